Source: an optimization exercise on an open RTL-to-GDS flow (aim: small area and a short achievable clock period). Production flows keep margins and buffers that such runs may drop. At most, simulation tests tie the RTL to the original design; equivalence was not proved. The runs stand in the order in which they began. Some may have run side by side, so a run need not build on the results above it, and the first need not be the original design. The series may have gaps, and a smaller design here may also do less where the tests do not look. No functional check of the RTL was part of run 2. The flow treats the clock pin as an ideal source, which a real chip does not have. Power figures rest on the tool's default switching activity, not on a simulated workload.

$ cat flow/constraint.sdc
create_clock -name core_clock -period 3.6 [get_ports {clk}]
set_input_delay 0.7200 -clock core_clock [delete_from_list [all_inputs] [get_ports {clk}]]
set_output_delay 0.7200 -clock core_clock [all_outputs]
set_load 0.01 [all_outputs]
$ cat flow/config.mk
export PLATFORM = sky130hd
export DESIGN_NAME = pcSequencer
export DESIGN_NICKNAME = pcSequencer
export VERILOG_FILES = /design/flow/design.v
export SDC_FILE = /design/flow/constraint.sdc
export NUM_CORES = 4
export LEC_CHECK = 0
export CAP_MARGIN = 20
export CORE_MARGIN = 2
export CORE_UTILIZATION = 40
export SLEW_MARGIN = 20
$ cat flow/run.sh
#!/bin/bash
# synth_recipe.tcl (not shown) runs the flow's synth.tcl, then flattens the netlist and writes it again
# the make line also repeats each setting of config.mk as NAME=value (left out here)
make -C /OpenROAD-flow-scripts/flow DESIGN_CONFIG=/design/flow/config.mk WORK_HOME=/design/flow/orfs CLKGATE_MAP_FILE= SYNTH_SCRIPT=/design/flow/synth_recipe.tcl finish
$ cat flow/design.v
package pcSequencerPkg;
	typedef logic [31:0] addrT;
	typedef logic [31:0] wordT;
	typedef logic [4:0] regIdxT;
	typedef logic [23:0] labelT;
	typedef enum logic [2:0] {
		brNone  = 3'b000,
		brReg   = 3'b001,
		brLabel = 3'b010,
		brTest  = 3'b100
	} branchTypeT;
	typedef logic [2:0] funcCodeT;
	localparam funcCodeT fnB    = 3'b000;
	localparam funcCodeT fnBl   = 3'b001;
	localparam funcCodeT fnBcy  = 3'b010;
	localparam funcCodeT fnBcny = 3'b011;
	localparam funcCodeT fnBltz = 3'b000;
	localparam funcCodeT fnBz   = 3'b001;
	localparam funcCodeT fnBnz  = 3'b010;
endpackage
`timescale 1ns/100ps
module branchDecode (
	input  logic                       clk,
	input  logic                       rst,
	input  logic                       instrValid,
	input  pcSequencerPkg::wordT       instr,
	output logic                       decValid,
	output pcSequencerPkg::branchTypeT decType,
	output pcSequencerPkg::funcCodeT   decFunc,
	output pcSequencerPkg::regIdxT     decRs,
	output pcSequencerPkg::labelT      decLabel
);
	pcSequencerPkg::branchTypeT typeNext;
	pcSequencerPkg::funcCodeT funcNext;
	pcSequencerPkg::regIdxT rsNext;
	pcSequencerPkg::labelT labelNext;
	always_comb begin
		case (instr[31:29])
			3'b001: typeNext = pcSequencerPkg::brReg;
			3'b010: typeNext = pcSequencerPkg::brLabel;
			3'b100: typeNext = pcSequencerPkg::brTest;
			default: typeNext = pcSequencerPkg::brNone;
		endcase
	end
	assign funcNext = instr[28:26];
	assign rsNext = instr[23:19];
	always_comb begin
		if (typeNext == pcSequencerPkg::brTest) begin
			labelNext = {5'd0, instr[18:0]};
		end else begin
			labelNext = instr[23:0];
		end
	end
	always_ff @(posedge clk) begin
		if (rst) begin
			decValid <= 1'b0;
		end else begin
			decValid <= instrValid;
		end
	end
	always_ff @(posedge clk) begin
		if (instrValid) begin
			decType  <= typeNext;
			decFunc  <= funcNext;
			decRs    <= rsNext;
			decLabel <= labelNext;
		end
	end
endmodule
`timescale 1ns/100ps
module operandFetch (
	input  logic                       clk,
	input  logic                       rst,
	input  logic                       decValid,
	input  pcSequencerPkg::branchTypeT decType,
	input  pcSequencerPkg::funcCodeT   decFunc,
	input  pcSequencerPkg::regIdxT     decRs,
	input  pcSequencerPkg::labelT      decLabel,
	output logic                       fetValid,
	output pcSequencerPkg::branchTypeT fetType,
	output pcSequencerPkg::funcCodeT   fetFunc,
	output pcSequencerPkg::labelT      fetLabel,
	output pcSequencerPkg::wordT       fetRegData,
	output logic                       fetCarry,
	input  logic                       aluValid,
	input  pcSequencerPkg::regIdxT     aluDest,
	input  pcSequencerPkg::wordT       aluData,
	input  logic                       aluCarry,
	input  logic                       linkValid,
	input  pcSequencerPkg::wordT       linkData
);
	localparam pcSequencerPkg::regIdxT linkIdx = pcSequencerPkg::regIdxT'(31);
	pcSequencerPkg::wordT regFile [0:32-1];
	logic carryFlag;
	pcSequencerPkg::wordT readData;
	always_ff @(posedge clk) begin
		if (rst) begin
			for (int i = 0; i < 32; i++) begin
				regFile[i] <= '0;
			end
			carryFlag <= 1'b0;
		end else begin
			if (aluValid) begin
				regFile[aluDest] <= aluData;
				carryFlag <= aluCarry;
			end
			if (linkValid) begin
				regFile[linkIdx] <= linkData;
			end
		end
	end
	assign readData = regFile[decRs];
	always_ff @(posedge clk) begin
		if (rst) begin
			fetValid <= 1'b0;
		end else begin
			fetValid <= decValid;
		end
	end
	always_ff @(posedge clk) begin
		if (decValid) begin
			fetType    <= decType;
			fetFunc    <= decFunc;
			fetLabel   <= decLabel;
			fetRegData <= readData;
			fetCarry   <= carryFlag;
		end
	end
endmodule
`timescale 1ns/100ps
module branchResolve (
	input  logic                       clk,
	input  logic                       rst,
	input  logic                       fetValid,
	input  pcSequencerPkg::branchTypeT fetType,
	input  pcSequencerPkg::funcCodeT   fetFunc,
	input  pcSequencerPkg::labelT      fetLabel,
	input  pcSequencerPkg::wordT       fetRegData,
	input  logic                       fetCarry,
	output logic                       nextPcValid,
	output pcSequencerPkg::addrT       nextPc,
	output logic                       branchTaken,
	output logic                       linkValid,
	output pcSequencerPkg::wordT       linkData
);
	pcSequencerPkg::addrT pcReg;
	pcSequencerPkg::addrT pcPlusOne;
	pcSequencerPkg::addrT labelAddr;
	pcSequencerPkg::addrT target;
	logic takeBranch;
	logic isLink;
	assign pcPlusOne = pcReg + pcSequencerPkg::addrT'(1);
	assign labelAddr = pcSequencerPkg::addrT'(fetLabel);
	always_comb begin
		takeBranch = 1'b0;
		target     = labelAddr;
		case (fetType)
			pcSequencerPkg::brReg: begin
				takeBranch = 1'b1;
				target     = fetRegData;
			end
			pcSequencerPkg::brLabel: begin
				case (fetFunc)
					pcSequencerPkg::fnB, pcSequencerPkg::fnBl: takeBranch = 1'b1;
					pcSequencerPkg::fnBcy:     takeBranch = fetCarry;
					pcSequencerPkg::fnBcny:    takeBranch = ~fetCarry;
					default:   takeBranch = 1'b0;
				endcase
			end
			pcSequencerPkg::brTest: begin
				case (fetFunc)
					pcSequencerPkg::fnBltz:  takeBranch = fetRegData[31];
					pcSequencerPkg::fnBz:    takeBranch = (fetRegData == '0);
					pcSequencerPkg::fnBnz:   takeBranch = (fetRegData != '0);
					default: takeBranch = 1'b0;
				endcase
			end
			default: takeBranch = 1'b0;
		endcase
	end
	assign isLink = (fetType == pcSequencerPkg::brLabel) && (fetFunc == pcSequencerPkg::fnBl);
	always_ff @(posedge clk) begin
		if (rst) begin
			pcReg       <= pcSequencerPkg::addrT'(32'd0);
			nextPcValid <= 1'b0;
			branchTaken <= 1'b0;
			linkValid   <= 1'b0;
		end else begin
			nextPcValid <= fetValid;
			branchTaken <= fetValid & takeBranch;
			linkValid   <= fetValid & isLink;
			if (fetValid) begin
				pcReg <= takeBranch ? target : pcPlusOne;
			end
		end
	end
	always_ff @(posedge clk) begin
		if (fetValid) begin
			linkData <= pcSequencerPkg::wordT'(pcPlusOne);
		end
	end
	assign nextPc = pcReg;
endmodule
`timescale 1ns/100ps
module pcSequencer (
	input  logic                   clk,
	input  logic                   rst,
	input  logic                   instrValid,
	input  pcSequencerPkg::wordT   instr,
	input  logic                   aluValid,
	input  pcSequencerPkg::regIdxT aluDest,
	input  pcSequencerPkg::wordT   aluData,
	input  logic                   aluCarry,
	output logic                   nextPcValid,
	output pcSequencerPkg::addrT   nextPc,
	output logic                   branchTaken
);
	logic linkValid;
	pcSequencerPkg::wordT linkData;
	logic decValid;
	pcSequencerPkg::branchTypeT decType;
	pcSequencerPkg::funcCodeT decFunc;
	pcSequencerPkg::regIdxT decRs;
	pcSequencerPkg::labelT decLabel;
	logic fetValid;
	pcSequencerPkg::branchTypeT fetType;
	pcSequencerPkg::funcCodeT fetFunc;
	pcSequencerPkg::labelT fetLabel;
	pcSequencerPkg::wordT fetRegData;
	logic fetCarry;
	branchDecode u_branchDecode (
		.clk        (clk),
		.rst        (rst),
		.instrValid (instrValid),
		.instr      (instr),
		.decValid   (decValid),
		.decType    (decType),
		.decFunc    (decFunc),
		.decRs      (decRs),
		.decLabel   (decLabel)
	);
	operandFetch u_operandFetch (
		.clk        (clk),
		.rst        (rst),
		.decValid   (decValid),
		.decType    (decType),
		.decFunc    (decFunc),
		.decRs      (decRs),
		.decLabel   (decLabel),
		.fetValid   (fetValid),
		.fetType    (fetType),
		.fetFunc    (fetFunc),
		.fetLabel   (fetLabel),
		.fetRegData (fetRegData),
		.fetCarry   (fetCarry),
		.aluValid   (aluValid),
		.aluDest    (aluDest),
		.aluData    (aluData),
		.aluCarry   (aluCarry),
		.linkValid  (linkValid),
		.linkData   (linkData)
	);
	branchResolve u_branchResolve (
		.clk         (clk),
		.rst         (rst),
		.fetValid    (fetValid),
		.fetType     (fetType),
		.fetFunc     (fetFunc),
		.fetLabel    (fetLabel),
		.fetRegData  (fetRegData),
		.fetCarry    (fetCarry),
		.nextPcValid (nextPcValid),
		.nextPc      (nextPc),
		.branchTaken (branchTaken),
		.linkValid   (linkValid),
		.linkData    (linkData)
	);
endmodule
==> results of run 1 <==
synth_stat cells (8+ instances only):
cell / instances / share of area [%]
nor3b_1: 10 / 0.14
nor2_1: 56 / 0.40
xor2_1: 12 / 0.20
xnor2_1: 19 / 0.31
nor3_1: 19 / 0.18
clkbuf_1: 271 / 1.9
nor2b_1: 9 / 0.11
and3_1: 10 / 0.12
inv_1: 12 / 0.085
nand2_1: 17 / 0.12
a22o_1: 32 / 0.53
dfxtp_1: 38 / 1.4
nand3_1: 16 / 0.15
buf_1: 32 / 0.23
nand4_1: 12 / 0.14
mux4_2: 320 / 14
and2_1: 993 / 12
edfxtp_1: 1154 / 65
mux2_2: 34 / 0.72
o21ai_0: 35 / 0.33
mux2i_1: 25 / 0.47
nor4_1: 15 / 0.18
o311ai_0: 8 / 0.13
flip-flops by register name (all words and copies together), names as in the netlist, 5 cells and up:
signal and cells:
u_operandFetch.regFile 1024, u_branchResolve.linkData 32, u_branchResolve.pcReg 32, u_operandFetch.fetRegData 32, u_branchDecode.decLabel 24, u_operandFetch.fetLabel 24
u_branchDecode.decRs 5
layer usage:
layer,global-route usage [%],share of wire (%),up-vias
met5,0,0.034,-
met4,6.02,2.5,8
met3,4.96,8.2,193
met2,32.5,45,1146
met1,31.1,44,15014
li1,-,-,12366
power by group through the flow:
stage | sequential, µW | clock, µW | combinational [µW]
6_report | 16200 | 13000 | 2760
5_1_grt | 16200 | 13700 | 2900
4_1_cts | 16200 | 13200 | 2810
3_5_place_dp | 16500 | 0 | 2800
3_3_place_gp | 16400 | 0 | 2780
2_1_floorplan | 16400 | 0 | 1610
cells in the final DEF (no fill, tap or decap), drive strengths merged, types with 35 or more instances in the layout:
cell,n
o21ai,35
clkinv,45
nor2,56
clkdlybuf4s50,100
edfxtp,1154
and2,993
clkbuf,179
buf,167
mux4,320
dfxtp,38
final cells by class:
class	instances	area share, %
timing repair buffer	268	4.62
inverter	14	0.0876
clock inverter	57	0.825
sequential	1192	57.7
clock buffer	178	5.86
antenna	3	0.0122
tap	1755	3.58
multi-input combinational	1723	27.3
per-stage QoR:
stage               util [%]  hold slack, ps  worst slack (ps)  total power [µW]  TNS (ps)
floorplan                  -             400              -781             18000   -367670
global placement        43.6             401               383             19200         0
detailed placement      43.6             405               321             19300         0
CTS                     46.7             419               631             32200         0
global route            46.7             422               485             32900         0
finish                  46.7             418               553             31900         0
cells by family after synthesis:
kind of cell	after synthesis	synth area share [%]
DFF	1192	66.8
and+or+nand+nor	1190	13.7
muxes	379	14.8
buffers and inverters	325	2.39
AOI/OAI and AO/OA	122	1.71
xor gates and xnor gates	31	0.512
adders and majority gates	1	0.0236
path summary, 6_finish.rpt:
path,startpoint,endpoint,slack [ps],cells after the start
worst max-delay path,u_branchResolve.pcReg[0],u_branchResolve.pcReg[24],550,7
worst min-delay path,u_branchDecode.decLabel[9],u_operandFetch.fetLabel[9],420,0
worst max register to register,u_branchResolve.pcReg[0],u_branchResolve.pcReg[24],550,7
worst min register to register,u_branchDecode.decLabel[9],u_operandFetch.fetLabel[9],420,0
==> impl_metrics.env, run 1 <==
export IMPL_status="finished clean"
export IMPL_drc_errors=0
export IMPL_grt_usage_pct=21.5
export IMPL_p_comb_share_pct=8.6
export IMPL_max_stage_delay_ps=600
export IMPL_p_switching_uw=7310
export IMPL_die_h_um=368
export IMPL_instances_no_fill=5190
export IMPL_crit_slowest_cell="nand3_1"
export IMPL_drt_wirelength_per_cell_um=27.9
export IMPL_maxSlewHeadroom_pct=27.3
export IMPL_grt_ovfl_total=0
export IMPL_num_io_pins=108
export IMPL_fin_area_um2=61400
export IMPL_drive_gt1_share_pct=22.6
export IMPL_ys_seq_area_share_pct=66.8
export IMPL_final_nets=3405
export IMPL_ys_ff_latch=1192
export IMPL_cts_tree="built"
export IMPL_crit_chain="ha_1 -> and4_1 -> nand3_1 -> nor4_1 -> xor2_1 -> a22oi_1 -> a211oi_1"
export IMPL_ir_worst_vdd_v=0.000349
export IMPL_drtIter0Drc=3553
export IMPL_p_leak_uw=0.0210
export IMPL_grt_pass1_vias=28794
export IMPL_area_delta_synth_final_pct=15.9
export IMPL_ctsHoldBuffers=0
export IMPL_clock_path_buffers=3
export IMPL_htree_levels=4
export IMPL_post_route_period_util_pct=84.6
export IMPL_path_delay_family="simple AND/OR/NAND/NOR gates"
export IMPL_ys_flop_type="edfxtp_1"
export IMPL_dr_pass1_iters=5
export IMPL_hp_class="reg2reg"
export IMPL_cp_end_kind="register"
export IMPL_vias=28727
export IMPL_grt_first_pass_wirelength_mm=209
export IMPL_p_per_area_nw_per_um2=520
export IMPL_clk_pin_slew_ps=60
export IMPL_finalHoldViolations=0
export IMPL_dpl_cell_area_um2=57300
export IMPL_cp_max_fo=8
export IMPL_rsz0062_at_grt="no"
export IMPL_cts_setup_buffers=0
export IMPL_routed_wl_mm=145
export IMPL_cp_num_buf_inv=0
export IMPL_power_internal_uw=24600
export IMPL_synth_avg_cell_area_um2=16.4
export IMPL_synth_edf_count=1154
export IMPL_fmax_ghz=0.328
export IMPL_tightest_slew_ps=1090
export IMPL_clkLatencyLatePin_ps=740
export IMPL_sw_frac_of_total_pct=22.9
export IMPL_clock_power_share_pct=40.6
export IMPL_dp_hpwl_mm=87.2
export IMPL_cts_buffers=131
export IMPL_cts_root_buf="clkbuf_16"
export IMPL_antenna_found_initial=9
export IMPL_core_area_um2=131000
export IMPL_detail_route_antenna_nets=0
export IMPL_seqPwrFrac_pct=50.7
export IMPL_place_inst=4952
export IMPL_rows=133
export IMPL_ys_async_sr_fraction_pct=0
export IMPL_nFillCells=11192
export IMPL_fin_skew_ps=33.9
export IMPL_multiInputGateArea_um2=16800
export IMPL_register_area_um2=35400
export IMPL_arrival_ps=3690
export IMPL_crit_type="reg2reg"
export IMPL_drv_slew=0
export IMPL_post_drt_via_cell_ratio=5.54
export IMPL_syn_area_um2=53000
export IMPL_synth_nets=3315
export IMPL_setup_viol=0
export IMPL_ys_types=52
export IMPL_cts_sinks=1192
export IMPL_grt_max_degree=118
export IMPL_cts_resized=0
export IMPL_start_util_pct=40.3
export IMPL_drv_cap=0
export IMPL_yosysWarnings=3
export IMPL_cp_start_kind="register"
export IMPL_port_buffers=105
export IMPL_globalplace_congestion=0.873
export IMPL_synth_cells=3240
export IMPL_period_minus_slack_ps=3050
export IMPL_dieWidth_um=368
export IMPL_fp_dieArea_um2=135000
export IMPL_cp_data_required_time_ps=4250
==> run 2, diff against run 1 <==
==> flow/design.v (replaced) <==
package pcSequencerPkg;
	typedef logic [31:0] addrT;
	typedef logic [31:0] wordT;
	typedef logic [4:0] regIdxT;
	typedef logic [23:0] labelT;
	typedef enum logic [2:0] {
		brNone  = 3'b000,
		brReg   = 3'b001,
		brLabel = 3'b010,
		brTest  = 3'b100
	} branchTypeT;
	typedef logic [2:0] funcCodeT;
	localparam funcCodeT fnB    = 3'b000;
	localparam funcCodeT fnBl   = 3'b001;
	localparam funcCodeT fnBcy  = 3'b010;
	localparam funcCodeT fnBcny = 3'b011;
	localparam funcCodeT fnBltz = 3'b000;
	localparam funcCodeT fnBz   = 3'b001;
	localparam funcCodeT fnBnz  = 3'b010;
endpackage
`timescale 1ns/100ps
module branchDecode (
	input  logic                  clk,
	input  logic                  rst,
	input  logic                  instrValid,
	input  pcSequencerPkg::wordT  instr,
	output logic                  decValid,
	output logic                  decIsReg,    
	output logic                  decLblAlw,   
	output logic                  decLblCy,    
	output logic                  decLblNcy,   
	output logic                  decLink,     
	output logic                  decTLtz,     
	output logic                  decTZ,       
	output logic                  decTNz,      
	output logic [31:0]           decSel,      
	output pcSequencerPkg::labelT decLabel
);
	logic isReg, isLbl, isTst;
	logic [2:0] fn;
	assign isReg = (instr[31:29] == 3'b001);
	assign isLbl = (instr[31:29] == 3'b010);
	assign isTst = (instr[31:29] == 3'b100);
	assign fn    = instr[28:26];
	always_ff @(posedge clk) begin
		if (rst) begin
			decValid <= 1'b0;
		end else begin
			decValid <= instrValid;
		end
	end
	always_ff @(posedge clk) begin
		decIsReg  <= isReg;
		decLblAlw <= isLbl & (fn[2:1] == 2'b00);
		decLblCy  <= isLbl & (fn == 3'd2);
		decLblNcy <= isLbl & (fn == 3'd3);
		decLink   <= isLbl & (fn == 3'd1);
		decTLtz   <= isTst & (fn == 3'd0);
		decTZ     <= isTst & (fn == 3'd1);
		decTNz    <= isTst & (fn == 3'd2);
		for (int j = 0; j < 32; j++) begin
			decSel[j] <= (instr[23:19] == 5'(j));
		end
		decLabel  <= isTst ? {5'd0, instr[18:0]} : instr[23:0];
	end
endmodule
`timescale 1ns/100ps
module operandFetch (
	input  logic                  clk,
	input  logic                  rst,
	input  logic                  decValid,
	input  logic                  decIsReg,
	input  logic                  decLblAlw,
	input  logic                  decLblCy,
	input  logic                  decLblNcy,
	input  logic                  decLink,
	input  logic                  decTLtz,
	input  logic                  decTZ,
	input  logic                  decTNz,
	input  logic [31:0]           decSel,
	input  pcSequencerPkg::labelT decLabel,
	output logic                  fetValid,
	output logic                  fetIsReg,
	output logic                  fetTakeLbl,  
	output logic                  fetLink,
	output logic                  fetTLtz,
	output logic                  fetTZ,
	output logic                  fetTNz,
	output pcSequencerPkg::labelT fetLabel,
	output pcSequencerPkg::wordT  fetRegData,
	input  logic                  aluValid,
	input  pcSequencerPkg::regIdxT aluDest,
	input  pcSequencerPkg::wordT  aluData,
	input  logic                  aluCarry,
	input  logic                  linkValid,
	input  pcSequencerPkg::wordT  linkData
);
	pcSequencerPkg::wordT regFile [0:32-1];
	logic carryFlag;
	pcSequencerPkg::wordT aluWord;
	pcSequencerPkg::wordT linkWord;
	logic [31:0] rowEn;
	assign aluWord  = rst ? '0 : aluData;
	assign linkWord = rst ? '0 : (linkValid ? linkData : aluData);
	always_comb begin
		for (int j = 0; j < 32; j++) begin
			rowEn[j] = rst | (aluValid & (aluDest == 5'(j))) | ((j == 31) & linkValid);
		end
	end
	always_ff @(posedge clk) begin
		for (int j = 0; j < 32; j++) begin
			if (rowEn[j]) begin
				regFile[j] <= (j == 31) ? linkWord : aluWord;
			end
		end
	end
	always_ff @(posedge clk) begin
		if (rst) begin
			carryFlag <= 1'b0;
		end else if (aluValid) begin
			carryFlag <= aluCarry;
		end
	end
	pcSequencerPkg::wordT readData;
	always_comb begin
		readData = '0;
		for (int j = 0; j < 32; j++) begin
			readData = readData | (regFile[j] & {32{decSel[j]}});
		end
	end
	always_ff @(posedge clk) begin
		if (rst) begin
			fetValid <= 1'b0;
		end else begin
			fetValid <= decValid;
		end
	end
	always_ff @(posedge clk) begin
		fetIsReg   <= decIsReg;
		fetTakeLbl <= decLblAlw | (decLblCy & carryFlag) | (decLblNcy & ~carryFlag);
		fetLink    <= decLink;
		fetTLtz    <= decTLtz;
		fetTZ      <= decTZ;
		fetTNz     <= decTNz;
		fetLabel   <= decLabel;
		fetRegData <= readData;
	end
endmodule
`timescale 1ns/100ps
module branchResolve (
	input  logic                  clk,
	input  logic                  rst,
	input  logic                  fetValid,
	input  logic                  fetIsReg,
	input  logic                  fetTakeLbl,
	input  logic                  fetLink,
	input  logic                  fetTLtz,
	input  logic                  fetTZ,
	input  logic                  fetTNz,
	input  pcSequencerPkg::labelT fetLabel,
	input  pcSequencerPkg::wordT  fetRegData,
	output logic                  nextPcValid,
	output pcSequencerPkg::addrT  nextPc,
	output logic                  branchTaken,
	output logic                  linkValid,
	output pcSequencerPkg::wordT  linkData
);
	pcSequencerPkg::addrT pcReg;
	pcSequencerPkg::addrT pcPlusOne;
	pcSequencerPkg::addrT target;
	logic isZero;
	logic takeBranch;
	assign pcPlusOne  = pcReg + 32'd1;
	assign isZero     = (fetRegData == '0);
	assign takeBranch = fetIsReg | fetTakeLbl | (fetTLtz & fetRegData[31]) |
	                    (fetTZ & isZero) | (fetTNz & ~isZero);
	assign target     = fetIsReg ? fetRegData : {8'd0, fetLabel};
	always_ff @(posedge clk) begin
		if (rst) begin
			pcReg       <= 32'd0;
			nextPcValid <= 1'b0;
			branchTaken <= 1'b0;
			linkValid   <= 1'b0;
		end else begin
			nextPcValid <= fetValid;
			branchTaken <= fetValid & takeBranch;
			linkValid   <= fetValid & fetLink;
			if (fetValid) begin
				pcReg <= takeBranch ? target : pcPlusOne;
			end
		end
	end
	always_ff @(posedge clk) begin
		linkData <= pcPlusOne;
	end
	assign nextPc = pcReg;
endmodule
`timescale 1ns/100ps
module pcSequencer (
	input  logic                   clk,
	input  logic                   rst,
	input  logic                   instrValid,
	input  pcSequencerPkg::wordT   instr,
	input  logic                   aluValid,
	input  pcSequencerPkg::regIdxT aluDest,
	input  pcSequencerPkg::wordT   aluData,
	input  logic                   aluCarry,
	output logic                   nextPcValid,
	output pcSequencerPkg::addrT   nextPc,
	output logic                   branchTaken
);
	logic linkValid;
	pcSequencerPkg::wordT linkData;
	logic decValid, decIsReg, decLblAlw, decLblCy, decLblNcy, decLink;
	logic decTLtz, decTZ, decTNz;
	logic [31:0] decSel;
	pcSequencerPkg::labelT decLabel;
	logic fetValid, fetIsReg, fetTakeLbl, fetLink, fetTLtz, fetTZ, fetTNz;
	pcSequencerPkg::labelT fetLabel;
	pcSequencerPkg::wordT fetRegData;
	branchDecode u_branchDecode (
		.clk(clk), .rst(rst), .instrValid(instrValid), .instr(instr),
		.decValid(decValid), .decIsReg(decIsReg), .decLblAlw(decLblAlw),
		.decLblCy(decLblCy), .decLblNcy(decLblNcy), .decLink(decLink),
		.decTLtz(decTLtz), .decTZ(decTZ), .decTNz(decTNz),
		.decSel(decSel), .decLabel(decLabel)
	);
	operandFetch u_operandFetch (
		.clk(clk), .rst(rst), .decValid(decValid), .decIsReg(decIsReg),
		.decLblAlw(decLblAlw), .decLblCy(decLblCy), .decLblNcy(decLblNcy),
		.decLink(decLink), .decTLtz(decTLtz), .decTZ(decTZ), .decTNz(decTNz),
		.decSel(decSel), .decLabel(decLabel),
		.fetValid(fetValid), .fetIsReg(fetIsReg), .fetTakeLbl(fetTakeLbl),
		.fetLink(fetLink), .fetTLtz(fetTLtz), .fetTZ(fetTZ), .fetTNz(fetTNz),
		.fetLabel(fetLabel), .fetRegData(fetRegData),
		.aluValid(aluValid), .aluDest(aluDest), .aluData(aluData), .aluCarry(aluCarry),
		.linkValid(linkValid), .linkData(linkData)
	);
	branchResolve u_branchResolve (
		.clk(clk), .rst(rst), .fetValid(fetValid), .fetIsReg(fetIsReg),
		.fetTakeLbl(fetTakeLbl), .fetLink(fetLink), .fetTLtz(fetTLtz),
		.fetTZ(fetTZ), .fetTNz(fetTNz), .fetLabel(fetLabel), .fetRegData(fetRegData),
		.nextPcValid(nextPcValid), .nextPc(nextPc), .branchTaken(branchTaken),
		.linkValid(linkValid), .linkData(linkData)
	);
endmodule
==> run 2 against run 1 <==
Critical path type unchanged. Combinational power decreased by 42%. Final area fell by 17%. Non-clock buffer count fell by 38. Power shrank 3.5%.
==> impl_metrics.env, run 2 <==
export IMPL_status="finished clean"
export IMPL_ys_ff_latch=1220
export IMPL_cts_resized=0
export IMPL_setup_viol=0
export IMPL_layout_common_cells="edfxtp_1, a22oi_1, dfxtp_1, clkbuf_16, clkdlybuf4s50_1"
export IMPL_post_route_period_util_pct=74.7
export IMPL_cts_setup_buffers=0
export IMPL_cp_end_kind="register"
export IMPL_totalNegativeSetupSlack_ps=0
export IMPL_dpl_cell_area_um2=47300
export IMPL_sw_frac_of_total_pct=22.3
export IMPL_grt_first_pass_wirelength_mm=197
export IMPL_seqPwrFrac_pct=55.4
export IMPL_cp_max_fo=9
export IMPL_core_area_um2=108000
export IMPL_area_delta_synth_final_pct=17.5
export IMPL_clk_pin_slew_ps=60
export IMPL_num_io_pins=108
export IMPL_cp_data_required_time_ps=4230
export IMPL_rsz0062_at_grt="no"
export IMPL_hp_class="reg2reg"
export IMPL_fp_dieArea_um2=111000
export IMPL_p_switching_uw=6880
export IMPL_ys_seq_area_share_pct=79.8
export IMPL_power_internal_uw=23900
export IMPL_synth_edf_count=1024
export IMPL_cts_root_buf="clkbuf_16"
export IMPL_yosysTopAreaCell="edfxtp_1"
export IMPL_drt_wirelength_per_cell_um=33.6
export IMPL_dp_hpwl_mm=78.7
export IMPL_synth_cells=2522
export IMPL_synthSimpleGateAreaFrac_pct=6.18
export IMPL_p_per_area_nw_per_um2=603
export IMPL_start_util_pct=40.4
export IMPL_dr_pass1_iters=5
export IMPL_synth_top_cells_by_area="edfxtp_1, dfxtp_1, a22oi_1, mux2i_1, a221oi_1"
export IMPL_ys_flop_type="edfxtp_1"
export IMPL_clkLatencyLatePin_ps=710
export IMPL_ys_async_sr_fraction_pct=0
export IMPL_finalHoldViolations=0
export IMPL_die_h_um=334
export IMPL_drc_errors=0
export IMPL_drv_cap=0
export IMPL_antenna_found_initial=4
export IMPL_globalplace_congestion=0.830
export IMPL_rows=120
export IMPL_worst_slack_ps=910
export IMPL_synth_area_mux_share_pct=1.34
export IMPL_routed_wl_mm=142
export IMPL_grt_pass1_vias=25581
export IMPL_nFillCells=8943
export IMPL_drtIter0Drc=4242
export IMPL_antenna_cells=0
export IMPL_arrival_ps=3320
export IMPL_yosysTopAreaCellShare_pct=70.7
export IMPL_regMostFlops="u_operandFetch.regFile"
export IMPL_fin_area_um2=51100
export IMPL_grt_max_degree=78
export IMPL_drive_gt1_share_pct=14.2
export IMPL_dieWidth_um=334
export IMPL_cts_sinks=1220
export IMPL_synth_avg_cell_area_um2=17.2
export IMPL_cts_tree="built"
export IMPL_synth_nets=2597
export IMPL_fin_skew_ps=40.9
export IMPL_clock_power_share_pct=39.5
export IMPL_final_core_util_pct=47.5
export IMPL_tightest_slew_ps=1180
export IMPL_synth_commonest_cells="edfxtp_1, a22oi_1, dfxtp_1, clkbuf_1, nor2_1"
export IMPL_yosys_area_share_xor_xnor_pct=0.622
export IMPL_fmax_ghz=0.372
export IMPL_p_leak_uw=0.0170
export IMPL_layout_commonest_cell="edfxtp_1"
export IMPL_detail_route_antenna_nets=0
export IMPL_vias=26514
export IMPL_yosysMostFrequentCell="edfxtp_1"
export IMPL_port_buffers=105
export IMPL_final_nets=2800
export IMPL_cts_buffers=118
export IMPL_synth_comb_area_leader="compound AO/OA/AOI/OAI gates"
export IMPL_syn_area_um2=43500
export IMPL_dp_slack_ps=525
export IMPL_crit_type="reg2reg"
export IMPL_drv_slew=0
export IMPL_ir_worst_vdd_v=0.000435
export IMPL_grt_usage_pct=25.1
export IMPL_ctsHoldBuffers=0
export IMPL_synth_compound_area_share_pct=10.7
export IMPL_period_minus_slack_ps=2690
export IMPL_post_drt_via_cell_ratio=6.27
export IMPL_clock_path_buffers=3
export IMPL_largest_register_ffs=1024
export IMPL_ys_types=59
export IMPL_synth_adder_area_share_pct=0.0288
export IMPL_maxSlewHeadroom_pct=21.5
export IMPL_yosysWarnings=4
export IMPL_p_comb_share_pct=5.2
export IMPL_cp_start_kind="register"
export IMPL_htree_levels=3
export IMPL_grt_ovfl_total=0
[run 2: cell count changes after synthesis, sizes merged, moves of 61 or more]
cell	before	now
edfxtp	1154	1024
clkbuf	271	123
a221oi	0	64
a22oi	7	391
nand4	12	77
and2	993	6
nand3	16	77
mux4	320	0
dfxtp	38	196
[run 2: stage by stage]
stage                     cells  total power [µW]  hold WS, ps
after floorplan            2522             17800          310
after global placement     4008             18800          313
after detailed placement   4008             18900          312
after CTS                  4227             30800          326
after global routing       4227             31500          332
final                      4227             30800          327
[run 2: worst paths after layout]
| check | start | to | slack (ps) | cells after the start |
|---|---|---|---|---|
| min | u_branchDecode.decIsReg | u_operandFetch.fetIsReg | 330 | 0 |
| max reg2reg | u_branchResolve.pcReg[4] | u_branchResolve.pcReg[31] | 910 | 6 |
| min reg2reg | u_branchDecode.decIsReg | u_operandFetch.fetIsReg | 330 | 0 |
| max | u_branchResolve.pcReg[4] | u_branchResolve.pcReg[31] | 910 | 6 |
[run 2: cell type report]
cell class              instances  area (µm²)  share of cell area, %
flip-flops and latches       1220       34700                   68.0
multi-input cells            1149        8420                   16.5
clock buffers                 152        3210                   6.28
repair buffers                230        2350                   4.61
well taps                    1403        1760                   3.44
clock inverters                67         587                   1.15
inverters                       6        22.5                 0.0441
[run 2: power by group through the flow]
stage | clock network [µW] | registers [µW] | logic, µW
floorplan | 0 | 17100 | 675
global placement | 0 | 17300 | 1530
detailed placement | 0 | 17300 | 1550
CTS | 12200 | 17000 | 1560
global route | 12800 | 17100 | 1650
finish | 12200 | 17100 | 1590
[run 2: metal layers]
metal | part of all wire, % | GRT usage, % | vias to the layer above
met2 | 46 | 39.3 | 1796
met3 | 12 | 5.93 | 251
met5 | 0.018 | 0 | -
met4 | 3.1 | 8.00 | 4
met1 | 39 | 34.7 | 13713
li1 | - | - | 10750
[run 2: logic make-up (layout without fill, tap and decap cells)]
group	Yosys count	after routing
xor+xnor	30	30
flops	1220	1220
mux	58	58
fa+ha+maj	1	1
compound gates	593	593
buf+inv	153	455
simple gates	467	467
[run 2: worst max-delay path: stages, from the launching register on]
cell      delay, ps
dfxtp_1         510
nand4_1         240
or4_4           640
nor4_1          600
xor2_1          270
a22oi_1         110
a211oi_2        270
==> run 3, diff against run 2 <==
--- a/flow/design.v
+++ b/flow/design.v
@@ -82,4 +82,3 @@
 	output logic                  fetValid,
-	output logic                  fetIsReg,
-	output logic                  fetTakeLbl,  
+	output logic                  fetUncond,   
 	output logic                  fetLink,
@@ -88,4 +87,5 @@
 	output logic                  fetTNz,
-	output pcSequencerPkg::labelT fetLabel,
-	output pcSequencerPkg::wordT  fetRegData,
+	output logic                  fetNeg,      
+	output logic                  fetZero,     
+	output pcSequencerPkg::addrT  fetTarget,   
 	input  logic                  aluValid,
@@ -95,5 +95,7 @@
 	input  logic                  linkValid,
-	input  pcSequencerPkg::wordT  linkData
+	input  pcSequencerPkg::wordT  linkData,
+	input  logic                  linkZero
 );
 	pcSequencerPkg::wordT regFile [0:32-1];
+	logic [31:0] regZero;
 	logic carryFlag;
@@ -101,8 +103,21 @@
 	pcSequencerPkg::wordT linkWord;
+	logic aluZeroBit, linkZeroBit;
 	logic [31:0] rowEn;
-	assign aluWord  = rst ? '0 : aluData;
-	assign linkWord = rst ? '0 : (linkValid ? linkData : aluData);
-	always_comb begin
-		for (int j = 0; j < 32; j++) begin
-			rowEn[j] = rst | (aluValid & (aluDest == 5'(j))) | ((j == 31) & linkValid);
+	assign aluWord     = rst ? '0 : aluData;
+	assign linkWord    = rst ? '0 : (linkValid ? linkData : aluData);
+	assign aluZeroBit  = rst | (aluData == '0);
+	assign linkZeroBit = rst | (linkValid ? linkZero : (aluData == '0));
+	logic [3:0] wrHi;
+	logic [7:0] wrLo;
+	for (genvar a = 0; a < 4; a++) begin : g_hi
+		assign wrHi[a] = rst | (aluValid & (aluDest[4:3] == 2'(a)));
+	end
+	for (genvar b = 0; b < 8; b++) begin : g_lo
+		assign wrLo[b] = rst | (aluDest[2:0] == 3'(b));
+	end
+	for (genvar j = 0; j < 32; j++) begin : g_en
+		if (j == 31) begin : g_link
+			assign rowEn[j] = (wrHi[j / 8] & wrLo[j % 8]) | linkValid;
+		end else begin : g_alu
+			assign rowEn[j] = wrHi[j / 8] & wrLo[j % 8];
 		end
@@ -113,2 +128,3 @@
 				regFile[j] <= (j == 31) ? linkWord : aluWord;
+				regZero[j] <= (j == 31) ? linkZeroBit : aluZeroBit;
 			end
@@ -124,6 +140,9 @@
 	pcSequencerPkg::wordT readData;
+	logic readZero;
 	always_comb begin
 		readData = '0;
+		readZero = 1'b0;
 		for (int j = 0; j < 32; j++) begin
 			readData = readData | (regFile[j] & {32{decSel[j]}});
+			readZero = readZero | (regZero[j] & decSel[j]);
 		end
@@ -138,10 +157,10 @@
 	always_ff @(posedge clk) begin
-		fetIsReg   <= decIsReg;
-		fetTakeLbl <= decLblAlw | (decLblCy & carryFlag) | (decLblNcy & ~carryFlag);
-		fetLink    <= decLink;
-		fetTLtz    <= decTLtz;
-		fetTZ      <= decTZ;
-		fetTNz     <= decTNz;
-		fetLabel   <= decLabel;
-		fetRegData <= readData;
+		fetUncond <= decIsReg | decLblAlw | (decLblCy & carryFlag) | (decLblNcy & ~carryFlag);
+		fetLink   <= decLink;
+		fetTLtz   <= decTLtz;
+		fetTZ     <= decTZ;
+		fetTNz    <= decTNz;
+		fetNeg    <= readData[31];
+		fetZero   <= readZero;
+		fetTarget <= decIsReg ? readData : {8'd0, decLabel};
 	end
@@ -153,4 +172,3 @@
 	input  logic                  fetValid,
-	input  logic                  fetIsReg,
-	input  logic                  fetTakeLbl,
+	input  logic                  fetUncond,
 	input  logic                  fetLink,
@@ -159,4 +177,5 @@
 	input  logic                  fetTNz,
-	input  pcSequencerPkg::labelT fetLabel,
-	input  pcSequencerPkg::wordT  fetRegData,
+	input  logic                  fetNeg,
+	input  logic                  fetZero,
+	input  pcSequencerPkg::addrT  fetTarget,
 	output logic                  nextPcValid,
@@ -165,3 +184,4 @@
 	output logic                  linkValid,
-	output pcSequencerPkg::wordT  linkData
+	output pcSequencerPkg::wordT  linkData,
+	output logic                  linkZero
 );
@@ -169,10 +189,10 @@
 	pcSequencerPkg::addrT pcPlusOne;
-	pcSequencerPkg::addrT target;
-	logic isZero;
 	logic takeBranch;
-	assign pcPlusOne  = pcReg + 32'd1;
-	assign isZero     = (fetRegData == '0);
-	assign takeBranch = fetIsReg | fetTakeLbl | (fetTLtz & fetRegData[31]) |
-	                    (fetTZ & isZero) | (fetTNz & ~isZero);
-	assign target     = fetIsReg ? fetRegData : {8'd0, fetLabel};
+	logic [31:0] pcCarry;
+	assign pcCarry[0] = 1'b1;
+	for (genvar i = 1; i < 32; i++) begin : g_carry
+		assign pcCarry[i] = &pcReg[i-1:0];
+	end
+	assign pcPlusOne  = pcReg ^ pcCarry;
+	assign takeBranch = fetUncond | (fetTLtz & fetNeg) | (fetTZ & fetZero) | (fetTNz & ~fetZero);
 	always_ff @(posedge clk) begin
@@ -188,3 +208,3 @@
 			if (fetValid) begin
-				pcReg <= takeBranch ? target : pcPlusOne;
+				pcReg <= takeBranch ? fetTarget : pcPlusOne;
 			end
@@ -194,2 +214,3 @@
 		linkData <= pcPlusOne;
+		linkZero <= &pcReg;
 	end
@@ -211,3 +232,3 @@
 );
-	logic linkValid;
+	logic linkValid, linkZero;
 	pcSequencerPkg::wordT linkData;
@@ -217,5 +238,4 @@
 	pcSequencerPkg::labelT decLabel;
-	logic fetValid, fetIsReg, fetTakeLbl, fetLink, fetTLtz, fetTZ, fetTNz;
-	pcSequencerPkg::labelT fetLabel;
-	pcSequencerPkg::wordT fetRegData;
+	logic fetValid, fetUncond, fetLink, fetTLtz, fetTZ, fetTNz, fetNeg, fetZero;
+	pcSequencerPkg::addrT fetTarget;
 	branchDecode u_branchDecode (
@@ -232,14 +252,14 @@
 		.decSel(decSel), .decLabel(decLabel),
-		.fetValid(fetValid), .fetIsReg(fetIsReg), .fetTakeLbl(fetTakeLbl),
-		.fetLink(fetLink), .fetTLtz(fetTLtz), .fetTZ(fetTZ), .fetTNz(fetTNz),
-		.fetLabel(fetLabel), .fetRegData(fetRegData),
+		.fetValid(fetValid), .fetUncond(fetUncond), .fetLink(fetLink),
+		.fetTLtz(fetTLtz), .fetTZ(fetTZ), .fetTNz(fetTNz),
+		.fetNeg(fetNeg), .fetZero(fetZero), .fetTarget(fetTarget),
 		.aluValid(aluValid), .aluDest(aluDest), .aluData(aluData), .aluCarry(aluCarry),
-		.linkValid(linkValid), .linkData(linkData)
+		.linkValid(linkValid), .linkData(linkData), .linkZero(linkZero)
 	);
 	branchResolve u_branchResolve (
-		.clk(clk), .rst(rst), .fetValid(fetValid), .fetIsReg(fetIsReg),
-		.fetTakeLbl(fetTakeLbl), .fetLink(fetLink), .fetTLtz(fetTLtz),
-		.fetTZ(fetTZ), .fetTNz(fetTNz), .fetLabel(fetLabel), .fetRegData(fetRegData),
+		.clk(clk), .rst(rst), .fetValid(fetValid), .fetUncond(fetUncond),
+		.fetLink(fetLink), .fetTLtz(fetTLtz), .fetTZ(fetTZ), .fetTNz(fetTNz),
+		.fetNeg(fetNeg), .fetZero(fetZero), .fetTarget(fetTarget),
 		.nextPcValid(nextPcValid), .nextPc(nextPc), .branchTaken(branchTaken),
-		.linkValid(linkValid), .linkData(linkData)
+		.linkValid(linkValid), .linkData(linkData), .linkZero(linkZero)
 	);
==> flow/flow/run.sh (new file) <==
#!/bin/bash
# The standard layout, with two changes: the port buffers are buf_4 cells
# (the default pick is a slow delay cell that the footprint-bound sizer
# cannot replace), and the sizer may swap cells across footprints.
set -euo pipefail
cd "$(dirname "$0")/.."
echo 'export BUFFER_PORTS_ARGS = -buffer_cell sky130_fd_sc_hd__buf_4' >> config.mk
bash standard.sh MATCH_CELL_FOOTPRINT=0 finish > flow_make.log 2>&1
==> flow/standard.sh (new file) <==
#!/bin/bash
# synth_recipe.tcl (not shown) runs the flow's synth.tcl, then flattens the netlist and writes it again
# the make line also repeats each setting of config.mk as NAME=value (left out here)
make -C /OpenROAD-flow-scripts/flow DESIGN_CONFIG=/design/flow/config.mk WORK_HOME=/design/flow/orfs CLKGATE_MAP_FILE= SYNTH_SCRIPT=/design/flow/synth_recipe.tcl "${@:-finish}"
--- a/flow/config.mk
+++ b/flow/config.mk
@@ -9,3 +9,7 @@
 export CORE_MARGIN = 2
-export CORE_UTILIZATION = 40
+export CORE_UTILIZATION = 60
+export CTS_CLUSTER_DIAMETER = 100
+export CTS_CLUSTER_SIZE = 30
+export SETUP_SLACK_MARGIN = 1.5
 export SLEW_MARGIN = 20
+export BUFFER_PORTS_ARGS = -buffer_cell sky130_fd_sc_hd__buf_4
removed: flow/run.sh
==> run 3 against run 2 <==
Clock skew fell by 10 ps. Clock-buffer cell count fell by 78. Sequential cell count rose by 10. Area after synthesis up 1.2%. Final area down 4.1%. First-iteration DRC count grew 15%. Hold slack worse by 170 ps. Via count grew 2.7%. Synthesized cell count increased by 4.0%. Critical path type unchanged. Critical endpoint is now u_operandFetch.fetTarget[30].
==> impl_metrics.env, run 3 <==
export IMPL_grt_ovfl_total=0
export IMPL_dp_slack_ps=856
export IMPL_yosysTopAreaCellShare_pct=72.1
export IMPL_drv_slew=0
export IMPL_cts_buffers=46
export IMPL_dpl_cell_area_um2=47200
export IMPL_synth_compound_area_share_pct=10.8
export IMPL_synth_comb_area_leader="compound AO/OA/AOI/OAI gates"
export IMPL_die_h_um=275
export IMPL_ctsHoldBuffers=0
export IMPL_largest_register_ffs=1024
export IMPL_finalHoldViolations=0
export IMPL_totalNegativeSetupSlack_ps=0
export IMPL_syn_area_um2=44000
export IMPL_p_leak_uw=0.0153
export IMPL_post_route_period_util_pct=60.3
export IMPL_drc_errors=0
export IMPL_synth_adder_area_share_pct=0.142
export IMPL_antenna_found_initial=0
export IMPL_synth_avg_cell_area_um2=16.8
export IMPL_grt_first_pass_wirelength_mm=197
export IMPL_dieWidth_um=275
export IMPL_setup_viol=0
export IMPL_rows=99
export IMPL_synth_top_cells_by_area="edfxtp_1, dfxtp_1, a22oi_1, nand4_1, clkbuf_1"
export IMPL_arrival_ps=2640
export IMPL_synthSimpleGateAreaFrac_pct=6.08
export IMPL_grt_pass1_vias=25576
export IMPL_routed_wl_mm=146
export IMPL_crit_chain="buf_4 -> a22oi_1 -> nand4_1 -> o41a_1"
export IMPL_yosysTopAreaCell="edfxtp_1"
export IMPL_num_io_pins=108
export IMPL_core_area_um2=72700
export IMPL_layout_common_cells="edfxtp_1, a22oi_1, buf_4, dfxtp_1, nand4_1"
export IMPL_start_util_pct=60.5
export IMPL_ir_worst_vdd_v=0.000532
export IMPL_period_minus_slack_ps=2170
export IMPL_worst_slack_ps=1430
export IMPL_clkLatencyLatePin_ps=670
export IMPL_rsz0062_at_grt="yes"
export IMPL_path_delay_family="compound AO/OA/AOI/OAI gates"
export IMPL_cts_sinks=1230
export IMPL_synth_area_mux_share_pct=0.859
export IMPL_grt_max_degree=53
export IMPL_ys_seq_area_share_pct=80.0
export IMPL_dr_pass1_iters=8
export IMPL_hp_class="in2reg"
export IMPL_ys_flop_type="edfxtp_1"
export IMPL_synth_edf_count=1056
export IMPL_area_delta_synth_final_pct=11.3
export IMPL_fin_area_um2=49000
export IMPL_synth_cells=2623
export IMPL_drive_gt1_share_pct=16.5
export IMPL_clk_pin_slew_ps=120
export IMPL_cp_data_required_time_ps=4070
export IMPL_maxSlewHeadroom_pct=28.0
export IMPL_port_buffers=105
export IMPL_antenna_cells=0
export IMPL_cp_end_kind="register"
export IMPL_fp_dieArea_um2=75500
export IMPL_synth_nets=2702
export IMPL_ys_async_sr_fraction_pct=0
export IMPL_drv_cap=0
export IMPL_detail_route_antenna_nets=0
export IMPL_crit_slowest_cell="o41a_1"
export IMPL_vias=27231
export IMPL_synth_commonest_cells="edfxtp_1, a22oi_1, dfxtp_1, clkbuf_1, nor2_1"
export IMPL_fmax_ghz=0.461
export IMPL_regMostFlops="u_operandFetch.regFile"
export IMPL_yosysWarnings=4
export IMPL_max_stage_delay_ps=660
export IMPL_yosysMostFrequentCell="edfxtp_1"
export IMPL_final_nets=2848
export IMPL_layout_commonest_cell="edfxtp_1"
export IMPL_dp_hpwl_mm=80.5
export IMPL_cp_max_fo=20
export IMPL_p_per_area_nw_per_um2=522
export IMPL_globalplace_congestion=0.889
export IMPL_cts_root_buf="clkbuf_16"
export IMPL_crit_type="reg2reg"
export IMPL_ys_types=64
export IMPL_grt_usage_pct=38.3
export IMPL_yosys_area_share_xor_xnor_pct=0.518
export IMPL_cp_num_buf_inv=1
export IMPL_ys_ff_latch=1230
export IMPL_cts_tree="built"
export IMPL_htree_levels=2
export IMPL_post_drt_via_cell_ratio=7.25
export IMPL_drtIter0Drc=4861
export IMPL_drt_wirelength_per_cell_um=38.7
export IMPL_tightest_slew_ps=1080
export IMPL_cp_start_kind="register"
export IMPL_status="finished clean"
export IMPL_fin_skew_ps=30.4
export IMPL_clock_path_buffers=3
run 3: cell types whose count changed after synthesis, moves of 27 or more:
cell / change
or4_1: -27
a21oi_1: +33
nand3_1: -35
edfxtp_1: +32
a221oi_1: -38
a22oi_1: +43
clkbuf_1: +35
a22o_1: -35
nand4_1: +41
nand2_1: +36
nor2_1: +48
run 3: path summary, 6_finish.rpt:
check / start / endpoint / slack [ps] / cells past startpoint
setup / recovery: u_branchDecode.decSel[25] / u_operandFetch.fetTarget[30] / 1430 / 4
hold / removal: instr[7] / u_branchDecode.decLabel[7] / 160 / 1
setup reg to reg: u_branchDecode.decSel[25] / u_operandFetch.fetTarget[30] / 1430 / 4
hold reg to reg: u_branchDecode.decLink / u_operandFetch.fetLink / 340 / 0
run 3: cell type report:
cell class	instances	area, µm²
clock inverters	3	33.8
well taps	959	1200
fillers	4873	23700
repair buffers	267	2440
flip-flops and latches	1230	35300
inverters	14	56.3
clock buffers	74	1260
multi-input cells	1209	8660
repair inverters	1	5.00
run 3: report_power, final:
group          total (µW)  leakage, µW  internal [µW]  switching, µW
Combinational        1760      0.00373            446           1320
Sequential          17200       0.0109          16800            460
Clock                6570     0.000616           2450           4120
run 3: cell families after synthesis:
kind of cell	count (synthesis)
flops	1230
buf+inv	185
xor+xnor	26
simple gates	509
fa+ha+maj	5
compound gates	631
mux	37
run 3: through the flow:
stage	util (%)	hold WS, ps	total power [µW]	std cells
floorplan	-	310	18100	2623
global placement	64.9	314	19200	3657
detailed placement	64.9	312	19200	3657
CTS	67.0	134	25500	3739
global route	67.4	139	26100	3757
finish	67.4	160	25600	3757
run 3: routing by layer:
layer	wire, µm	GRT usage, %	up-vias
li1	-	-	10858
met1	52100	52.6	14032
met2	69200	61.6	2019
met3	16000	5.74	322
met5	0	0	-
met4	8170	17.6	0
run 3: what timing repair did:
item | 4_1_cts | 5_1_grt
gates cloned | 1 | 1
setup buffers | 4 | 17
setup endpoints to repair | 67 | 339
gates resized for setup | 48 | 30
pin swaps | 6 | 7
==> run 4, diff against run 3 <==
--- a/flow/design.v
+++ b/flow/design.v
@@ -36,2 +36,5 @@
 	output logic [31:0]           decSel,      
+	output logic                  decHit,      
+	input  logic                  aluWrite,
+	input  pcSequencerPkg::regIdxT aluDest,
 	output pcSequencerPkg::labelT decLabel
@@ -44,2 +47,4 @@
 	assign fn    = instr[28:26];
+	logic hit;
+	assign hit = aluWrite & (instr[23:19] == aluDest);
 	always_ff @(posedge clk) begin
@@ -60,4 +65,5 @@
 		decTNz    <= isTst & (fn == 3'd2);
+		decHit    <= hit;
 		for (int j = 0; j < 32; j++) begin
-			decSel[j] <= (instr[23:19] == 5'(j));
+			decSel[j] <= (instr[23:19] == 5'(j)) & ~hit;
 		end
@@ -80,2 +86,3 @@
 	input  logic [31:0]           decSel,
+	input  logic                  decHit,      
 	input  pcSequencerPkg::labelT decLabel,
@@ -91,2 +98,3 @@
 	input  logic                  aluValid,
+	input  logic                  aluWrite,    
 	input  pcSequencerPkg::regIdxT aluDest,
@@ -101,23 +109,26 @@
 	logic carryFlag;
-	pcSequencerPkg::wordT aluWord;
+	pcSequencerPkg::wordT stData;
+	logic stZero;
+	logic [3:0] stHi;    
+	logic [7:0] stLo;    
+	always_ff @(posedge clk) begin
+		stData <= rst ? '0 : aluData;
+		stZero <= rst | (aluData == '0);
+		for (int a = 0; a < 4; a++) begin
+			stHi[a] <= rst | (aluWrite & (aluDest[4:3] == 2'(a)));
+		end
+		for (int b = 0; b < 8; b++) begin
+			stLo[b] <= rst | (aluDest[2:0] == 3'(b));
+		end
+	end
 	pcSequencerPkg::wordT linkWord;
-	logic aluZeroBit, linkZeroBit;
+	logic linkZeroBit;
 	logic [31:0] rowEn;
-	assign aluWord     = rst ? '0 : aluData;
-	assign linkWord    = rst ? '0 : (linkValid ? linkData : aluData);
-	assign aluZeroBit  = rst | (aluData == '0);
-	assign linkZeroBit = rst | (linkValid ? linkZero : (aluData == '0));
-	logic [3:0] wrHi;
-	logic [7:0] wrLo;
-	for (genvar a = 0; a < 4; a++) begin : g_hi
-		assign wrHi[a] = rst | (aluValid & (aluDest[4:3] == 2'(a)));
-	end
-	for (genvar b = 0; b < 8; b++) begin : g_lo
-		assign wrLo[b] = rst | (aluDest[2:0] == 3'(b));
-	end
+	assign linkWord    = linkValid ? linkData : stData;
+	assign linkZeroBit = linkValid ? linkZero : stZero;
 	for (genvar j = 0; j < 32; j++) begin : g_en
 		if (j == 31) begin : g_link
-			assign rowEn[j] = (wrHi[j / 8] & wrLo[j % 8]) | linkValid;
+			assign rowEn[j] = (stHi[j / 8] & stLo[j % 8]) | linkValid;
 		end else begin : g_alu
-			assign rowEn[j] = wrHi[j / 8] & wrLo[j % 8];
+			assign rowEn[j] = stHi[j / 8] & stLo[j % 8];
 		end
@@ -127,4 +138,4 @@
 			if (rowEn[j]) begin
-				regFile[j] <= (j == 31) ? linkWord : aluWord;
-				regZero[j] <= (j == 31) ? linkZeroBit : aluZeroBit;
+				regFile[j] <= (j == 31) ? linkWord : stData;
+				regZero[j] <= (j == 31) ? linkZeroBit : stZero;
 			end
@@ -148,2 +159,4 @@
 		end
+		readData = readData | (stData & {32{decHit}});
+		readZero = readZero | (stZero & decHit);
 	end
@@ -237,2 +250,5 @@
 	logic [31:0] decSel;
+	logic decHit;
+	logic aluWrite;
+	assign aluWrite = aluValid & ~rst & ~(linkValid & (aluDest == 5'(31)));
 	pcSequencerPkg::labelT decLabel;
@@ -245,3 +261,4 @@
 		.decTLtz(decTLtz), .decTZ(decTZ), .decTNz(decTNz),
-		.decSel(decSel), .decLabel(decLabel)
+		.decSel(decSel), .decHit(decHit), .aluWrite(aluWrite), .aluDest(aluDest),
+		.decLabel(decLabel)
 	);
@@ -251,3 +268,3 @@
 		.decLink(decLink), .decTLtz(decTLtz), .decTZ(decTZ), .decTNz(decTNz),
-		.decSel(decSel), .decLabel(decLabel),
+		.decSel(decSel), .decHit(decHit), .decLabel(decLabel),
 		.fetValid(fetValid), .fetUncond(fetUncond), .fetLink(fetLink),
@@ -255,3 +272,3 @@
 		.fetNeg(fetNeg), .fetZero(fetZero), .fetTarget(fetTarget),
-		.aluValid(aluValid), .aluDest(aluDest), .aluData(aluData), .aluCarry(aluCarry),
+		.aluValid(aluValid), .aluWrite(aluWrite), .aluDest(aluDest), .aluData(aluData), .aluCarry(aluCarry),
 		.linkValid(linkValid), .linkData(linkData), .linkZero(linkZero)
==> run 4 against run 3 <==
Still clean. Global-route usage is 4.0 points higher. Worst setup slack better by 53 ps. Clock skew grew 6.9 ps. Critical path type unchanged.
==> impl_metrics.env, run 4 <==
export IMPL_synth_avg_cell_area_um2=16.8
export IMPL_cts_buffers=48
export IMPL_totalNegativeSetupSlack_ps=0
export IMPL_fin_skew_ps=37.4
export IMPL_die_h_um=279
export IMPL_ys_async_sr_fraction_pct=0
export IMPL_drt_wirelength_per_cell_um=43.6
export IMPL_hp_class="in2reg"
export IMPL_ys_flop_type="edfxtp_1"
export IMPL_arrival_ps=2580
export IMPL_final_nets=2909
export IMPL_drc_errors=0
export IMPL_tightest_slew_ps=1140
export IMPL_cts_root_buf="clkbuf_16"
export IMPL_dr_pass1_iters=6
export IMPL_syn_area_um2=45500
export IMPL_yosysWarnings=4
export IMPL_p_leak_uw=0.0159
export IMPL_core_area_um2=75600
export IMPL_area_delta_synth_final_pct=9.83
export IMPL_drv_cap=0
export IMPL_period_minus_slack_ps=2120
export IMPL_cp_start_kind="register"
export IMPL_rsz0062_at_grt="yes"
export IMPL_post_drt_via_cell_ratio=7.54
export IMPL_maxSlewHeadroom_pct=24.1
export IMPL_drv_slew=0
export IMPL_dp_hpwl_mm=83.6
export IMPL_drive_gt1_share_pct=14.7
export IMPL_ys_ff_latch=1276
export IMPL_clk_pin_slew_ps=120
export IMPL_detail_route_antenna_nets=0
export IMPL_cp_data_required_time_ps=4060
export IMPL_ir_worst_vdd_v=0.000590
export IMPL_crit_type="reg2reg"
export IMPL_cp_end_kind="register"
export IMPL_post_route_period_util_pct=58.8
export IMPL_setup_viol=0
export IMPL_synth_area_mux_share_pct=0.907
export IMPL_synth_nets=2789
export IMPL_synth_compound_area_share_pct=11.3
export IMPL_rows=101
export IMPL_layout_commonest_cell="edfxtp_1"
export IMPL_clock_path_buffers=3
export IMPL_clkLatencyLatePin_ps=680
export IMPL_finalHoldViolations=0
export IMPL_yosysTopAreaCell="edfxtp_1"
export IMPL_htree_levels=2
export IMPL_synth_edf_count=1056
export IMPL_port_buffers=105
export IMPL_yosysMostFrequentCell="edfxtp_1"
export IMPL_cp_max_fo=18
export IMPL_grt_pass1_vias=26394
export IMPL_antenna_found_initial=16
export IMPL_largest_register_ffs=1024
export IMPL_status="finished clean"
export IMPL_grt_ovfl_total=0
export IMPL_dpl_cell_area_um2=47800
export IMPL_synth_adder_area_share_pct=0.137
export IMPL_ys_types=65
export IMPL_drtIter0Drc=5833
export IMPL_rrSetupSlack_ps=1480
export IMPL_vias=29054
export IMPL_synth_commonest_cells="edfxtp_1, a22oi_1, dfxtp_1, nand2_1, clkbuf_1"
export IMPL_fp_dieArea_um2=78100
export IMPL_yosys_area_share_xor_xnor_pct=0.596
export IMPL_synth_cells=2710
export IMPL_power_total_uw=26700
export IMPL_fin_area_um2=50000
export IMPL_routed_wl_mm=168
export IMPL_cts_sinks=1276
export IMPL_yosysTopAreaCellShare_pct=69.6
export IMPL_num_io_pins=108
export IMPL_fmax_ghz=0.473
export IMPL_synth_top_cells_by_area="edfxtp_1, dfxtp_1, a22oi_1, nand4_1, nand2_1"
export IMPL_layout_common_cells="edfxtp_1, a22oi_1, buf_4, dfxtp_1, nand2_1"
export IMPL_start_util_pct=60.3
export IMPL_globalplace_congestion=0.867
export IMPL_synth_comb_area_leader="compound AO/OA/AOI/OAI gates"
export IMPL_ys_seq_area_share_pct=79.3
export IMPL_cts_tree="built"
export IMPL_p_per_area_nw_per_um2=533
export IMPL_dieWidth_um=279
export IMPL_grt_usage_pct=42.4
export IMPL_grt_max_degree=43
export IMPL_regMostFlops="u_operandFetch.regFile"
export IMPL_synthSimpleGateAreaFrac_pct=6.34
export IMPL_grt_first_pass_wirelength_mm=222
[run 4: changes by cell type in the layout (fill, tap and decap cells not counted), sizes merged, moves of 15 or more]
cell,delta
mux2i,-31
o32a,+24
a22o,+15
a221oi,+15
dfxtp,+46
and2,+30
nor4,-24
buf,-49
a222oi,-15
nand2,+70
or4,+20
nor2,-88
a21oi,-32
mux2,+31
[run 4: metal layers]
metal	track usage (%)	vias up	routed length, µm
met3	13.2	405	27600
met5	0	-	146
met1	60.7	14765	60200
met4	17.3	20	8450
met2	60.9	2628	71700
li1	-	11236	-
[run 4: critical path, cell delays in order, from the launching register on]
cell	delay (ps)
dfxtp_4	570
a22o_1	310
a221oi_1	240
nand4_1	180
or3_1	560
[run 4: cell type report]
cell class,instances,area (µm²)
flip-flops and latches,1276,36300
fillers,5290,25600
multi-input cells,1269,8970
repair buffers,218,2020
clock buffers,88,1390
well taps,978,1220
inverters,17,67.6
clock inverters,2,32.5
diodes,5,12.5
[run 4: timing repair]
action	4_1_cts	5_1_grt
resized for setup	51	27
hold buffers	0	0
setup buffers	14	22
pin swaps	1	1
endpoints found under the setup margin	70	73
[run 4: final timing paths]
check	start	endpoint	cells past startpoint
worst max-delay path	u_branchDecode.decSel[20]	u_operandFetch.fetZero	4
worst min-delay path	instr[6]	u_branchDecode.decLabel[6]	1
worst max register to register	u_branchDecode.decSel[20]	u_operandFetch.fetZero	4
worst min register to register	u_branchDecode.decTLtz	u_operandFetch.fetTLtz	0
[run 4: logic make-up after synthesis]
group / after synthesis
AO/OA/AOI/OAI: 667
XOR/XNOR: 31
adder cells (fa/ha/maj): 5
buffers and inverters: 165
flip-flops: 1276
multiplexers: 37
AND/OR/NAND/NOR: 529
[run 4: power breakdown]
part	switching, µW	total, µW	internal, µW
Combinational	1250	1630	385
Sequential	638	18000	17300
Clock	4380	7060	2690
[run 4: through the flow]
| step | hold WS (ps) | instances | worst slack [ps] | utilization (%) |
|---|---|---|---|---|
| 6_report | 136 | 3853 | 1480 | 66.2 |
| 5_1_grt | 133 | 3848 | 1500 | 66.2 |
| 4_1_cts | 123 | 3826 | 1470 | 65.7 |
| 3_5_place_dp | 312 | 3722 | 1260 | 63.2 |
| 3_3_place_gp | 316 | 3722 | 1290 | 63.2 |
| 2_1_floorplan | 310 | 2710 | 1470 | - |
==> run 5, diff against run 4 <==
==> flow/flow/run.sh (replaced) <==
#!/bin/bash
# The standard layout, with these changes:
# - the port buffers are buf_4 cells (the default pick is a slow delay cell
#   that the footprint-bound sizer cannot replace);
# - the sizer may swap cells across footprints;
# - the 4-input OR and NOR cells, which are slow, are not used;
# - after CTS, one more setup repair by sizing only (flow/post_cts.tcl).
set -euo pipefail
cd "$(dirname "$0")/.."
here=$(pwd)
cat >> config.mk <<EOC
export BUFFER_PORTS_ARGS = -buffer_cell sky130_fd_sc_hd__buf_4
export POST_CTS_TCL = $here/flow/post_cts.tcl
export EXTRA_SETUP_MARGIN = 1.8
export DONT_USE_CELLS = sky130_fd_sc_hd__or4_1 sky130_fd_sc_hd__or4_2 sky130_fd_sc_hd__or4_4 sky130_fd_sc_hd__or4b_1 sky130_fd_sc_hd__or4b_2 sky130_fd_sc_hd__or4b_4 sky130_fd_sc_hd__or4bb_1 sky130_fd_sc_hd__or4bb_2 sky130_fd_sc_hd__or4bb_4 sky130_fd_sc_hd__nor4_1 sky130_fd_sc_hd__nor4_2 sky130_fd_sc_hd__nor4_4 sky130_fd_sc_hd__nor4b_1 sky130_fd_sc_hd__nor4b_2 sky130_fd_sc_hd__nor4b_4 sky130_fd_sc_hd__nor4bb_1 sky130_fd_sc_hd__nor4bb_2 sky130_fd_sc_hd__nor4bb_4
EOC
bash standard.sh MATCH_CELL_FOOTPRINT=0 finish > flow_make.log 2>&1
==> flow/flow/post_cts.tcl (new file) <==
# Extra setup repair after CTS: cell sizing and pin swaps only, aiming past
# the flow's own margin, then legalise the placement again.
log_cmd repair_timing -setup -setup_margin $::env(EXTRA_SETUP_MARGIN) -sequence sizeup,swap -max_passes 100 -repair_tns 100 -verbose
log_cmd detailed_placement
check_placement -verbose
log_cmd estimate_parasitics -placement
puts "extra sizing: worst slack [worst_slack -max]"
--- a/flow/config.mk
+++ b/flow/config.mk
@@ -9,5 +9,5 @@
 export CORE_MARGIN = 2
-export CORE_UTILIZATION = 60
+export CORE_UTILIZATION = 65
 export CTS_CLUSTER_DIAMETER = 100
-export CTS_CLUSTER_SIZE = 30
+export CTS_CLUSTER_SIZE = 25
 export SETUP_SLACK_MARGIN = 1.5
@@ -15 +15,4 @@
 export BUFFER_PORTS_ARGS = -buffer_cell sky130_fd_sc_hd__buf_4
+export POST_CTS_TCL = /design/flow/flow/post_cts.tcl
+export EXTRA_SETUP_MARGIN = 1.8
+export DONT_USE_CELLS = sky130_fd_sc_hd__or4_1 sky130_fd_sc_hd__or4_2 sky130_fd_sc_hd__or4_4 sky130_fd_sc_hd__or4b_1 sky130_fd_sc_hd__or4b_2 sky130_fd_sc_hd__or4b_4 sky130_fd_sc_hd__or4bb_1 sky130_fd_sc_hd__or4bb_2 sky130_fd_sc_hd__or4bb_4 sky130_fd_sc_hd__nor4_1 sky130_fd_sc_hd__nor4_2 sky130_fd_sc_hd__nor4_4 sky130_fd_sc_hd__nor4b_1 sky130_fd_sc_hd__nor4b_2 sky130_fd_sc_hd__nor4b_4 sky130_fd_sc_hd__nor4bb_1 sky130_fd_sc_hd__nor4bb_2 sky130_fd_sc_hd__nor4bb_4
==> run 5 against run 4 <==
Still clean on timing, DRC and antenna. Via count fell by 1.3%. Worst setup slack better by 120 ps. Sequential cell count is the same. Non-clock buffer count down 43. Final area is 1.0% higher. Synthesized cell count fell by 1.8%. Clock skew is 9.0 ps lower. Clock-buffer cell count rose by 16. Sequential share of layout area shrank 0.59 points. Critical path depth fell by 3. Maximum frequency rose by 6.0%. Combinational power is essentially flat. Largest power group unchanged.
==> impl_metrics.env, run 5 <==
export IMPL_status="finished clean"
export IMPL_seqPwrFrac_pct=66.4
export IMPL_drv_slew=0
export IMPL_ys_flop_type="edfxtp_1"
export IMPL_totalNegativeSetupSlack_ps=0
export IMPL_cts_sinks=1276
export IMPL_p_switching_uw=6300
export IMPL_synth_avg_cell_area_um2=17.2
export IMPL_syn_area_um2=45800
export IMPL_grt_first_pass_wirelength_mm=211
export IMPL_dpl_cell_area_um2=47800
export IMPL_path_delay_family="flip-flops"
export IMPL_layout_commonest_cell="edfxtp_1"
export IMPL_max_stage_delay_ps=450
export IMPL_rsz0062_at_grt="no"
export IMPL_clkLatencyLatePin_ps=690
export IMPL_detail_route_antenna_nets=0
export IMPL_synth_edf_count=1056
export IMPL_drt_wirelength_per_cell_um=41.7
export IMPL_yosysTopAreaCell="edfxtp_1"
export IMPL_die_h_um=269
export IMPL_r2r_start="u_branchDecode.decSel[6]"
export IMPL_yosysTopAreaCellShare_pct=69.3
export IMPL_p_comb_share_pct=6.0
export IMPL_top_layer="met5"
export IMPL_dr_pass1_iters=5
export IMPL_grt_max_degree=41
export IMPL_ir_worst_vdd_v=0.000458
export IMPL_cp_end_kind="primary output"
export IMPL_dp_hpwl_mm=82.8
export IMPL_wl_met2_mm=68.5
export IMPL_final_nets=2813
export IMPL_yosysWarnings=4
export IMPL_vias=28667
export IMPL_rrSetupSlack_ps=1610
export IMPL_grt_usage_pct=42.5
export IMPL_sw_frac_of_total_pct=23.2
export IMPL_crit_chain="buf_6"
export IMPL_antenna_found_initial=3
export IMPL_p_per_area_nw_per_um2=537
export IMPL_arrival_ps=1280
export IMPL_holdPathEnd="u_branchDecode.decLabel[16]"
export IMPL_post_drt_via_cell_ratio=7.70
export IMPL_hp_class="in2reg"
export IMPL_num_io_pins=108
export IMPL_fmax_ghz=0.501
export IMPL_dieWidth_um=269
export IMPL_start_util_pct=65.5
export IMPL_nFillCells=4464
export IMPL_setup_viol=0
export IMPL_synth_top_cells_by_area="edfxtp_1, dfxtp_1, a22o_1, a221oi_1, a22oi_1"
export IMPL_period_minus_slack_ps=2000
export IMPL_ys_async_sr_fraction_pct=0
export IMPL_grt_pass1_vias=26714
export IMPL_yosysMostFrequentCell="edfxtp_1"
export IMPL_cp_start_kind="register"
export IMPL_r2r_end="u_operandFetch.fetTarget[26]"
export IMPL_layout_common_cells="edfxtp_1, a22o_1, a22oi_1, dfxtp_1, a221oi_1"
export IMPL_instances_no_fill=3724
export IMPL_port_buffers=105
export IMPL_grt_ovfl_total=0
export IMPL_drv_cap=0
export IMPL_area_delta_synth_final_pct=10.4
export IMPL_synth_commonest_cells="edfxtp_1, dfxtp_1, a22o_1, a221oi_1, a22oi_1"
export IMPL_drtIter0Drc=5345
export IMPL_ys_types=62
export IMPL_place_inst=3609
export IMPL_cp_max_fo=10
export IMPL_crit_slowest_cell="dfxtp_4"
export IMPL_ys_seq_area_share_pct=78.9
export IMPL_tightest_slew_ps=1130
export IMPL_ys_ff_latch=1276
export IMPL_rows=97
export IMPL_hold_ws_ps=122
export IMPL_clock_power_share_pct=27.6
export IMPL_wl_met3_mm=22.4
export IMPL_maxSlewHeadroom_pct=24.2
export IMPL_clk_pin_slew_ps=110
export IMPL_wl_met1_mm=52.8
export IMPL_synth_nets=2739
export IMPL_routed_wl_mm=155
export IMPL_fin_skew_ps=28.3
export IMPL_drive_gt1_share_pct=17.2
export IMPL_p_leak_uw=0.0160
export IMPL_reg2reg_depth=5
export IMPL_fp_dieArea_um2=72600
export IMPL_power_internal_uw=20800
export IMPL_regMostFlops="u_operandFetch.regFile"
export IMPL_finalHoldViolations=0
export IMPL_largest_register_ffs=1024
export IMPL_synth_cells=2660
export IMPL_crit_type="reg2out"
export IMPL_drc_errors=0
export IMPL_fin_area_um2=50500
export IMPL_core_area_um2=69900
export IMPL_holdPathStages=1
export IMPL_globalplace_congestion=0.894
export IMPL_cp_data_required_time_ps=2880
export IMPL_post_route_period_util_pct=55.4
export IMPL_cp_num_buf_inv=1
export IMPL_cts_tree="built"
export IMPL_min_from="instr[16]"
-- run 5: cell families after synthesis --
kind of cell	count (synthesis)	synth area share [%]
AOI/OAI and AO/OA	671	12.1
xor gates and xnor gates	31	0.593
adders and majority gates	5	0.137
buffers and inverters	174	1.59
DFF	1276	78.9
muxes	37	0.902
and+or+nand+nor	466	5.77
-- run 5: worst reg2reg max path, delay by kind of cell (launching register included) --
family                 cells  cell delay, ps
AO/OA/AOI/OAI              3             920
flip-flops                 1             540
buffers and inverters      1             270
AND/OR/NAND/NOR            1             150
-- run 5: cell type report --
type | instances | area (µm²) | area share, %
clock buffers | 104 | 1600 | 3.17
diodes | 1 | 2.50 | 0.00495
inverters | 14 | 57.6 | 0.114
flip-flops and latches | 1276 | 36400 | 72.0
well taps | 940 | 1180 | 2.33
multi-input cells | 1210 | 9470 | 18.7
clock inverters | 4 | 71.3 | 0.141
repair buffers | 175 | 1790 | 3.53
-- run 5: per-layer routing --
| layer | GRT usage (%) | up-vias |
|---|---|---|
| met1 | 59.2 | 14613 |
| li1 | - | 11051 |
| met4 | 25.0 | 4 |
| met2 | 63.2 | 2540 |
| met3 | 8.48 | 459 |
| met5 | 0 | - |
-- run 5: power by group through the flow --
| stage | clock network, µW | logic (µW) | registers, µW |
|---|---|---|---|
| floorplan | 0 | 708 | 18000 |
| global placement | 0 | 1480 | 18200 |
| detailed placement | 0 | 1500 | 18300 |
| global route | 7930 | 1620 | 18100 |
| finish | 7490 | 1620 | 18000 |
-- run 5: worst max-delay path by stage --
stage                     slack, ps  depth (start not counted)                       from                         to
after global routing           1600                          1  u_branchResolve.pcReg[22]                 nextPc[22]
after global placement         1150                          5     u_operandFetch.fetZero  u_branchResolve.pcReg[18]
after floorplan                1600                         10   u_branchResolve.pcReg[0]  u_branchResolve.pcReg[17]
final                          1600                          1  u_branchResolve.pcReg[22]                 nextPc[22]
after detailed placement       1050                          5     u_operandFetch.fetZero  u_branchResolve.pcReg[18]
-- run 5: per-stage QoR --
step	util, %	power (µW)	setup WS, ps
after floorplan	-	18700	1600
after global placement	68.3	19700	1150
after detailed placement	68.3	19800	1050
after global routing	72.3	27600	1600
final	72.3	27100	1600
==> run 6, diff against run 5 <==
==> flow/design.v: back to that of run 3 <==
==> run 6 against run 5 <==
Final area down 1.3%. Clock-buffer cell count shrank 3. Cell count decreased by 1.9%. Clock skew shrank 6.8 ps. Non-clock buffer count increased by 63. Sequential share of layout area shrank 0.94 points. Clock power shrank 3.2%. Worst setup slack worse by 49 ps. Power down 2.9%. Maximum frequency is 2.4% lower. Routed wire length is 7.4% lower. Critical endpoint is now u_branchResolve.pcReg[30]. Largest cell class unchanged. Highest routed layer unchanged.
==> impl_metrics.env, run 6 <==
export IMPL_status="finished clean"
export IMPL_ys_flop_type="edfxtp_1"
export IMPL_cts_sinks=1230
export IMPL_drc_errors=0
export IMPL_drtIter0Drc=5479
export IMPL_drive_gt1_share_pct=18.6
export IMPL_syn_area_um2=44000
export IMPL_final_nets=2814
export IMPL_hp_class="in2reg"
export IMPL_worst_slack_ps=1560
export IMPL_port_buffers=105
export IMPL_grt_pass1_vias=26194
export IMPL_largest_register_ffs=1024
export IMPL_ys_types=63
export IMPL_fp_dieArea_um2=69900
export IMPL_dieWidth_um=264
export IMPL_finalHoldViolations=0
export IMPL_layout_common_cells="edfxtp_1, a22oi_1, buf_4, nor2_1, nand4_1"
export IMPL_yosysMostFrequentCell="edfxtp_1"
export IMPL_synth_avg_cell_area_um2=17.0
export IMPL_die_h_um=264
export IMPL_yosysWarnings=4
export IMPL_drt_wirelength_per_cell_um=39.3
export IMPL_tightest_slew_ps=1070
export IMPL_start_util_pct=65.6
export IMPL_grt_ovfl_total=0
export IMPL_fin_skew_ps=21.5
export IMPL_rsz0062_at_grt="no"
export IMPL_ys_seq_area_share_pct=79.9
export IMPL_dp_hpwl_mm=79.2
export IMPL_maxSlewHeadroom_pct=28.5
export IMPL_ys_ff_latch=1230
export IMPL_synth_cells=2593
export IMPL_totalNegativeSetupSlack_ps=0
export IMPL_detail_route_antenna_nets=0
export IMPL_synth_top_cells_by_area="edfxtp_1, dfxtp_1, a22oi_1, a22o_1, a221oi_1"
export IMPL_clkLatencyLatePin_ps=680
export IMPL_setup_viol=0
export IMPL_fmax_ghz=0.489
export IMPL_globalplace_congestion=0.908
export IMPL_grt_usage_pct=41.0
export IMPL_p_per_area_nw_per_um2=528
export IMPL_drv_slew=0
export IMPL_core_area_um2=67200
export IMPL_synth_commonest_cells="edfxtp_1, a22oi_1, dfxtp_1, nor2_1, clkbuf_1"
export IMPL_grt_first_pass_wirelength_mm=196
export IMPL_dp_slack_ps=821
export IMPL_area_delta_synth_final_pct=13.2
export IMPL_yosysTopAreaCellShare_pct=72.0
export IMPL_clk_pin_slew_ps=100
export IMPL_num_io_pins=108
export IMPL_period_minus_slack_ps=2040
export IMPL_nFillCells=4088
export IMPL_yosysTopAreaCell="edfxtp_1"
export IMPL_ir_worst_vdd_v=0.000558
export IMPL_synth_edf_count=1056
export IMPL_ys_async_sr_fraction_pct=0
export IMPL_dr_pass1_iters=6
export IMPL_cp_end_kind="register"
export IMPL_synth_nets=2672
export IMPL_power_total_uw=26300
export IMPL_vias=27561
export IMPL_regMostFlops="u_operandFetch.regFile"
export IMPL_antenna_cells=0
export IMPL_antenna_found_initial=3
export IMPL_cp_data_required_time_ps=4210
export IMPL_arrival_ps=2660
export IMPL_crit_type="reg2reg"
export IMPL_cts_tree="built"
export IMPL_cp_start_kind="register"
export IMPL_drv_cap=0
export IMPL_p_leak_uw=0.0156
export IMPL_cp_max_fo=57
export IMPL_rows=95
export IMPL_layout_commonest_cell="edfxtp_1"
export IMPL_post_drt_via_cell_ratio=7.54
export IMPL_routed_wl_mm=144
export IMPL_post_route_period_util_pct=56.8
export IMPL_grt_max_degree=92
==> run 6: changes by cell type after synthesis, moves of 31 or more <==
cell,change
a22oi_1,+105
mux2i_1,+31
and2_1,-32
mux2_2,-32
dfxtp_1,-46
a221oi_1,-71
a22o_1,-70
a21oi_1,+32
nor2_1,+85
==> run 6: metrics by stage <==
stage	cells	utilization (%)	hold WS (ps)	area (µm²)
floorplan	2593	-	310	44400
global placement	3548	70.1	312	47100
detailed placement	3549	70.1	313	47100
global route	3655	74.3	124	49900
finish	3655	74.3	136	49900
==> run 6: cell type report <==
cell class | instances | area [µm²] | area share [%]
flip-flops and latches | 1230 | 35400 | 71.0
multi-input cells | 1201 | 9150 | 18.4
repair buffers | 238 | 2550 | 5.11
clock buffers | 101 | 1570 | 3.15
well taps | 873 | 1090 | 2.19
clock inverters | 3 | 45.0 | 0.0903
inverters | 9 | 37.5 | 0.0753
==> run 6: kinds of logic after synthesis <==
| logic type | Yosys count | synth area share (%) |
|---|---|---|
| AND/OR/NAND/NOR | 506 | 5.94 |
| buffers and inverters | 162 | 1.47 |
| AO/OA/AOI/OAI | 627 | 11.2 |
| multiplexers | 37 | 0.858 |
| adder cells (fa/ha/maj) | 5 | 0.142 |
| flip-flops | 1230 | 79.9 |
| XOR/XNOR | 26 | 0.517 |
==> run 6: report_power, final <==
| part | internal [µW] | total, µW | switching [µW] |
|---|---|---|---|
| combinational | 488 | 1800 | 1310 |
| clock | 2990 | 7250 | 4250 |
| sequential | 16800 | 17300 | 528 |
==> run 6: path summary, 6_finish.rpt <==
kind                           from                         end  slack (ps)  cells past startpoint
max          u_operandFetch.fetZero   u_branchResolve.pcReg[30]        1560                      5
min                        instr[0]  u_branchDecode.decLabel[0]         140                      1
max reg2reg  u_operandFetch.fetZero   u_branchResolve.pcReg[30]        1560                      5
min reg2reg   u_branchDecode.decTNz       u_operandFetch.fetTNz         330                      0
==> run 6: critical path: stages, from the launching register on <==
cell and delay (ps):
dfxtp_2 340, mux2_4 360, or2_4 470, or3_1 440, mux2_4 270, a21oi_2 110
==> run 6: routing by layer <==
metal  vias up  wire length, µm  share of wire (%)  global-route usage [%]
li1      10836                -                  -                       -
met1     13902            48500                 34                    55.8
met2      2343            66300                 46                    63.2
met3       476            18100                 13                    6.62
met4         4            10600                7.4                    25.2
met5         -               19              0.013                       0
==> run 7, diff against run 6 <==
==> flow/design.v: back to that of run 4 <==
--- a/flow/config.mk
+++ b/flow/config.mk
@@ -12,3 +12,3 @@
 export CTS_CLUSTER_SIZE = 25
-export SETUP_SLACK_MARGIN = 1.5
+export SETUP_SLACK_MARGIN = 1.2
 export SLEW_MARGIN = 20
==> run 7 against run 6 <==
Still clean. Register-to-register slack better by 20 ps. First-iteration DRC count up 2.7%. Cell count up 1.8%. Hold slack worse by 15 ps. Worst setup slack better by 18 ps. Area after synthesis up 3.9%. Sequential power up 4%. Routed wire length up 7.7%. Sequential share of layout area up 0.96 points. Synthesized cell count up 2.6%. Largest cell class unchanged.
==> impl_metrics.env, run 7 <==
export IMPL_status="finished clean"
export IMPL_fin_area_um2=50500
export IMPL_layout_commonest_cell="edfxtp_1"
export IMPL_cp_end_kind="register"
export IMPL_clock_power_share_pct=27.6
export IMPL_hp_class="in2reg"
export IMPL_rrSetupSlack_ps=1570
export IMPL_drv_cap=0
export IMPL_core_area_um2=69900
export IMPL_start_util_pct=65.5
export IMPL_cts_sinks=1276
export IMPL_final_core_util_pct=72.3
export IMPL_final_nets=2808
export IMPL_p_comb_share_pct=5.9
export IMPL_ys_ff_latch=1276
export IMPL_p_per_area_nw_per_um2=537
export IMPL_globalplace_congestion=0.894
export IMPL_clk_pin_slew_ps=100
export IMPL_synth_cells=2660
export IMPL_vias=28531
export IMPL_largest_register_ffs=1024
export IMPL_regMostFlops="u_operandFetch.regFile"
export IMPL_tightest_slew_ps=1120
export IMPL_layout_common_cells="edfxtp_1, a22o_1, a22oi_1, dfxtp_1, a221oi_1"
export IMPL_syn_area_um2=45800
export IMPL_cp_start_kind="register"
export IMPL_arrival_ps=2570
export IMPL_drtIter0Drc=5626
export IMPL_port_buffers=105
export IMPL_ys_types=62
export IMPL_dpl_cell_area_um2=47800
export IMPL_ir_worst_vdd_v=0.000455
export IMPL_grt_first_pass_wirelength_mm=211
export IMPL_grt_ovfl_total=0
export IMPL_die_h_um=269
export IMPL_drc_errors=0
export IMPL_yosysTopAreaCell="edfxtp_1"
export IMPL_synth_nets=2739
export IMPL_drive_gt1_share_pct=17.2
export IMPL_rsz0062_at_grt="no"
export IMPL_cp_max_fo=11
export IMPL_setup_viol=0
export IMPL_synth_edf_count=1056
export IMPL_clkLatencyLatePin_ps=690
export IMPL_yosysTopAreaCellShare_pct=69.3
export IMPL_fp_dieArea_um2=72600
export IMPL_post_route_period_util_pct=56.3
export IMPL_cp_data_required_time_ps=4150
export IMPL_dp_hpwl_mm=82.8
export IMPL_ys_seq_area_share_pct=78.9
export IMPL_rows=97
export IMPL_ys_async_sr_fraction_pct=0
export IMPL_routed_wl_mm=155
export IMPL_grt_pass1_vias=26632
export IMPL_sw_frac_of_total_pct=23.2
export IMPL_dr_pass1_iters=6
export IMPL_grt_max_degree=41
export IMPL_crit_type="reg2reg"
export IMPL_yosysWarnings=4
export IMPL_seqPwrFrac_pct=66.5
export IMPL_drt_wirelength_per_cell_um=41.6
export IMPL_power_internal_uw=20800
export IMPL_hold_ws_ps=121
export IMPL_grt_usage_pct=42.4
export IMPL_yosysMostFrequentCell="edfxtp_1"
export IMPL_drv_slew=0
export IMPL_fmax_ghz=0.493
export IMPL_synth_top_cells_by_area="edfxtp_1, dfxtp_1, a22o_1, a221oi_1, a22oi_1"
export IMPL_totalNegativeSetupSlack_ps=0
export IMPL_post_drt_via_cell_ratio=7.67
export IMPL_num_io_pins=108
export IMPL_fin_skew_ps=26.9
export IMPL_cts_tree="built"
export IMPL_synth_avg_cell_area_um2=17.2
export IMPL_finalHoldViolations=0
export IMPL_detail_route_antenna_nets=0
export IMPL_antenna_found_initial=4
export IMPL_area_delta_synth_final_pct=10.3
export IMPL_dieWidth_um=269
export IMPL_ys_flop_type="edfxtp_1"
export IMPL_p_leak_uw=0.0160
export IMPL_synth_commonest_cells="edfxtp_1, dfxtp_1, a22o_1, a221oi_1, a22oi_1"
export IMPL_maxSlewHeadroom_pct=25.1
export IMPL_period_minus_slack_ps=2030
export IMPL_p_switching_uw=6290
## run 7: changes by cell type after synthesis, sizes merged, moves of 32 or more
cell / delta
a22oi: -105
nor2: -86
a221oi: +71
a22o: +70
dfxtp: +46
a21oi: -32
## run 7: worst max-delay path, stage by stage, from the launching register on
cell	delay [ps]
dfxtp_4	400
and4_4	330
nand4_1	520
o311ai_2	470
a31oi_1	160
## run 7: final cells by class
| cell class | instances | area (µm²) |
|---|---|---|
| diodes | 3 | 7.51 |
| flip-flops and latches | 1276 | 36400 |
| fillers | 4465 | 19400 |
| inverters | 14 | 60.1 |
| well taps | 940 | 1180 |
| repair buffers | 170 | 1750 |
| clock buffers | 104 | 1600 |
| multi-input cells | 1210 | 9470 |
| clock inverters | 4 | 71.3 |
## run 7: stage by stage
stage / total power [µW] / cells / setup WS, ps
final: 27100 / 3721 / 1570
after global routing: 27600 / 3718 / 1520
after detailed placement: 19800 / 3609 / 1050
after global placement: 19700 / 3608 / 1150
after floorplan: 18700 / 2660 / 1600
## run 7: layer usage
layer	GRT usage, %	share of wire (%)	vias to the layer above
li1	-	-	11036
met1	59.5	34	14435
met2	63.2	44	2572
met3	8.16	15	484
met4	24.8	7.6	4
met5	0	0.016	-
## run 7: kinds of logic (layout without fill, tap and decap cells)
logic type      after synthesis  in the layout  synth area share [%]
xor+xnor                     31             31                 0.593
simple gates                466            466                  5.77
compound gates              671            671                  12.1
mux                          37             37                 0.902
other cells                   0              3                     0
flops                      1276           1276                  78.9
fa+ha+maj                     5              5                 0.137
buf+inv                     174            292                  1.59
## run 7: final timing paths
path,start,to,depth (start not counted)
setup / recovery,u_branchResolve.pcReg[17],u_branchResolve.pcReg[29],4
hold / removal,instr[16],u_branchDecode.decLabel[16],1
setup reg to reg,u_branchResolve.pcReg[17],u_branchResolve.pcReg[29],4
hold reg to reg,u_branchDecode.decTLtz,u_operandFetch.fetTLtz,0
## run 7: power by group through the flow
stage / Sequential (µW) / Combinational, µW / Clock (µW)
2_1_floorplan: 18000 / 708 / 0
3_3_place_gp: 18200 / 1480 / 0
3_5_place_dp: 18300 / 1500 / 0
5_1_grt: 18100 / 1610 / 7930
6_report: 18000 / 1610 / 7480

==> static timing again, ports no longer ideal <==
In the flow no input, the clock included, has a driving cell. The finished layouts below were timed again as built, in two steps.
Step 1: set_driving_cell puts a clkbuf_16 on clk and a buf_2 on each other input, an assumption about the parent block.
Step 2 moves the port delays by t, midway between the first and last clock arrival at a register: inputs arrive t later, outputs are due t later. That takes back most of the time a late clock gives input paths.
Three values: no drivers, after step 1, after step 2; two values: the first two.
run	t (ns)	setup slack, ns	pins driven straight from the clock port
run 1	0.796	0.553 / 0.553 / 0.303	1
run 2	0.755	0.910 / 0.910 / 0.487	1
run 3	0.722	1.431 / 1.431 / 0.905	1
run 4	0.736	1.484 / 1.464 / 1.297	1
run 5	0.752	1.604 / 1.531 / 1.274	1
run 6	0.738	1.555 / 1.532 / 0.994	1
run 7	0.748	1.573 / 1.548 / 1.218	1
After both steps setup and hold are still met in every run listed. For run 6, which loses most, drivers alone change the setup slack by -0.023 ns; drivers and shift together by -0.561 ns.
